Context: an optimization exercise on an open-source flow, tuned for small area. The choices shown serve that exercise and are no tape-out recipe. RTL that was checked went through simulation tests only; none was proved equivalent to the original. The runs stand in the order in which they began. Some may have run side by side, so a run need not build on the results above it, and the first need not be the original design. Not every run is shown, and edits may drop behaviour that the tests do not exercise. No functional check of the RTL was part of runs 2 to 4 and 6 to 10. Power is estimated from default activity; no workload was simulated.

### flow/run.sh
#!/bin/bash
# synth_recipe.tcl (not shown) runs the flow's synth.tcl, then flattens the netlist and writes it again
# the make line also repeats each setting of config.mk as NAME=value (left out here)
make -C /OpenROAD-flow-scripts/flow DESIGN_CONFIG=/design/flow/config.mk WORK_HOME=/design/flow/orfs CLKGATE_MAP_FILE= SYNTH_SCRIPT=/design/flow/synth_recipe.tcl finish
### flow/config.mk
export PLATFORM = sky130hd
export DESIGN_NAME = rf_riscv_mp
export DESIGN_NICKNAME = rf_riscv_mp
export VERILOG_FILES = /design/flow/design.v
export SDC_FILE = /design/flow/constraint.sdc
export NUM_CORES = 4
export LEC_CHECK = 0
export CAP_MARGIN = 20
export CORE_MARGIN = 2
export CORE_UTILIZATION = 40
export SETUP_SLACK_MARGIN = 0.2
export SLEW_MARGIN = 20
### flow/constraint.sdc
create_clock -name core_clock -period 6.0 [get_ports {clk_i}]
set_input_delay 1.2000 -clock core_clock [delete_from_list [all_inputs] [get_ports {clk_i}]]
set_output_delay 1.2000 -clock core_clock [all_outputs]
set_load 0.01 [all_outputs]
### flow/design.v
module rf_riscv_mp #(
    parameter  int unsigned XLEN   = 32,
    parameter  int unsigned DEPTH  = 32,
    parameter  int unsigned NRD    = 4,
    parameter  int unsigned BYPASS = 1,
    localparam int unsigned AW     = $clog2(DEPTH)
) (
    input  logic                  clk_i,
    input  logic                  rst_i,
    output logic                  ready_o,
    input  logic [NRD*AW-1:0]     read_addr_i,
    output logic [NRD*XLEN-1:0]   read_data_o,
    input  logic                  we0_i,
    input  logic [AW-1:0]         wa0_i,
    input  logic [XLEN-1:0]       wd0_i,
    input  logic                  we1_i,
    input  logic [AW-1:0]         wa1_i,
    input  logic [XLEN-1:0]       wd1_i,
    output logic                  wr_conflict_o
);
    localparam logic [AW-1:0] LAST_ADDR = AW'(DEPTH - 1);
    typedef enum logic {
        CLEAR = 1'b0,
        RUN   = 1'b1
    } state_t;
    state_t          state_q, state_d;
    logic [AW-1:0]   clr_cnt_q, clr_cnt_d;
    logic            ready_q, ready_d;
    logic            conflict_q, conflict_d;
    logic            clr_we_c;
    logic            wr0_en_c;
    logic            wr1_en_c;
    logic [XLEN-1:0] mem_q [DEPTH];
    always_ff @(posedge clk_i) begin
        if (rst_i) begin
            state_q    <= CLEAR;
            clr_cnt_q  <= AW'(1);
            ready_q    <= 1'b0;
            conflict_q <= 1'b0;
        end else begin
            state_q    <= state_d;
            clr_cnt_q  <= clr_cnt_d;
            ready_q    <= ready_d;
            conflict_q <= conflict_d;
        end
    end
    always_comb begin
        state_d    = state_q;
        clr_cnt_d  = clr_cnt_q;
        ready_d    = ready_q;
        conflict_d = 1'b0;
        clr_we_c   = 1'b0;
        wr0_en_c   = 1'b0;
        wr1_en_c   = 1'b0;
        unique case (state_q)
            CLEAR: begin
                clr_we_c  = 1'b1;
                clr_cnt_d = AW'(clr_cnt_q + 1'b1);
                if (clr_cnt_q == LAST_ADDR) begin
                    state_d = RUN;
                    ready_d = 1'b1;
                end
            end
            RUN: begin
                wr0_en_c   = we0_i && (wa0_i != '0);
                wr1_en_c   = we1_i && (wa1_i != '0);
                conflict_d = wr0_en_c && wr1_en_c && (wa0_i == wa1_i);
            end
        endcase
    end
    always_ff @(posedge clk_i) begin
        if (!rst_i) begin
            if (clr_we_c) begin
                mem_q[clr_cnt_q] <= '0;
            end
            if (wr0_en_c) begin
                mem_q[wa0_i] <= wd0_i;
            end
            if (wr1_en_c) begin
                mem_q[wa1_i] <= wd1_i;
            end
        end
    end
    for (genvar k = 0; k < NRD; k++) begin : g_rd
        logic [AW-1:0]   raddr;
        logic [XLEN-1:0] rdata;
        assign raddr = read_addr_i[k*AW +: AW];
        always_comb begin
            rdata = mem_q[raddr];
            if (BYPASS != 0) begin
                if (wr0_en_c && (wa0_i == raddr)) begin
                    rdata = wd0_i;
                end
                if (wr1_en_c && (wa1_i == raddr)) begin
                    rdata = wd1_i;
                end
            end
            if ((state_q != RUN) || (raddr == '0)) begin
                rdata = '0;
            end
        end
        assign read_data_o[k*XLEN +: XLEN] = rdata;
    end
    assign ready_o       = ready_q;
    assign wr_conflict_o = conflict_q;
endmodule
==> results of run 1 <==
-- final cells by class --
type	count	area (um^2)
clock inverter	70	687
inverter	38	143
fill	17500	105000
timing repair buffer	644	6660
multi-input combinational	5561	44600
antenna	12	30.0
sequential	1032	30900
clock buffer	146	3100
tap	2624	3280
-- flip-flops by register name, summed over array words and instances, names as in the netlist --
name	count
mem_q	1024
clr_cnt_q	5
conflict_q	1
ready_q	1
state_q	1
-- power groups by stage --
| stage | combinational (mW) | sequential [mW] | clock, mW |
|---|---|---|---|
| after floorplan | 1.51 | 8.09 | 0 |
| after global placement | 2.58 | 8.10 | 0 |
| after detailed placement | 2.58 | 8.11 | 0 |
| after CTS | 2.58 | 7.96 | 7.40 |
| after global routing | 2.72 | 7.97 | 7.65 |
| final | 2.71 | 7.96 | 7.42 |
-- per-layer routing --
layer,share of wire (%),vias up,track usage (%)
li1,-,29100,-
met1,34,35000,46.9
met2,41,6771,52.3
met3,16,1637,12.9
met4,8.8,16,27.7
met5,0.029,-,0
-- timing repair --
item | in CTS | in global routing
setup buffers | 2 | 1
endpoints found under the setup margin | 108 | 85
gates resized for setup | 17 | 24
pin swaps | 2 | 2
-- Yosys cell counts (5+ instances only) --
cell                       instances
sky130_fd_sc_hd__inv_1            37
sky130_fd_sc_hd__or4_1            10
sky130_fd_sc_hd__mux2i_1         772
sky130_fd_sc_hd__nand3_1         138
sky130_fd_sc_hd__mux4_2          524
sky130_fd_sc_hd__o21ai_0        1246
sky130_fd_sc_hd__dfxtp_1           8
sky130_fd_sc_hd__o221ai_1        248
sky130_fd_sc_hd__a211o_1         248
sky130_fd_sc_hd__o22ai_1         279
sky130_fd_sc_hd__mux2_2          251
sky130_fd_sc_hd__edfxtp_1       1024
sky130_fd_sc_hd__nand2_1        1292
sky130_fd_sc_hd__nor2_1           45
sky130_fd_sc_hd__nand3b_1          9
sky130_fd_sc_hd__xor2_1           21
sky130_fd_sc_hd__xnor2_1          27
sky130_fd_sc_hd__a21oi_1         255
sky130_fd_sc_hd__nor3_1            5
sky130_fd_sc_hd__clkbuf_1        738
sky130_fd_sc_hd__nor4_1            8
sky130_fd_sc_hd__buf_1           102
sky130_fd_sc_hd__nor2b_1          11
sky130_fd_sc_hd__nand2b_1          6
sky130_fd_sc_hd__buf_2            83
sky130_fd_sc_hd__a22oi_1         124
-- path summary, 6_finish.rpt --
kind         slack [ns]         endpoint    startpoint
max                0.15  read_data_o[30]      wa0_i[4]
min                0.58     clr_cnt_q[4]  clr_cnt_q[4]
max reg2reg        2.09     mem_q[31][0]       state_q
min reg2reg        0.58     clr_cnt_q[4]  clr_cnt_q[4]
-- per-stage QoR --
step,utilization [%],instances,total power [mW]
global route,45.9,10100,18.3
finish,45.9,10100,18.1
CTS,45.8,10100,17.9
detailed placement,43.9,9895,10.7
floorplan,-,7559,9.60
global placement,43.9,9895,10.7
-- worst max-delay path, stage by stage --
cell and delay, ns:
sky130_fd_sc_hd__clkdlybuf4s50_1 0.42, sky130_fd_sc_hd__or4_4 0.61, sky130_fd_sc_hd__o211ai_4 0.27, sky130_fd_sc_hd__buf_4 0.16
sky130_fd_sc_hd__nor4_1 0.06, sky130_fd_sc_hd__buf_4 0.17, sky130_fd_sc_hd__a31oi_1 0.14, sky130_fd_sc_hd__o311ai_0 0.36
sky130_fd_sc_hd__a21oi_1 0.50, sky130_fd_sc_hd__buf_4 0.22, sky130_fd_sc_hd__clkdlybuf4s50_1 0.54
-- cell usage in the layout (no fill, tap or decap), types with 27 or more instances in the layout --
| cell type | count |
|---|---|
| sky130_fd_sc_hd__buf_12 | 94 |
| sky130_fd_sc_hd__inv_1 | 37 |
| sky130_fd_sc_hd__a22oi_1 | 124 |
| sky130_fd_sc_hd__xnor2_1 | 27 |
| sky130_fd_sc_hd__o221ai_1 | 248 |
| sky130_fd_sc_hd__a211o_1 | 248 |
| sky130_fd_sc_hd__edfxtp_1 | 1024 |
| sky130_fd_sc_hd__nor2_4 | 34 |
| sky130_fd_sc_hd__o22ai_4 | 31 |
| sky130_fd_sc_hd__nand2_1 | 1286 |
| sky130_fd_sc_hd__nand3_1 | 135 |
| sky130_fd_sc_hd__o21ai_0 | 1246 |
| sky130_fd_sc_hd__mux4_2 | 524 |
| sky130_fd_sc_hd__o22ai_1 | 248 |
| sky130_fd_sc_hd__mux2_2 | 251 |
| sky130_fd_sc_hd__clkbuf_16 | 119 |
| sky130_fd_sc_hd__a21oi_1 | 255 |
| sky130_fd_sc_hd__clkdlybuf4s50_1 | 192 |
| sky130_fd_sc_hd__mux2i_1 | 772 |
| sky130_fd_sc_hd__buf_4 | 320 |
-- cells by family after synthesis --
kind of cell	Yosys count	share of synthesized area [%]
AND/OR/NAND/NOR	1544	7.89
AO/OA/AOI/OAI	2420	18.8
multiplexers	1547	28.5
adder cells (fa/ha/maj)	2	0.0319
XOR/XNOR	48	0.537
flip-flops	1032	39.4
buffers and inverters	966	4.80
==> impl_summary.log, run 1 <==
INFO  metric fin_area = about 89000 um^2
INFO  metric grt_pass1_wl = between 500000 and 600000 um
INFO  metric power_density = 202 nW/um^2
INFO  metric postSynth.topFlopCell = sky130_fd_sc_hd__edfxtp_1
INFO  metric placed_cell_area = approximately 85000 um^2
INFO  metric synth.top_cell.area_share = about two fifths
INFO  metric synth_top_cells_by_area = sky130_fd_sc_hd__edfxtp_1 39%, sky130_fd_sc_hd__mux4_2 15%, sky130_fd_sc_hd__mux2i_1 9.9%
INFO  metric h-tree-depth = 3
INFO  metric core-area = 195000 um^2
INFO  metric root_buffer = sky130_fd_sc_hd__clkbuf_16
INFO  metric share_of_final_layout_standard_cells_stronger_than_drive_strength_1 = 19.8%
INFO  metric grt_util_all_layers = between 30% and 40%
INFO  metric timing_max_transition_violations_final = 0
INFO  metric start_kind = input pin
INFO  metric worst_setup_hold_path_clk_slew = roughly 0.060 ns
INFO  metric antenna_found_initial = 18
INFO  metric place_ws = approximately 0.014 ns
INFO  metric routabilityCongestion = slightly below 1
INFO  metric antenna_violating_nets_post_route = 0
INFO  metric cell_internal_pwr = about 13 mW
INFO  metric final_hold_viol_count = 0
INFO  metric floorplan.initialDensity = 40.2%
INFO  metric drt_wl_total = around 380000 um
INFO  metric timing_worst_slew_pin_value = around 1.2 ns
INFO  metric vias_per_cell = about 7
INFO  metric synth_enable_flop_cells = between 1000 and 1500
INFO  metric synth-async-reset-ratio = 0%
INFO  metric dp_hpwl = between 200000 and 250000 um
INFO  metric run_status = complete, no violations
INFO  metric number_of_global_route_vias_before_repair = between 60000 and 70000
INFO  metric cp_max_fo = 4
INFO  metric cts_inserted_buffers = 119
INFO  metric max_capacitance_violation_count = 0
INFO  metric finalHoldWorstSlack = approximately 0.58 ns
INFO  metric unique_cell_type_count_in_the_yosys_netlist = 53
INFO  metric synth.net_count = around 7700
INFO  metric initialDrtViolationCount = between 10000 and 15000
INFO  metric portion_of_total_power_attributed_to_the_clock_network = 41.0%
INFO  metric clock-sinks = 1032
INFO  metric clock_path_buffers = 3
INFO  metric ys_ff_latch = 1032
INFO  metric final_worst_path_setup_slack = 0.151 ns
INFO  metric vias = just over 70000
INFO  metric core.rowCount = about 160
INFO  metric grt_start_max_net_pins = 91
INFO  metric rsz_0062_raised_after_global_routing = true
INFO  metric syn_to_final_growth = 14.1%
INFO  metric path_class = input pin to output pin
INFO  metric power.ir.vdd_worst = about 270 uV
INFO  metric io_buffer_count = 227
INFO  metric seqPwrFrac = between 40% and 50%
INFO  metric worst_ep_arrival = 4.65 ns
INFO  metric tritoncts_clock_tree = built
INFO  metric fin_crit = 5.85 ns
INFO  metric setup_viol = 0
INFO  metric finalCritPeriodShare = a little under 100%
INFO  metric ys_seq_area_share = 39.4%
INFO  metric drt-wirelength-per-cell = about 38 um
INFO  metric final.setup.tns = 0 ns
INFO  metric worst_setup_path_end_kind = output pin
INFO  metric p_sw = around 5.2 mW
INFO  metric p_leak = approximately 30 nW
INFO  metric fp.dieH = approximately 450 um
INFO  metric max-slew-margin-rel = between 10% and 20%
INFO  metric clock-skew-final = 0.0583 ns
INFO  metric worst-endpoint-required = between 4 and 5 ns
INFO  metric fin_nets = 7496
INFO  metric post_synth.cell_area_avg = 10.4 um^2
INFO  metric clk_latency = roughly 0.84 ns
INFO  metric syn_inst = 7559
INFO  metric die_width = between 400 and 500 um
INFO  metric ff2ff_path_depth = 7
INFO  metric cts.hold.buffers_added = 0
INFO  metric power.share.combinational = 15.0%
INFO  metric post-synth-top-area-cell = sky130_fd_sc_hd__edfxtp_1
INFO  metric hp-class = register to register
INFO  metric max_freq = about 170 MHz
INFO  metric gr-total-overflow = 0
INFO  metric timing.hold.worst_path_depth = 2
INFO  metric drtPass1Iterations = 9
INFO  metric ioPinCount = 228
INFO  metric die_area = 199000 um^2
INFO  metric cell_area_after_synthesis = 78400 um^2
INFO  metric power.switching_fraction = approximately 29%
INFO  metric remaining_drc_errors = 0
INFO  metric synthesis.yosys.warnings = 1
==> run 2, diff against run 1 <==
==> flow/design.v (replaced) <==
module rf_riscv_mp #(
    parameter  int unsigned XLEN   = 32,
    parameter  int unsigned DEPTH  = 32,
    parameter  int unsigned NRD    = 4,
    parameter  int unsigned BYPASS = 1,
    localparam int unsigned AW     = $clog2(DEPTH)
) (
    input  logic                  clk_i,
    input  logic                  rst_i,
    output logic                  ready_o,
    input  logic [NRD*AW-1:0]     read_addr_i,
    output logic [NRD*XLEN-1:0]   read_data_o,
    input  logic                  we0_i,
    input  logic [AW-1:0]         wa0_i,
    input  logic [XLEN-1:0]       wd0_i,
    input  logic                  we1_i,
    input  logic [AW-1:0]         wa1_i,
    input  logic [XLEN-1:0]       wd1_i,
    output logic                  wr_conflict_o
);
    localparam logic [4:0] LFSR_INIT = 5'b00001;
    function automatic logic [4:0] lfsr_step(input logic [4:0] s);
        lfsr_step = {s[3:0], s[4] ^ s[2]};
    endfunction
    function automatic logic [4:0] lfsr_last();
        logic [4:0] s;
        s = LFSR_INIT;
        for (int i = 0; i < 30; i++) s = lfsr_step(s);
        lfsr_last = s;
    endfunction
    localparam logic [4:0] LFSR_LAST = lfsr_last();
    logic       run_q;
    logic [4:0] lfsr_q;
    logic       conflict_q;
    logic       wr0_en_c, wr1_en_c;
    always_ff @(posedge clk_i) begin
        if (rst_i) begin
            run_q      <= 1'b0;
            lfsr_q     <= LFSR_INIT;
            conflict_q <= 1'b0;
        end else begin
            lfsr_q     <= lfsr_step(lfsr_q);
            if (lfsr_q == LFSR_LAST) run_q <= 1'b1;
            conflict_q <= wr0_en_c && wr1_en_c && (wa0_i == wa1_i);
        end
    end
    assign wr0_en_c = run_q && we0_i && (wa0_i != '0);
    assign wr1_en_c = run_q && we1_i && (wa1_i != '0);
    logic [XLEN-1:0] mem_q [1:DEPTH-1];
    for (genvar r = 1; r < DEPTH; r++) begin : g_reg
        logic s1, s0, hold;
        assign s1   = !rst_i && wr1_en_c && (wa1_i == AW'(r));
        assign s0   = !rst_i && wr0_en_c && (wa0_i == AW'(r)) && !s1;
        assign hold = rst_i || (run_q && !s1 && !s0);
        logic [XLEN-1:0] mem_d;
        for (genvar b = 0; b < XLEN; b++) begin : g_bit
            rf_sel3 u_wr (
                .s0_i(s1), .d0_i(wd1_i[b]), .s1_i(s0), .d1_i(wd0_i[b]), .s2_i(hold), .d2_i(mem_q[r][b]),
                .y_o(mem_d[b])
            );
        end
        always_ff @(posedge clk_i) begin
            mem_q[r] <= mem_d;
        end
    end
    for (genvar k = 0; k < NRD; k++) begin : g_rd
        logic [AW-1:0]    raddr;
        logic             f1, f0;
        logic [DEPTH-1:1] rsel;
        logic [XLEN-1:0]  rdata;
        assign raddr = read_addr_i[k*AW +: AW];
        logic             hit1, hit0, nofwd;
        logic [7:0]       pre_hi;
        logic [3:0]       pre_lo;
        assign hit1  = (BYPASS != 0) && wr1_en_c && (wa1_i == raddr);
        assign hit0  = (BYPASS != 0) && wr0_en_c && (wa0_i == raddr);
        assign f1    = hit1;
        assign f0    = hit0 && !hit1;
        assign nofwd = run_q && !hit1 && !hit0;
        for (genvar i = 0; i < 8; i++) begin : g_hi
            assign pre_hi[i] = nofwd && (raddr[4:2] == 3'(i));
        end
        for (genvar j = 0; j < 4; j++) begin : g_lo
            assign pre_lo[j] = (raddr[1:0] == 2'(j));
        end
        for (genvar r = 1; r < DEPTH; r++) begin : g_sel
            assign rsel[r] = pre_hi[r/4] && pre_lo[r%4];
        end
        logic [32:0]     src_sel;
        logic [XLEN-1:0] src_dat [33];
        assign src_sel[0] = f1;
        assign src_dat[0] = wd1_i;
        assign src_sel[1] = f0;
        assign src_dat[1] = wd0_i;
        for (genvar r = 1; r < DEPTH; r++) begin : g_src
            assign src_sel[r+1] = rsel[r];
            assign src_dat[r+1] = mem_q[r];
        end
        for (genvar b = 0; b < XLEN; b++) begin : g_bit
            logic [10:0] grp_n;
            for (genvar g = 0; g < 11; g++) begin : g_grp
                rf_aoi3 u_aoi (
                    .s0_i(src_sel[3*g]),   .d0_i(src_dat[3*g][b]),
                    .s1_i(src_sel[3*g+1]), .d1_i(src_dat[3*g+1][b]),
                    .s2_i(src_sel[3*g+2]), .d2_i(src_dat[3*g+2][b]),
                    .y_n_o(grp_n[g])
                );
            end
            rf_nand11 u_or (.a_i(grp_n), .y_o(rdata[b]));
        end
        assign read_data_o[k*XLEN +: XLEN] = rdata;
    end
    assign ready_o       = run_q;
    assign wr_conflict_o = conflict_q;
endmodule
module rf_sel3 (
    input  logic s0_i, d0_i, s1_i, d1_i, s2_i, d2_i,
    output logic y_o
);
    assign y_o = (s0_i & d0_i) | (s1_i & d1_i) | (s2_i & d2_i);
endmodule
module rf_aoi3 (
    input  logic s0_i, d0_i, s1_i, d1_i, s2_i, d2_i,
    output logic y_n_o
);
    assign y_n_o = ~((s0_i & d0_i) | (s1_i & d1_i) | (s2_i & d2_i));
endmodule
module rf_nand11 (
    input  logic [10:0] a_i,
    output logic        y_o
);
    assign y_o = ~&a_i;
endmodule
--- a/flow/config.mk
+++ b/flow/config.mk
@@ -7,6 +7,8 @@
 export LEC_CHECK = 0
 export CAP_MARGIN = 20
 export CORE_MARGIN = 2
-export CORE_UTILIZATION = 40
+export CORE_UTILIZATION = 65
 export SETUP_SLACK_MARGIN = 0.2
 export SLEW_MARGIN = 20
+export SYNTH_HIERARCHICAL = 1
+export SYNTH_MINIMUM_KEEP_SIZE = 0
==> run 2 against run 1 <==
The run now fails in global routing. Synthesized area fell by 31%. Synthesized cell count is 28% lower.
==> impl_summary.log, run 2 <==
INFO  metric run_status = stopped before the end
INFO  metric lastStage = global routing
INFO  metric error_line = [ERROR GRT-0116] Global routing finished with congestion. Check the congestion regions in the DRC Viewer.
INFO  metric grt_start_max_net_pins = 42
INFO  metric root_buffer = sky130_fd_sc_hd__clkbuf_16
INFO  metric synth.top_cell.area_share = 44.2% (+5.0 points)
INFO  metric synth.net_count = 5544 (-28%)
INFO  metric number_of_global_route_vias_before_repair = 93800
INFO  metric clock-sinks = 999 (-3.2%)
INFO  metric synthesis.yosys.warnings = 17 (+16)
INFO  metric grt_util_all_layers = 104%
INFO  metric cts_inserted_buffers = 101 (-15%)
INFO  metric syn_inst = 5446 (-28%)
INFO  metric io_buffer_count = 227 (unchanged)
INFO  metric dp_cells = 7571 (-23%)
INFO  metric h-tree-depth = 3 (unchanged)
INFO  metric synth_top_cells_by_area = sky130_fd_sc_hd__a222oi_1 44%, sky130_fd_sc_hd__dfxtp_1 37%, sky130_fd_sc_hd__inv_1 7.1%
INFO  metric ioPinCount = 228 (unchanged)
INFO  metric floorplan.initialDensity = 65.3% (+25 points)
INFO  metric core.rowCount = 106 (-35%)
INFO  metric synth.cells.most_frequent = 2400 x sky130_fd_sc_hd__a222oi_1, 1022 x sky130_fd_sc_hd__inv_1, 999 x sky130_fd_sc_hd__dfxtp_1
INFO  metric ys_ff_latch = 999 (-3.2%)
INFO  metric grt_pass1_wl = roughly 670000 um
INFO  metric postSynth.topFlopCell = sky130_fd_sc_hd__dfxtp_1
INFO  metric die_width = 293 um (-34%)
INFO  metric placed_cell_area = 69000 um^2 (-19%)
INFO  metric post-synth-top-count-cell = sky130_fd_sc_hd__a222oi_1
INFO  metric cell_area_after_synthesis = 54300 um^2 (-31%)
INFO  metric dp_hpwl = 242000 um (+4.6%)
INFO  metric place_ws = -0.625 ns (-0.639 ns)
INFO  metric post_synth.cell_area_avg = 9.97 um^2 (-3.8%)
INFO  metric fp.dieH = 293 um (-34%)
INFO  metric clock_path_buffers = 3 (unchanged)
INFO  metric unique_cell_type_count_in_the_yosys_netlist = 39 (-26%)
INFO  metric ys_seq_area_share = 36.8% (-2.6 points)
INFO  metric synth_enable_flop_cells = 0 (-100%)
INFO  metric post-synth-top-area-cell = sky130_fd_sc_hd__a222oi_1
INFO  metric gr-total-overflow = between 5000 and 6000
INFO  metric routabilityCongestion = 1.37 (+41%)
INFO  metric synth-async-reset-ratio = 0% (unchanged)
## run 2: modules after synthesis, one instance, submodules excluded
module | area, um^2 | cells inside
rf_riscv_mp | 23500 | 1542
rf_aoi3 | 10.0 | 1
rf_nand11 | 23.8 | 4
rf_sel3 | 13.8 | 2
## run 2: cell families after synthesis
logic type / synth area share [%]
flops: 36.8
compound gates: 44.9
xor+xnor: 0.742
simple gates: 9.70
buf+inv: 7.82
## run 2: repair_timing
action / in CTS
hold buffers: 0
pin swaps: 325
setup buffers: 222
resized for setup: 356
cloned: 12
setup endpoints to repair: 128
## run 2: how the worst max path moves through the flow
stage / startpoint / to
after CTS: wa0_i[1] / read_data_o[125]
after detailed placement: wa0_i[4] / read_data_o[40]
after global placement: wa0_i[4] / read_data_o[83]
after floorplan: wa1_i[0] / read_data_o[32]
## run 2: routing by layer
| layer | overflow | track usage, % |
|---|---|---|
| met5 | 75 | 88.7 |
| met4 | 1342 | 109 |
| met3 | 620 | 96.0 |
| met2 | 2833 | 115 |
| met1 | 713 | 98.3 |
## run 2: power by group through the flow
stage / combinational, mW / sequential [mW] / clock (mW)
CTS: 0.962 / 6.64 / 6.80
detailed placement: 0.922 / 6.79 / 0
global placement: 0.900 / 6.79 / 0
floorplan: 0.228 / 6.79 / 0
==> run 3, diff against run 2 <==
==> flow/config.mk (replaced) <==
export PLATFORM = sky130hd
export DESIGN_NAME = rf_riscv_mp
export DESIGN_NICKNAME = rf_riscv_mp
export VERILOG_FILES = /design/flow/design.v
export SDC_FILE = /design/flow/constraint.sdc
export NUM_CORES = 4
export LEC_CHECK = 0
export CAP_MARGIN = 5
export CORE_MARGIN = 2
export CORE_UTILIZATION = 50
export GPL_TIMING_DRIVEN = 0
export SETUP_SLACK_MARGIN = 0.05
export SLEW_MARGIN = 5
export SYNTH_HIERARCHICAL = 1
export SYNTH_MINIMUM_KEEP_SIZE = 0
==> run 3 against run 2 <==
The flow again stops in global routing. Synthesized area stayed put. Synthesized cell count stayed put.
==> impl_summary.log, run 3 <==
INFO  metric cell_area_after_synthesis = 54300 um^2 (unchanged)
INFO  metric lastStage = global routing
INFO  metric synthesis.yosys.warnings = 17 (unchanged)
INFO  metric error_line = [ERROR GRT-0116] Global routing finished with congestion. Check the congestion regions in the DRC Viewer.
INFO  metric synth.cells.most_frequent = 2400 x sky130_fd_sc_hd__a222oi_1, 1022 x sky130_fd_sc_hd__inv_1, 999 x sky130_fd_sc_hd__dfxtp_1
INFO  metric dp_hpwl = 271000 um (+12%)
INFO  metric synth-async-reset-ratio = 0% (unchanged)
INFO  metric run_status = stopped before the end
INFO  metric h-tree-depth = 3 (unchanged)
INFO  metric ys_ff_latch = 999 (unchanged)
INFO  metric grt_util_all_layers = slightly above 80%
INFO  metric post_synth.cell_area_avg = 9.97 um^2 (unchanged)
INFO  metric ioPinCount = 228 (unchanged)
INFO  metric die_width = 334 um (+14%)
INFO  metric io_buffer_count = 207 (-8.8%)
INFO  metric gr-total-overflow = 445
INFO  metric synth_top_cells_by_area = sky130_fd_sc_hd__a222oi_1 44%, sky130_fd_sc_hd__dfxtp_1 37%, sky130_fd_sc_hd__inv_1 7.1%
INFO  metric core.rowCount = 120 (+13%)
INFO  metric grt_pass1_wl = between 600000 and 700000 um
INFO  metric synth.top_cell.area_share = 44.2% (unchanged)
INFO  metric post-synth-top-count-cell = sky130_fd_sc_hd__a222oi_1
INFO  metric grt_start_max_net_pins = 36
INFO  metric post-synth-top-area-cell = sky130_fd_sc_hd__a222oi_1
INFO  metric routabilityCongestion = 1.04 (-24%)
INFO  metric root_buffer = sky130_fd_sc_hd__clkbuf_16
INFO  metric syn_inst = 5446 (unchanged)
INFO  metric clock_path_buffers = 3 (unchanged)
INFO  metric dp_cells = 7574 (+0.040%)
INFO  metric synth_enable_flop_cells = 0 (unchanged)
INFO  metric floorplan.initialDensity = 50.6% (-15 points)
INFO  metric clock-sinks = 999 (unchanged)
INFO  metric fp.dieH = 334 um (+14%)
INFO  metric cts_inserted_buffers = 111 (+9.9%)
INFO  metric cts.hold.buffers_added = 0 (unchanged)
INFO  metric ys_seq_area_share = 36.8% (unchanged)
INFO  metric synth.net_count = 5544 (unchanged)
INFO  metric number_of_global_route_vias_before_repair = approximately 83000
INFO  metric postSynth.topFlopCell = sky130_fd_sc_hd__dfxtp_1
INFO  metric unique_cell_type_count_in_the_yosys_netlist = 39 (unchanged)
[run 3: cell counts after synthesis]
Identical to the previous run, type by type.
[run 3: worst max path at each step]
stage	depth (start not counted)	start	slack, ns	endpoint
3_3_place_gp	8	wa1_i[4]	-7.21	mem_q[30][19]
2_1_floorplan	9	wa1_i[0]	0.32	read_data_o[32]
4_1_cts	16	wa1_i[3]	0.006	read_data_o[112]
3_5_place_dp	12	wa1_i[2]	-1.68	read_data_o[119]
[run 3: stage by stage]
stage          setup TNS [ns]  hold slack (ns)  area [um^2]  setup WS, ns
4_1_cts                     0            0.479        73500       0.00638
3_5_place_dp          -175.57            0.464        66800         -1.68
3_3_place_gp         -2341.83            0.449        58700         -7.21
2_1_floorplan               0            0.439        54900         0.320
[run 3: per-module statistics from Yosys (local to each module, per instance)]
module,copies in the design,area [um^2]
rf_sel3,992,13.8
rf_nand11,128,23.8
rf_riscv_mp,1,23500
rf_aoi3,1408,10.0
[run 3: repair_timing]
item	CTS
setup buffers	209
setup endpoints to repair	128
gates cloned	7
gates resized for setup	356
endpoints found under the hold margin	0
pin swaps	344
[run 3: power by group through the flow]
| stage | logic, mW | clock network, mW | registers, mW |
|---|---|---|---|
| 2_1_floorplan | 0.228 | 0 | 6.79 |
| 3_3_place_gp | 0.768 | 0 | 6.79 |
| 3_5_place_dp | 0.802 | 0 | 6.79 |
| 4_1_cts | 0.820 | 7.38 | 6.64 |
[run 3: logic make-up after synthesis]
family | synth area share, %
AOI/OAI and AO/OA | 44.9
xor gates and xnor gates | 0.742
buffers and inverters | 7.82
DFF | 36.8
and+or+nand+nor | 9.70
[run 3: layer usage]
metal,overflow,global-route usage (%)
met4,196,77.6
met2,190,93.2
met1,29,83.6
met3,27,72.5
met5,3,44.2
==> run 4, diff against run 3 <==
==> flow/config.mk (replaced) <==
export PLATFORM = sky130hd
export DESIGN_NAME = rf_riscv_mp
export DESIGN_NICKNAME = rf_riscv_mp
export VERILOG_FILES = /design/flow/design.v
export SDC_FILE = /design/flow/constraint.sdc
export NUM_CORES = 4
export LEC_CHECK = 0
export CAP_MARGIN = 20
export CORE_MARGIN = 2
export CORE_UTILIZATION = 50
export GPL_TIMING_DRIVEN = 0
export SETUP_SLACK_MARGIN = 0.2
export SLEW_MARGIN = 20
export SYNTH_HIERARCHICAL = 1
export SYNTH_MINIMUM_KEEP_SIZE = 0
==> run 4 against run 3 <==
The flow again stops in global routing. Synthesized cell count did not move. Synthesized area did not move.
==> impl_summary.log, run 4 <==
INFO  metric grt_start_max_net_pins = 36
INFO  metric grt_util_all_layers = about 85%
INFO  metric synth.cells.most_frequent = 2400 x sky130_fd_sc_hd__a222oi_1, 1022 x sky130_fd_sc_hd__inv_1, 999 x sky130_fd_sc_hd__dfxtp_1
INFO  metric post-synth-top-count-cell = sky130_fd_sc_hd__a222oi_1
INFO  metric synth_enable_flop_cells = 0 (unchanged)
INFO  metric syn_inst = 5446 (unchanged)
INFO  metric post_synth_xor_area_fraction = 0.742% (unchanged)
INFO  metric post_synth.cell_area_avg = 9.97 um^2 (unchanged)
INFO  metric fp.dieH = 334 um (unchanged)
INFO  metric root_buffer = sky130_fd_sc_hd__clkbuf_16
INFO  metric ys_seq_area_share = 36.8% (unchanged)
INFO  metric lastStage = global routing
INFO  metric io_buffer_count = 207 (unchanged)
INFO  metric error_line = [ERROR GRT-0116] Global routing finished with congestion. Check the congestion regions in the DRC Viewer.
INFO  metric synth.net_count = 5544 (unchanged)
INFO  metric cell_area_after_synthesis = 54300 um^2 (unchanged)
INFO  metric clock-sinks = 999 (unchanged)
INFO  metric clock_path_buffers = 3 (unchanged)
INFO  metric core.rowCount = 120 (unchanged)
INFO  metric compound_gate_portion_of_the_synthesized_area = 44.9% (unchanged)
INFO  metric yosys.area_share.adder = 0% (unchanged)
INFO  metric placed_cell_area = 68100 um^2 (+2.0%)
INFO  metric synth_top_cells_by_area = sky130_fd_sc_hd__a222oi_1 44%, sky130_fd_sc_hd__dfxtp_1 37%, sky130_fd_sc_hd__inv_1 7.1%
INFO  metric cts.hold.buffers_added = 0 (unchanged)
INFO  metric grt_pass1_wl = approximately 700000 um
INFO  metric unique_cell_type_count_in_the_yosys_netlist = 39 (unchanged)
INFO  metric floorplan.initialDensity = 50.6% (unchanged)
INFO  metric h-tree-depth = 3 (unchanged)
INFO  metric post-synth-top-area-cell = sky130_fd_sc_hd__a222oi_1
INFO  metric dp_hpwl = 281000 um (+3.6%)
INFO  metric gr-total-overflow = 850
INFO  metric synth-async-reset-ratio = 0% (unchanged)
INFO  metric postSynth.topFlopCell = sky130_fd_sc_hd__dfxtp_1
INFO  metric routabilityCongestion = 1.04 (unchanged)
INFO  metric die_width = 334 um (unchanged)
INFO  metric dp_cells = 7725 (+2.0%)
INFO  metric run_status = stopped before the end
INFO  metric synth_comb_area_leader = compound AO/OA/AOI/OAI gates
INFO  metric synth.top_cell.area_share = 44.2% (unchanged)
INFO  metric synth_simple_gate_area_share = 9.70% (unchanged)
INFO  metric number_of_global_route_vias_before_repair = around 86000
INFO  metric synthesis.yosys.warnings = 17 (unchanged)
INFO  metric synth.area.mux_share = 0% (unchanged)
INFO  metric cts_inserted_buffers = 110 (-0.90%)
INFO  metric ys_ff_latch = 999 (unchanged)
INFO  metric ioPinCount = 228 (unchanged)
==> run 4: per-layer routing <==
layer / global-route usage [%] / GRT overflow
met5: 52.3 / 14
met4: 82.5 / 349
met3: 76.5 / 52
met2: 95.2 / 383
met1: 85.6 / 52
==> run 4: per-module statistics from Yosys (local to each module, per instance) <==
module | area [um^2] | flops+latches
rf_sel3 | 13.8 | 0
rf_riscv_mp | 23500 | 999
rf_nand11 | 23.8 | 0
rf_aoi3 | 10.0 | 0
==> run 4: worst max path at each step <==
stage,endpoint,from
after floorplan,read_data_o[32],wa1_i[0]
after global placement,mem_q[30][19],wa1_i[4]
after detailed placement,read_data_o[119],wa1_i[2]
after CTS,read_data_o[18],wa1_i[3]
==> run 4: power by group through the flow <==
stage               sequential [mW]  clock (mW)  combinational, mW
CTS                            6.64        7.52              0.913
detailed placement             6.79           0              0.883
floorplan                      6.79           0              0.228
global placement               6.79           0              0.768
==> run 4: kinds of logic after synthesis <==
group	after synthesis
AO/OA/AOI/OAI	2440
XOR/XNOR	46
buffers and inverters	1097
flip-flops	999
AND/OR/NAND/NOR	864
==> run 4: what timing repair did <==
item,in CTS
gates cloned,10
setup buffers,214
pin swaps,396
resized for setup,505
endpoints found under the setup margin,128
==> run 4: per-stage QoR <==
| step | setup TNS, ns | worst slack, ns |
|---|---|---|
| after floorplan | 0 | 0.320 |
| after global placement | -2341.83 | -7.21 |
| after detailed placement | -188.14 | -1.89 |
| after CTS | 0 | 0.157 |
==> run 5, diff against run 4 <==
--- a/flow/design.v
+++ b/flow/design.v
@@ -64,49 +64,16 @@
         end
     end
     for (genvar k = 0; k < NRD; k++) begin : g_rd
-        logic [AW-1:0]    raddr;
-        logic             f1, f0;
-        logic [DEPTH-1:1] rsel;
-        logic [XLEN-1:0]  rdata;
+        logic [AW-1:0]   raddr;
+        logic [XLEN-1:0] rdata;
         assign raddr = read_addr_i[k*AW +: AW];
-        logic             hit1, hit0, nofwd;
-        logic [7:0]       pre_hi;
-        logic [3:0]       pre_lo;
-        assign hit1  = (BYPASS != 0) && wr1_en_c && (wa1_i == raddr);
-        assign hit0  = (BYPASS != 0) && wr0_en_c && (wa0_i == raddr);
-        assign f1    = hit1;
-        assign f0    = hit0 && !hit1;
-        assign nofwd = run_q && !hit1 && !hit0;
-        for (genvar i = 0; i < 8; i++) begin : g_hi
-            assign pre_hi[i] = nofwd && (raddr[4:2] == 3'(i));
-        end
-        for (genvar j = 0; j < 4; j++) begin : g_lo
-            assign pre_lo[j] = (raddr[1:0] == 2'(j));
-        end
-        for (genvar r = 1; r < DEPTH; r++) begin : g_sel
-            assign rsel[r] = pre_hi[r/4] && pre_lo[r%4];
-        end
-        logic [32:0]     src_sel;
-        logic [XLEN-1:0] src_dat [33];
-        assign src_sel[0] = f1;
-        assign src_dat[0] = wd1_i;
-        assign src_sel[1] = f0;
-        assign src_dat[1] = wd0_i;
-        for (genvar r = 1; r < DEPTH; r++) begin : g_src
-            assign src_sel[r+1] = rsel[r];
-            assign src_dat[r+1] = mem_q[r];
-        end
-        for (genvar b = 0; b < XLEN; b++) begin : g_bit
-            logic [10:0] grp_n;
-            for (genvar g = 0; g < 11; g++) begin : g_grp
-                rf_aoi3 u_aoi (
-                    .s0_i(src_sel[3*g]),   .d0_i(src_dat[3*g][b]),
-                    .s1_i(src_sel[3*g+1]), .d1_i(src_dat[3*g+1][b]),
-                    .s2_i(src_sel[3*g+2]), .d2_i(src_dat[3*g+2][b]),
-                    .y_n_o(grp_n[g])
-                );
+        always_comb begin
+            rdata = (raddr == '0) ? '0 : mem_q[raddr];
+            if (BYPASS != 0) begin
+                if (wr0_en_c && (wa0_i == raddr)) rdata = wd0_i;
+                if (wr1_en_c && (wa1_i == raddr)) rdata = wd1_i;
             end
-            rf_nand11 u_or (.a_i(grp_n), .y_o(rdata[b]));
+            if (!run_q || (raddr == '0)) rdata = '0;
         end
         assign read_data_o[k*XLEN +: XLEN] = rdata;
     end
@@ -119,15 +86,3 @@
 );
     assign y_o = (s0_i & d0_i) | (s1_i & d1_i) | (s2_i & d2_i);
 endmodule
-module rf_aoi3 (
-    input  logic s0_i, d0_i, s1_i, d1_i, s2_i, d2_i,
-    output logic y_n_o
-);
-    assign y_n_o = ~((s0_i & d0_i) | (s1_i & d1_i) | (s2_i & d2_i));
-endmodule
-module rf_nand11 (
-    input  logic [10:0] a_i,
-    output logic        y_o
-);
-    assign y_o = ~&a_i;
-endmodule
--- a/flow/config.mk
+++ b/flow/config.mk
@@ -7,8 +7,7 @@
 export LEC_CHECK = 0
 export CAP_MARGIN = 20
 export CORE_MARGIN = 2
-export CORE_UTILIZATION = 50
-export GPL_TIMING_DRIVEN = 0
+export CORE_UTILIZATION = 40
 export SETUP_SLACK_MARGIN = 0.2
 export SLEW_MARGIN = 20
 export SYNTH_HIERARCHICAL = 1
==> run 5 against run 4 <==
Synthesized cell count rose by 36%. Synthesized area rose by 15%. The run again fails in global routing.
==> impl_summary.log, run 5 <==
INFO  metric unique_cell_type_count_in_the_yosys_netlist = 79 (+100%)
INFO  metric postSynth.topFlopCell = sky130_fd_sc_hd__dfxtp_1
INFO  metric synth.top_cell.area_share = 32.0% (-12 points)
INFO  metric place_ws = 0.00417 ns (+1.90 ns)
INFO  metric io_buffer_count = 227 (+9.7%)
INFO  metric run_status = stopped before the end
INFO  metric routabilityCongestion = 1.28 (+23%)
INFO  metric ys_ff_latch = 999 (unchanged)
INFO  metric post-synth-top-count-cell = sky130_fd_sc_hd__inv_1
INFO  metric synth.net_count = 7489 (+35%)
INFO  metric lastStage = global routing
INFO  metric cts_inserted_buffers = 117 (+6.4%)
INFO  metric ys_seq_area_share = 32.0% (-4.8 points)
INFO  metric grt_util_all_layers = between 90% and 100%
INFO  metric floorplan.initialDensity = 40.2% (-10 points)
INFO  metric synth_enable_flop_cells = 0 (unchanged)
INFO  metric root_buffer = sky130_fd_sc_hd__clkbuf_16
INFO  metric post-synth-top-area-cell = sky130_fd_sc_hd__dfxtp_1
INFO  metric error_line = [ERROR GRT-0116] Global routing finished with congestion. Check the congestion regions in the DRC Viewer.
INFO  metric placed_cell_area = 75800 um^2 (+11%)
INFO  metric number_of_global_route_vias_before_repair = between 100k and 150k
INFO  metric synth_top_cells_by_area = sky130_fd_sc_hd__dfxtp_1 32%, sky130_fd_sc_hd__a222oi_1 16%, sky130_fd_sc_hd__a22oi_1 10%
INFO  metric h-tree-depth = 3 (unchanged)
INFO  metric grt_pass1_wl = 1030000 um
INFO  metric fp.dieH = 399 um (+20%)
INFO  metric post_synth.cell_area_avg = 8.46 um^2 (-15%)
INFO  metric clock-sinks = 999 (unchanged)
INFO  metric ioPinCount = 228 (unchanged)
INFO  metric cell_area_after_synthesis = 62500 um^2 (+15%)
INFO  metric core.rowCount = 145 (+21%)
INFO  metric dp_hpwl = 446000 um (+59%)
INFO  metric grt_start_max_net_pins = 54
INFO  metric die_width = 399 um (+20%)
INFO  metric gr-total-overflow = 1141
INFO  metric clock_path_buffers = 3 (unchanged)
INFO  metric syn_inst = 7391 (+36%)
INFO  metric synth-async-reset-ratio = 0% (unchanged)
INFO  metric synth.cells.most_frequent = 1015 x sky130_fd_sc_hd__inv_1, 1001 x sky130_fd_sc_hd__a222oi_1, 999 x sky130_fd_sc_hd__dfxtp_1
INFO  metric synthesis.yosys.warnings = 41 (+24)
## run 5: metrics by stage
| step | instances | TNS [ns] | total power, mW |
|---|---|---|---|
| after floorplan | 7391 | 0 | 7.25 |
| after global placement | 10000 | -0.00807 | 8.82 |
| after detailed placement | 10000 | 0 | 8.83 |
| after CTS | 10200 | 0 | 16.4 |
## run 5: power by group through the flow
stage,clock network (mW),logic [mW],registers [mW]
after CTS,7.76,2.04,6.64
after floorplan,0,0.466,6.79
after global placement,0,2.03,6.79
after detailed placement,0,2.04,6.79
## run 5: cells by family after synthesis
logic type	Yosys count	share of synthesized area (%)
flip-flops	999	32.0
XOR/XNOR	46	0.644
AO/OA/AOI/OAI	3422	45.8
multiplexers	39	0.683
buffers and inverters	1554	9.91
AND/OR/NAND/NOR	1331	11.0
## run 5: metal layers
metal,global-route usage (%),overflow
met1,93.1,172
met2,97.0,366
met3,87.9,225
met4,87.1,329
met5,75.6,49
## run 5: worst min-delay path by stage
stage                 to  depth (start not counted)
2_1_floorplan  lfsr_q[2]                          1
3_3_place_gp   lfsr_q[1]                          1
3_5_place_dp   lfsr_q[2]                          1
4_1_cts        lfsr_q[4]                          1
## run 5: Yosys stat by module (local to each module, per instance)
| module | flops+latches | copies in the design |
|---|---|---|
| rf_sel3 | 0 | 992 |
| rf_riscv_mp | 999 | 1 |
## run 5: timing repair
item	in CTS
hold endpoints to repair	0
gates resized for setup	7
setup endpoints to repair	9
hold buffers	0
pin swaps	2
setup buffers	2
==> run 6, diff against run 5 <==
==> flow/design.v: back to that of run 2 <==
==> flow/flow/run.sh (new file) <==
#!/bin/bash
# Standard ORFS layout, with the register array placed as a grid before global placement.
set -euo pipefail
here=$(pwd)
export PRE_GLOBAL_PLACE_SKIP_IO_TCL=$here/flow/array_place.tcl
export PRE_RESIZE_TCL=$here/flow/unfix.tcl
bash standard.sh finish > "$here/standard_flow.log" 2>&1
==> flow/flow/array_place.tcl (new file) <==
# Structured placement of the register array, run before global placement (skip IO).
# Flops, their write AND-OR-invert cells and the read AND-OR-invert cells are placed as a grid:
# 16 columns; register r uses two rows, the first holding bit c and the second bit c+16 of
# column c. The placed cells are marked FIRM so global placement arranges the rest around them;
# unfix.tcl releases them before resizing.
set block  [ord::get_db_block]
set core   [$block getCoreArea]
set site_w 460
set row_h  2720
set COLS   16
set PITCH  [expr {[info exists ::env(ARRAY_PITCH)] ? $::env(ARRAY_PITCH) : 48}]
set NREG   31
set NROWS  [expr {2 * $NREG}]
set rows   [$block getRows]
set row0_y [[lindex $rows 0] getOrigin]
set row0_x [lindex $row0_y 0]
set row0_y [lindex $row0_y 1]
set nrows_core [llength $rows]
set nsites_core [[lindex $rows 0] getSiteCount]

set first_row [expr {($nrows_core - $NROWS) / 2}]
set first_site [expr {($nsites_core - $COLS * $PITCH) / 2}]
if {$first_site < 0 || $first_row < 0} { error "array does not fit in the core" }

# Tap cells per row, as sorted x positions
array set taps {}
foreach inst [$block getInsts] {
  if {[[$inst getMaster] getType] eq "CORE_WELLTAP" || [string match "TAP_*" [$inst getName]]} {
    set loc [$inst getLocation]
    set ri [expr {([lindex $loc 1] - $row0_y) / $row_h}]
    lappend taps($ri) [lindex $loc 0]
  }
}

proc driver_of {net} {
  foreach it [$net getITerms] {
    if {[$it isOutputSignal]} { return [$it getInst] }
  }
  return ""
}

proc in_net {inst pin} {
  foreach it [$inst getITerms] {
    if {[[$it getMTerm] getName] eq $pin} { return [$it getNet] }
  }
  return ""
}

set placed 0
# place inst at site cursor (in dbu x) of row ri; returns the new cursor
proc put {inst x ri} {
  global taps row_h row0_y site_w rows placed
  set w [[$inst getMaster] getWidth]
  if {[info exists taps($ri)]} {
    set moved 1
    while {$moved} {
      set moved 0
      foreach tx $taps($ri) {
        if {$x < $tx + $site_w && $tx < $x + $w} { set x [expr {$tx + $site_w}]; set moved 1 }
      }
    }
  }
  set row [lindex $rows $ri]
  $inst setOrient [$row getOrient]
  $inst setLocation $x [expr {$row0_y + $ri * $row_h}]
  $inst setPlacementStatus FIRM
  incr placed
  return [expr {$x + $w}]
}

proc esc {s} { return [string map {[ \\[ ] \\]} $s] }

# Read AOI cells of bit b, in (group, lane) order, spread evenly over the 31 registers' rows
for {set b 0} {$b < 32} {incr b} {
  for {set i 0} {$i < 44} {incr i} {
    set g [expr {$i / 4}]
    set k [expr {$i % 4}]
    set net [$block findNet [esc "g_rd\[$k\].g_bit\[$b\].g_grp\[$g\].u_aoi.y_n_o"]]
    if {$net eq "NULL"} { error "no read net $k $b $g" }
    set r [expr {1 + ($i * $NREG) / 44}]
    lappend rd_cells($r,$b) [driver_of $net]
  }
}

for {set r 1} {$r <= $NREG} {incr r} {
  for {set b 0} {$b < 32} {incr b} {
    set c [expr {$b % 16}]
    set h [expr {$b / 16}]
    set ri [expr {$first_row + 2 * ($r - 1) + $h}]
    set x [expr {$row0_x + ($first_site + $c * $PITCH) * $site_w}]
    set ff [$block findInst [esc "mem_q\[$r\]\[$b\]\$_DFF_P_"]]
    if {$ff eq "NULL"} { error "no flop $r $b" }
    set winv [driver_of [in_net $ff D]]
    set x [put $ff $x $ri]
    if {$winv ne "" && [[$winv getMaster] getName] eq "sky130_fd_sc_hd__inv_1"} {
      set waoi [driver_of [in_net $winv A]]
      set x [put $winv $x $ri]
      if {$waoi ne ""} { set x [put $waoi $x $ri] }
    } elseif {$winv ne ""} {
      set x [put $winv $x $ri]
    }
    foreach a $rd_cells($r,$b) { set x [put $a $x $ri] }
    set limit [expr {$row0_x + ($first_site + ($c + 1) * $PITCH) * $site_w}]
    if {$x > $limit} { puts "array_place: row $ri column $c overflows by [expr {($x - $limit) / $site_w}] sites" }
  }
}
puts "array_place: placed $placed cells, rows $first_row.. sites $first_site.., pitch $PITCH"
==> flow/flow/unfix.tcl (new file) <==
# Release the array cells that array_place.tcl fixed, so resizing and detailed placement treat
# them like every other cell.
set n 0
foreach inst [[ord::get_db_block] getInsts] {
  if {[$inst getPlacementStatus] eq "FIRM"} { $inst setPlacementStatus PLACED; incr n }
}
puts "unfix: released $n cells"
==> flow/standard.sh (new file) <==
#!/bin/bash
# synth_recipe.tcl (not shown) runs the flow's synth.tcl, then flattens the netlist and writes it again
# the make line also repeats each setting of config.mk as NAME=value (left out here)
make -C /OpenROAD-flow-scripts/flow DESIGN_CONFIG=/design/flow/config.mk WORK_HOME=/design/flow/orfs CLKGATE_MAP_FILE= SYNTH_SCRIPT=/design/flow/synth_recipe.tcl "${@:-finish}"
--- a/flow/config.mk
+++ b/flow/config.mk
@@ -6,8 +6,8 @@
 export NUM_CORES = 4
 export LEC_CHECK = 0
 export CAP_MARGIN = 20
-export CORE_MARGIN = 2
-export CORE_UTILIZATION = 40
+export CORE_AREA = 4 4 426 266
+export DIE_AREA = 0 0 430 270
 export SETUP_SLACK_MARGIN = 0.2
 export SLEW_MARGIN = 20
 export SYNTH_HIERARCHICAL = 1
removed: flow/run.sh
==> run 6 against run 5 <==
Synthesized cell count fell by 26%. The flow stops in global placement without I/O. Synthesized area fell by 13%.
==> impl_summary.log, run 6 <==
INFO  metric synth.top_cell.area_share = 44.2% (+12 points)
INFO  metric synth_top_cells_by_area = sky130_fd_sc_hd__a222oi_1 44%, sky130_fd_sc_hd__dfxtp_1 37%, sky130_fd_sc_hd__inv_1 7.1%
INFO  metric post-synth-top-count-cell = sky130_fd_sc_hd__a222oi_1
INFO  metric synth-async-reset-ratio = 0% (unchanged)
INFO  metric ys_seq_area_share = 36.8% (+4.8 points)
INFO  metric post_synth_xor_area_fraction = 0.742% (+0.097 points)
INFO  metric compound_gate_portion_of_the_synthesized_area = 44.9% (-0.85 points)
INFO  metric synth_enable_flop_cells = 0 (unchanged)
INFO  metric error_line = Error: global_place_skip_io.tcl, 4 can't read "rows": no such variable
INFO  metric synthesis.yosys.warnings = 17 (-59%)
INFO  metric floorplan.initialDensity = 49.8% (+9.7 points)
INFO  metric postSynth.topFlopCell = sky130_fd_sc_hd__dfxtp_1
INFO  metric ys_ff_latch = 999 (unchanged)
INFO  metric synth_simple_gate_area_share = 9.70% (-1.3 points)
INFO  metric synth.net_count = 5544 (-26%)
INFO  metric cell_area_after_synthesis = 54300 um^2 (-13%)
INFO  metric lastStage = global placement without I/O
INFO  metric post_synth.cell_area_avg = 9.97 um^2 (+18%)
INFO  metric post-synth-top-area-cell = sky130_fd_sc_hd__a222oi_1
INFO  metric synth_comb_area_leader = compound AO/OA/AOI/OAI gates
INFO  metric die_width = 430 um (+7.7%)
INFO  metric yosys.area_share.adder = 0% (unchanged)
INFO  metric synth.cells.most_frequent = 2400 x sky130_fd_sc_hd__a222oi_1, 1022 x sky130_fd_sc_hd__inv_1, 999 x sky130_fd_sc_hd__dfxtp_1
INFO  metric synth.area.mux_share = 0% (-0.68 points)
INFO  metric unique_cell_type_count_in_the_yosys_netlist = 39 (-51%)
INFO  metric run_status = stopped before the end
INFO  metric core.rowCount = 95 (-34%)
INFO  metric fp.dieH = 270 um (-32%)
INFO  metric syn_inst = 5446 (-26%)
run 6: changes by cell type after synthesis, sizes merged, moves of 197 or more:
| cell | before | now |
|---|---|---|
| a22o | 470 | 0 |
| buf | 310 | 44 |
| a222oi | 1001 | 2400 |
| a22oi | 830 | 0 |
| clkbuf | 228 | 31 |
| a221oi | 460 | 0 |
| a21oi | 302 | 0 |
| nor2 | 307 | 43 |
run 6: Yosys stat by module (local to each module, per instance):
module	flops+latches	cell area, um^2
rf_aoi3	0	10.0
rf_nand11	0	23.8
rf_riscv_mp	999	23500
rf_sel3	0	13.8
run 6: cells by family after synthesis:
logic type	Yosys count
compound gates	2440
buf+inv	1097
flops	999
xor+xnor	46
simple gates	864
==> run 7, diff against run 6 <==
--- a/flow/flow/array_place.tcl
+++ b/flow/flow/array_place.tcl
@@ -3,6 +3,8 @@
 # 16 columns; register r uses two rows, the first holding bit c and the second bit c+16 of
 # column c. The placed cells are marked FIRM so global placement arranges the rest around them;
 # unfix.tcl releases them before resizing.
+# ORFS sources hooks from inside a proc: run this file at global level instead
+if {[info level] > 0} { uplevel #0 [list source [info script]]; return }
 set block  [ord::get_db_block]
 set core   [$block getCoreArea]
 set site_w 460
@@ -47,25 +49,38 @@
 }
 
 set placed 0
-# place inst at site cursor (in dbu x) of row ri; returns the new cursor
-proc put {inst x ri} {
-  global taps row_h row0_y site_w rows placed
-  set w [[$inst getMaster] getWidth]
-  if {[info exists taps($ri)]} {
-    set moved 1
-    while {$moved} {
-      set moved 0
-      foreach tx $taps($ri) {
-        if {$x < $tx + $site_w && $tx < $x + $w} { set x [expr {$tx + $site_w}]; set moved 1 }
-      }
-    }
-  }
+# place inst at x (dbu) in row ri
+proc put_at {inst x ri} {
+  global row_h row0_y rows placed
   set row [lindex $rows $ri]
   $inst setOrient [$row getOrient]
   $inst setLocation $x [expr {$row0_y + $ri * $row_h}]
   $inst setPlacementStatus FIRM
   incr placed
-  return [expr {$x + $w}]
+}
+
+# pack the cells from x on in row ri, in order, but filling the gap before a tap cell with a
+# later cell that fits when the next one does not; returns the new cursor
+proc pack {cells x ri} {
+  global taps site_w
+  set tl {}
+  if {[info exists taps($ri)]} { set tl [lsort -integer $taps($ri)] }
+  while {[llength $cells] > 0} {
+    set t ""
+    foreach tx $tl { if {$tx + $site_w > $x} { set t $tx; break } }
+    if {$t eq ""} { set gap 1000000000 } else { set gap [expr {$t - $x}] }
+    if {$gap <= 0} { set x [expr {$t + $site_w}]; continue }
+    set pick -1
+    for {set i 0} {$i < [llength $cells]} {incr i} {
+      if {[[[lindex $cells $i] getMaster] getWidth] <= $gap} { set pick $i; break }
+    }
+    if {$pick < 0} { set x [expr {$t + $site_w}]; continue }
+    set inst [lindex $cells $pick]
+    set cells [lreplace $cells $pick $pick]
+    put_at $inst $x $ri
+    set x [expr {$x + [[$inst getMaster] getWidth]}]
+  }
+  return $x
 }
 
 proc esc {s} { return [string map {[ \\[ ] \\]} $s] }
@@ -91,15 +106,15 @@
     set ff [$block findInst [esc "mem_q\[$r\]\[$b\]\$_DFF_P_"]]
     if {$ff eq "NULL"} { error "no flop $r $b" }
     set winv [driver_of [in_net $ff D]]
-    set x [put $ff $x $ri]
+    set cells [list $ff]
     if {$winv ne "" && [[$winv getMaster] getName] eq "sky130_fd_sc_hd__inv_1"} {
+      lappend cells $winv
       set waoi [driver_of [in_net $winv A]]
-      set x [put $winv $x $ri]
-      if {$waoi ne ""} { set x [put $waoi $x $ri] }
+      if {$waoi ne ""} { lappend cells $waoi }
     } elseif {$winv ne ""} {
-      set x [put $winv $x $ri]
+      lappend cells $winv
     }
-    foreach a $rd_cells($r,$b) { set x [put $a $x $ri] }
+    set x [pack [concat $cells $rd_cells($r,$b)] $x $ri]
     set limit [expr {$row0_x + ($first_site + ($c + 1) * $PITCH) * $site_w}]
     if {$x > $limit} { puts "array_place: row $ri column $c overflows by [expr {($x - $limit) / $site_w}] sites" }
   }
==> run 7 against run 6 <==
The flow stops in global routing. Synthesized cell count stayed put. Synthesized area stayed put.
==> impl_summary.log, run 7 <==
INFO  metric run_status = stopped before the end
INFO  metric lastStage = global routing
INFO  metric error_line = [ERROR GRT-0116] Global routing finished with congestion. Check the congestion regions in the DRC Viewer.
INFO  metric dp_hpwl = a little under 400000 um
INFO  metric core.rowCount = 95 (unchanged)
INFO  metric grt_util_all_layers = 109%
INFO  metric placed_cell_area = around 78000 um^2
INFO  metric post-synth-top-area-cell = sky130_fd_sc_hd__a222oi_1
INFO  metric post_synth.cell_area_avg = 9.97 um^2 (unchanged)
INFO  metric ys_seq_area_share = 36.8% (unchanged)
INFO  metric floorplan.initialDensity = 49.8% (unchanged)
INFO  metric fp.dieH = 270 um (unchanged)
INFO  metric synth-async-reset-ratio = 0% (unchanged)
INFO  metric number_of_global_route_vias_before_repair = 112000
INFO  metric h-tree-depth = 3
INFO  metric syn_inst = 5446 (unchanged)
INFO  metric io_buffer_count = around 230
INFO  metric unique_cell_type_count_in_the_yosys_netlist = 39 (unchanged)
INFO  metric cell_area_after_synthesis = 54300 um^2 (unchanged)
INFO  metric synth_top_cells_by_area = sky130_fd_sc_hd__a222oi_1 44%, sky130_fd_sc_hd__dfxtp_1 37%, sky130_fd_sc_hd__inv_1 7.1%
INFO  metric root_buffer = sky130_fd_sc_hd__clkbuf_16
INFO  metric synthesis.yosys.warnings = 17 (unchanged)
INFO  metric ioPinCount = ~230
INFO  metric grt_start_max_net_pins = between 40 and 50
INFO  metric routabilityCongestion = around 1.7
INFO  metric cts_inserted_buffers = 90
INFO  metric clock-sinks = 999
INFO  metric synth.net_count = 5544 (unchanged)
INFO  metric postSynth.topFlopCell = sky130_fd_sc_hd__dfxtp_1
INFO  metric ys_ff_latch = 999 (unchanged)
INFO  metric synth.cells.most_frequent = 2400 x sky130_fd_sc_hd__a222oi_1, 1022 x sky130_fd_sc_hd__inv_1, 999 x sky130_fd_sc_hd__dfxtp_1
INFO  metric synth_enable_flop_cells = 0 (unchanged)
INFO  metric die_width = 430 um (unchanged)
INFO  metric clock_path_buffers = 3
INFO  metric post-synth-top-count-cell = sky130_fd_sc_hd__a222oi_1
INFO  metric grt_pass1_wl = 925000 um
INFO  metric gr-total-overflow = ~14000
INFO  metric synth.top_cell.area_share = 44.2% (unchanged)
==> run 7: cell counts after synthesis <==
Identical to the previous run, type by type.
==> run 7: repair_timing <==
action                     in CTS
setup endpoints to repair     128
pin swaps                     549
gates resized for setup      1306
setup buffers                 476
hold endpoints to repair        0
cloned                         15
hold buffers                    0
==> run 7: cell families after synthesis <==
logic type      synth area share [%]
flops                           36.8
buf+inv                         7.82
compound gates                  44.9
xor+xnor                       0.742
simple gates                    9.70
==> run 7: power groups by stage <==
stage,clock network (mW),logic [mW],registers (mW)
floorplan,0,0.228,6.79
global placement,0,0.826,6.79
detailed placement,0,0.854,6.79
CTS,6.16,0.951,6.64
==> run 7: routing by layer <==
metal | global-route usage (%) | overflow
met5 | 92.7 | 248
met4 | 115 | 3199
met3 | 96.3 | 1203
met2 | 128 | 7546
met1 | 99.8 | 1776
==> run 7: per-stage QoR <==
step                setup slack (ns)  std cells  util, %
detailed placement             -1.77       9240     71.2
floorplan                      0.320       5446        -
CTS                           -0.679       9891     80.6
global placement               -2.35       9127     70.4
==> run 7: Yosys stat by module, one instance, submodules excluded <==
module	times used	flip-flops and latches
rf_aoi3	1408	0
rf_sel3	992	0
rf_riscv_mp	1	999
rf_nand11	128	0
==> run 7: how the worst max path moves through the flow <==
| stage | start | end | cells past startpoint |
|---|---|---|---|
| after floorplan | wa1_i[0] | read_data_o[32] | 9 |
| after global placement | wa0_i[1] | read_data_o[86] | 14 |
| after detailed placement | wa0_i[1] | read_data_o[86] | 16 |
| after CTS | read_addr_i[0] | read_data_o[6] | 18 |
==> run 8, diff against run 7 <==
--- a/flow/config.mk
+++ b/flow/config.mk
@@ -8,6 +8,7 @@
 export CAP_MARGIN = 20
 export CORE_AREA = 4 4 426 266
 export DIE_AREA = 0 0 430 270
+export GPL_TIMING_DRIVEN = 0
 export SETUP_SLACK_MARGIN = 0.2
 export SLEW_MARGIN = 20
 export SYNTH_HIERARCHICAL = 1
==> run 8 against run 7 <==
The flow stops in global placement. Synthesized cell count unchanged. Synthesized area unchanged.
==> impl_summary.log, run 8 <==
INFO  metric synth_simple_gate_area_share = 9.70% (unchanged)
INFO  metric error_line = [ERROR GPL-0305] RePlAce diverged during gradient descent calculation, resulting in an invalid step length (Inf or NaN). This is often caused by numerical instability ...
INFO  metric post_synth.cell_area_avg = 9.97 um^2 (unchanged)
INFO  metric fp.dieH = 270 um (unchanged)
INFO  metric synth.net_count = 5544 (unchanged)
INFO  metric run_status = stopped before the end
INFO  metric lastStage = global placement
INFO  metric synth_comb_area_leader = compound AO/OA/AOI/OAI gates
INFO  metric synthesis.yosys.warnings = 17 (unchanged)
INFO  metric synth-async-reset-ratio = 0% (unchanged)
INFO  metric ys_seq_area_share = 36.8% (unchanged)
INFO  metric post-synth-top-count-cell = sky130_fd_sc_hd__a222oi_1
INFO  metric synth.top_cell.area_share = 44.2% (unchanged)
INFO  metric postSynth.topFlopCell = sky130_fd_sc_hd__dfxtp_1
INFO  metric synth.area.mux_share = 0% (unchanged)
INFO  metric unique_cell_type_count_in_the_yosys_netlist = 39 (unchanged)
INFO  metric io_buffer_count = 207 (-8.8%)
INFO  metric core.rowCount = 95 (unchanged)
INFO  metric ys_ff_latch = 999 (unchanged)
INFO  metric post_synth_xor_area_fraction = 0.742% (unchanged)
INFO  metric synth_top_cells_by_area = sky130_fd_sc_hd__a222oi_1 44%, sky130_fd_sc_hd__dfxtp_1 37%, sky130_fd_sc_hd__inv_1 7.1%
INFO  metric ioPinCount = 228 (unchanged)
INFO  metric post-synth-top-area-cell = sky130_fd_sc_hd__a222oi_1
INFO  metric synth.cells.most_frequent = 2400 x sky130_fd_sc_hd__a222oi_1, 1022 x sky130_fd_sc_hd__inv_1, 999 x sky130_fd_sc_hd__dfxtp_1
INFO  metric cell_area_after_synthesis = 54300 um^2 (unchanged)
INFO  metric syn_inst = 5446 (unchanged)
INFO  metric compound_gate_portion_of_the_synthesized_area = 44.9% (unchanged)
INFO  metric synth_enable_flop_cells = 0 (unchanged)
INFO  metric die_width = 430 um (unchanged)
INFO  metric yosys.area_share.adder = 0% (unchanged)
INFO  metric floorplan.initialDensity = 49.8% (unchanged)
## run 8: cell counts after synthesis
No cell type changed its count.
## run 8: per-module statistics from Yosys, one instance, submodules excluded
module | cells | flops+latches | copies in the design | cell area [um^2]
rf_riscv_mp | 1542 | 999 | 1 | 23500
rf_sel3 | 2 | 0 | 992 | 13.8
rf_nand11 | 4 | 0 | 128 | 23.8
rf_aoi3 | 1 | 0 | 1408 | 10.0
## run 8: logic make-up after synthesis
| group | count (synthesis) |
|---|---|
| flops | 999 |
| xor+xnor | 46 |
| compound gates | 2440 |
| buf+inv | 1097 |
| simple gates | 864 |
==> run 9, diff against run 8 <==
--- a/flow/config.mk
+++ b/flow/config.mk
@@ -8,6 +8,7 @@
 export CAP_MARGIN = 20
 export CORE_AREA = 4 4 426 266
 export DIE_AREA = 0 0 430 270
+export GPL_ROUTABILITY_DRIVEN = 0
 export GPL_TIMING_DRIVEN = 0
 export SETUP_SLACK_MARGIN = 0.2
 export SLEW_MARGIN = 20
==> run 9 against run 8 <==
Synthesized cell count did not move. Synthesized area did not move. The flow stops in global routing.
==> impl_summary.log, run 9 <==
INFO  metric post_synth.cell_area_avg = 9.97 um^2 (unchanged)
INFO  metric die_width = 430 um (unchanged)
INFO  metric error_line = [ERROR GRT-0116] Global routing finished with congestion. Check the congestion regions in the DRC Viewer.
INFO  metric synth.top_cell.area_share = 44.2% (unchanged)
INFO  metric run_status = stopped before the end
INFO  metric dp_hpwl = 239000 um
INFO  metric place_ws = -2.23 ns
INFO  metric unique_cell_type_count_in_the_yosys_netlist = 39 (unchanged)
INFO  metric ys_ff_latch = 999 (unchanged)
INFO  metric post-synth-top-count-cell = sky130_fd_sc_hd__a222oi_1
INFO  metric synth-async-reset-ratio = 0% (unchanged)
INFO  metric root_buffer = sky130_fd_sc_hd__clkbuf_16
INFO  metric floorplan.initialDensity = 49.8% (unchanged)
INFO  metric number_of_global_route_vias_before_repair = 90800
INFO  metric synth.cells.most_frequent = 2400 x sky130_fd_sc_hd__a222oi_1, 1022 x sky130_fd_sc_hd__inv_1, 999 x sky130_fd_sc_hd__dfxtp_1
INFO  metric h-tree-depth = 3
INFO  metric fp.dieH = 270 um (unchanged)
INFO  metric synth_enable_flop_cells = 0 (unchanged)
INFO  metric grt_start_max_net_pins = 36
INFO  metric grt_util_all_layers = around 87%
INFO  metric post-synth-top-area-cell = sky130_fd_sc_hd__a222oi_1
INFO  metric postSynth.topFlopCell = sky130_fd_sc_hd__dfxtp_1
INFO  metric synth_top_cells_by_area = sky130_fd_sc_hd__a222oi_1 44%, sky130_fd_sc_hd__dfxtp_1 37%, sky130_fd_sc_hd__inv_1 7.1%
INFO  metric io_buffer_count = 207 (unchanged)
INFO  metric syn_inst = 5446 (unchanged)
INFO  metric synthesis.yosys.warnings = 17 (unchanged)
INFO  metric cts_inserted_buffers = 87
INFO  metric lastStage = global routing
INFO  metric synth.net_count = 5544 (unchanged)
INFO  metric clock_path_buffers = 3
INFO  metric grt_pass1_wl = 739000 um
INFO  metric cell_area_after_synthesis = 54300 um^2 (unchanged)
INFO  metric gr-total-overflow = roughly 5000
INFO  metric dp_cells = approximately 7400
INFO  metric clock-sinks = between 900 and 1000
INFO  metric ys_seq_area_share = 36.8% (unchanged)
INFO  metric ioPinCount = 228 (unchanged)
INFO  metric core.rowCount = 95 (unchanged)
==> run 9: cell counts after synthesis <==
No cell type changed its count.
==> run 9: repair_timing <==
action / 4_1_cts
hold buffers: 0
gates cloned: 26
endpoints found under the setup margin: 128
pin swaps: 417
resized for setup: 569
setup buffers: 225
==> run 9: kinds of logic after synthesis <==
family,after synthesis,share of synthesized area (%)
xor gates and xnor gates,46,0.742
AOI/OAI and AO/OA,2440,44.9
buffers and inverters,1097,7.82
DFF,999,36.8
and+or+nand+nor,864,9.70
==> run 9: power groups by stage <==
stage / registers, mW / clock network, mW / logic (mW)
floorplan: 6.79 / 0 / 0.228
global placement: 6.79 / 0 / 0.600
detailed placement: 6.79 / 0 / 0.659
CTS: 6.64 / 5.73 / 0.705
==> run 9: per-layer routing <==
layer	track usage [%]	overflow
met1	85.9	485
met4	87.7	1447
met5	59.6	63
met2	94.6	2652
met3	80.4	452
==> run 9: worst max path at each step <==
stage                         startpoint               to  slack (ns)  cells after the start
after floorplan                 wa1_i[0]  read_data_o[32]        0.32                      9
after global placement    read_addr_i[4]  read_data_o[12]       -3.15                     10
after detailed placement  read_addr_i[4]  read_data_o[12]       -2.23                     13
after CTS                 read_addr_i[9]  read_data_o[42]        0.04                     13
==> run 9: through the flow <==
stage	cell area, um^2	util, %
after floorplan	54900	-
after detailed placement	62900	57.7
after CTS	69500	63.8
after global placement	58800	53.9
==> run 9: per-module statistics from Yosys (local to each module, per instance) <==
module	flip-flops and latches	area [um^2]	cells
rf_nand11	0	23.8	4
rf_aoi3	0	10.0	1
rf_riscv_mp	999	23500	1542
rf_sel3	0	13.8	2
==> run 10, diff against run 9 <==
--- a/flow/flow/run.sh
+++ b/flow/flow/run.sh
@@ -4,4 +4,5 @@
 here=$(pwd)
 export PRE_GLOBAL_PLACE_SKIP_IO_TCL=$here/flow/array_place.tcl
 export PRE_RESIZE_TCL=$here/flow/unfix.tcl
+export BUFFER_PORTS_ARGS="-buffer_cell sky130_fd_sc_hd__buf_2"
 bash standard.sh finish > "$here/standard_flow.log" 2>&1
==> run 10 against run 9 <==
The flow again stops in global routing. Synthesized cell count unchanged. Synthesized area unchanged.
==> impl_summary.log, run 10 <==
INFO  metric cell_area_after_synthesis = 54300 um^2 (unchanged)
INFO  metric cts_inserted_buffers = 85 (-2.3%)
INFO  metric post-synth-top-count-cell = sky130_fd_sc_hd__a222oi_1
INFO  metric h-tree-depth = 3 (unchanged)
INFO  metric io_buffer_count = 207 (unchanged)
INFO  metric root_buffer = sky130_fd_sc_hd__clkbuf_16
INFO  metric error_line = [ERROR GRT-0116] Global routing finished with congestion. Check the congestion regions in the DRC Viewer.
INFO  metric lastStage = global routing
INFO  metric ioPinCount = 228 (unchanged)
INFO  metric place_ws = -1.69 ns (+0.535 ns)
INFO  metric grt_pass1_wl = between 700000 and 800000 um
INFO  metric gr-total-overflow = roughly 4700
INFO  metric synth_enable_flop_cells = 0 (unchanged)
INFO  metric grt_start_max_net_pins = 36
INFO  metric core.rowCount = 95 (unchanged)
INFO  metric postSynth.topFlopCell = sky130_fd_sc_hd__dfxtp_1
INFO  metric dp_cells = 7410 (unchanged)
INFO  metric clock-sinks = 999 (unchanged)
INFO  metric post-synth-top-area-cell = sky130_fd_sc_hd__a222oi_1
INFO  metric synth.top_cell.area_share = 44.2% (unchanged)
INFO  metric clock_path_buffers = 3 (unchanged)
INFO  metric ys_ff_latch = 999 (unchanged)
INFO  metric synth.net_count = 5544 (unchanged)
INFO  metric floorplan.initialDensity = 49.8% (unchanged)
INFO  metric fp.dieH = 270 um (unchanged)
INFO  metric cts.hold.buffers_added = 0 (unchanged)
INFO  metric post_synth.cell_area_avg = 9.97 um^2 (unchanged)
INFO  metric ys_seq_area_share = 36.8% (unchanged)
INFO  metric synth_top_cells_by_area = sky130_fd_sc_hd__a222oi_1 44%, sky130_fd_sc_hd__dfxtp_1 37%, sky130_fd_sc_hd__inv_1 7.1%
INFO  metric synth.cells.most_frequent = 2400 x sky130_fd_sc_hd__a222oi_1, 1022 x sky130_fd_sc_hd__inv_1, 999 x sky130_fd_sc_hd__dfxtp_1
INFO  metric unique_cell_type_count_in_the_yosys_netlist = 39 (unchanged)
INFO  metric grt_util_all_layers = a little over four fifths
INFO  metric synth-async-reset-ratio = 0% (unchanged)
INFO  metric number_of_global_route_vias_before_repair = 88400
INFO  metric dp_hpwl = 240000 um (+0.22%)
INFO  metric synthesis.yosys.warnings = 17 (unchanged)
INFO  metric syn_inst = 5446 (unchanged)
INFO  metric die_width = 430 um (unchanged)
INFO  metric run_status = stopped before the end
-- run 10: cell counts after synthesis --
No cell type changed its count.
-- run 10: worst max path at each step --
stage          cells past startpoint         endpoint            from
4_1_cts                           14  read_data_o[29]  read_addr_i[0]
3_5_place_dp                      13  read_data_o[13]  read_addr_i[1]
3_3_place_gp                      10  read_data_o[12]        wa1_i[0]
2_1_floorplan                      9  read_data_o[32]        wa1_i[0]
-- run 10: power groups by stage --
stage	Sequential, mW	Clock (mW)	Combinational [mW]
after CTS	6.64	5.79	0.668
after detailed placement	6.79	0	0.626
after global placement	6.79	0	0.568
after floorplan	6.79	0	0.228
-- run 10: per-module statistics from Yosys (local to each module, per instance) --
module / copies in the design / cells inside
rf_nand11: 128 / 4
rf_sel3: 992 / 2
rf_riscv_mp: 1 / 1542
rf_aoi3: 1408 / 1
-- run 10: routing by layer --
layer,global-route usage [%],overflow
met5,56.6,63
met4,85.5,1339
met3,79.1,344
met2,91.1,2513
met1,81.8,418
-- run 10: cells by family after synthesis --
logic type      after synthesis  share of synthesized area, %
compound gates             2440                          44.9
buf+inv                    1097                          7.82
flops                       999                          36.8
simple gates                864                          9.70
xor+xnor                     46                         0.742
-- run 10: per-stage QoR --
stage          area, um^2  TNS (ns)
2_1_floorplan       54900         0
3_3_place_gp        57700   -409.59
3_5_place_dp        61900   -143.87
4_1_cts             67600   -0.0453
-- run 10: repair_timing --
| action | in CTS |
|---|---|
| pin swaps | 219 |
| setup buffers | 145 |
| setup endpoints to repair | 128 |
| endpoints found under the hold margin | 0 |
| gates cloned | 12 |
| resized for setup | 311 |
==> run 11, diff against run 10 <==
--- a/flow/design.v
+++ b/flow/design.v
@@ -65,20 +65,19 @@
     end
     for (genvar k = 0; k < NRD; k++) begin : g_rd
         logic [AW-1:0]    raddr;
-        logic             f1, f0;
+        logic             hit1, hit0, f1, f0, nf;
+        logic [7:0]       pre_hi;
+        logic [3:0]       pre_lo;
         logic [DEPTH-1:1] rsel;
         logic [XLEN-1:0]  rdata;
         assign raddr = read_addr_i[k*AW +: AW];
-        logic             hit1, hit0, nofwd;
-        logic [7:0]       pre_hi;
-        logic [3:0]       pre_lo;
         assign hit1  = (BYPASS != 0) && wr1_en_c && (wa1_i == raddr);
         assign hit0  = (BYPASS != 0) && wr0_en_c && (wa0_i == raddr);
         assign f1    = hit1;
         assign f0    = hit0 && !hit1;
-        assign nofwd = run_q && !hit1 && !hit0;
+        assign nf    = !hit1 && !hit0;
         for (genvar i = 0; i < 8; i++) begin : g_hi
-            assign pre_hi[i] = nofwd && (raddr[4:2] == 3'(i));
+            assign pre_hi[i] = run_q && (raddr[4:2] == 3'(i));
         end
         for (genvar j = 0; j < 4; j++) begin : g_lo
             assign pre_lo[j] = (raddr[1:0] == 2'(j));
@@ -86,27 +85,25 @@
         for (genvar r = 1; r < DEPTH; r++) begin : g_sel
             assign rsel[r] = pre_hi[r/4] && pre_lo[r%4];
         end
-        logic [32:0]     src_sel;
-        logic [XLEN-1:0] src_dat [33];
-        assign src_sel[0] = f1;
-        assign src_dat[0] = wd1_i;
-        assign src_sel[1] = f0;
-        assign src_dat[1] = wd0_i;
-        for (genvar r = 1; r < DEPTH; r++) begin : g_src
-            assign src_sel[r+1] = rsel[r];
-            assign src_dat[r+1] = mem_q[r];
-        end
         for (genvar b = 0; b < XLEN; b++) begin : g_bit
             logic [10:0] grp_n;
-            for (genvar g = 0; g < 11; g++) begin : g_grp
+            for (genvar g = 0; g < 10; g++) begin : g_grp
                 rf_aoi3 u_aoi (
-                    .s0_i(src_sel[3*g]),   .d0_i(src_dat[3*g][b]),
-                    .s1_i(src_sel[3*g+1]), .d1_i(src_dat[3*g+1][b]),
-                    .s2_i(src_sel[3*g+2]), .d2_i(src_dat[3*g+2][b]),
+                    .s0_i(rsel[3*g+1]), .d0_i(mem_q[3*g+1][b]),
+                    .s1_i(rsel[3*g+2]), .d1_i(mem_q[3*g+2][b]),
+                    .s2_i(rsel[3*g+3]), .d2_i(mem_q[3*g+3][b]),
                     .y_n_o(grp_n[g])
                 );
             end
-            rf_nand11 u_or (.a_i(grp_n), .y_o(rdata[b]));
+            rf_nand2 u_n31 (.a_i(rsel[31]), .b_i(mem_q[31][b]), .y_n_o(grp_n[10]));
+            logic [2:0] part;
+            rf_nand4 u_c0 (.a_i(grp_n[3:0]),  .y_o(part[0]));
+            rf_nand4 u_c1 (.a_i(grp_n[7:4]),  .y_o(part[1]));
+            rf_nand3 u_c2 (.a_i(grp_n[10:8]), .y_o(part[2]));
+            rf_rdout u_out (
+                .part_i(part), .f1_i(f1), .wd1_i(wd1_i[b]), .f0_i(f0), .wd0_i(wd0_i[b]),
+                .nf_i(nf), .y_o(rdata[b])
+            );
         end
         assign read_data_o[k*XLEN +: XLEN] = rdata;
     end
@@ -125,9 +122,28 @@
 );
     assign y_n_o = ~((s0_i & d0_i) | (s1_i & d1_i) | (s2_i & d2_i));
 endmodule
-module rf_nand11 (
-    input  logic [10:0] a_i,
-    output logic        y_o
+module rf_nand2 (
+    input  logic a_i, b_i,
+    output logic y_n_o
+);
+    assign y_n_o = ~(a_i & b_i);
+endmodule
+module rf_nand4 (
+    input  logic [3:0] a_i,
+    output logic       y_o
 );
     assign y_o = ~&a_i;
 endmodule
+module rf_nand3 (
+    input  logic [2:0] a_i,
+    output logic       y_o
+);
+    assign y_o = ~&a_i;
+endmodule
+module rf_rdout (
+    input  logic [2:0] part_i,
+    input  logic       f1_i, wd1_i, f0_i, wd0_i, nf_i,
+    output logic       y_o
+);
+    assign y_o = (f1_i & wd1_i) | (f0_i & wd0_i) | (nf_i & |part_i);
+endmodule
--- a/flow/flow/array_place.tcl
+++ b/flow/flow/array_place.tcl
@@ -10,7 +10,7 @@
 set site_w 460
 set row_h  2720
 set COLS   16
-set PITCH  [expr {[info exists ::env(ARRAY_PITCH)] ? $::env(ARRAY_PITCH) : 48}]
+set PITCH  [expr {[info exists ::env(ARRAY_PITCH)] ? $::env(ARRAY_PITCH) : 60}]
 set NREG   31
 set NROWS  [expr {2 * $NREG}]
 set rows   [$block getRows]
@@ -85,28 +85,53 @@
 
 proc esc {s} { return [string map {[ \\[ ] \\]} $s] }
 
-# Read AOI cells of bit b, in (group, lane) order, spread evenly over the 31 registers' rows
-for {set b 0} {$b < 32} {incr b} {
-  for {set i 0} {$i < 44} {incr i} {
-    set g [expr {$i / 4}]
-    set k [expr {$i % 4}]
-    set net [$block findNet [esc "g_rd\[$k\].g_bit\[$b\].g_grp\[$g\].u_aoi.y_n_o"]]
-    if {$net eq "NULL"} { error "no read net $k $b $g" }
-    set r [expr {1 + ($i * $NREG) / 44}]
-    lappend rd_cells($r,$b) [driver_of $net]
+# the first of the named nets that exists
+proc find_net_any {names} {
+  global block
+  foreach n $names {
+    set net [$block findNet [esc $n]]
+    if {$net ne "NULL"} { return $net }
   }
+  return "NULL"
+}
+
+# Cells of the output cone of net (its driver and, through nets without a name of their own,
+# the drivers feeding it)
+proc cone_of {net} {
+  set out {}
+  set todo [list $net]
+  while {[llength $todo] > 0} {
+    set n [lindex $todo 0]
+    set todo [lrange $todo 1 end]
+    set d [driver_of $n]
+    if {$d eq "" || [lsearch -exact $out $d] >= 0} continue
+    lappend out $d
+    foreach it [$d getITerms] {
+      if {[$it isInputSignal] && [$it getNet] ne "NULL"} {
+        set nm [[$it getNet] getName]
+        if {[string match "_*" $nm]} { lappend todo [$it getNet] }
+      }
+    }
+  }
+  return $out
+}
+
+# Row loads, in sites, per (register, bit): flop + write cells first
+proc width_sites {inst} { global site_w; return [expr {[[$inst getMaster] getWidth] / $site_w}] }
+proc assign_cell {inst b lo hi} {
+  global load rd_cells
+  set best $lo
+  for {set r $lo} {$r <= $hi} {incr r} { if {$load($r,$b) < $load($best,$b)} { set best $r } }
+  lappend rd_cells($best,$b) $inst
+  set load($best,$b) [expr {$load($best,$b) + [width_sites $inst]}]
 }
 
 for {set r 1} {$r <= $NREG} {incr r} {
   for {set b 0} {$b < 32} {incr b} {
-    set c [expr {$b % 16}]
-    set h [expr {$b / 16}]
-    set ri [expr {$first_row + 2 * ($r - 1) + $h}]
-    set x [expr {$row0_x + ($first_site + $c * $PITCH) * $site_w}]
     set ff [$block findInst [esc "mem_q\[$r\]\[$b\]\$_DFF_P_"]]
     if {$ff eq "NULL"} { error "no flop $r $b" }
+    set cells [list $ff]
     set winv [driver_of [in_net $ff D]]
-    set cells [list $ff]
     if {$winv ne "" && [[$winv getMaster] getName] eq "sky130_fd_sc_hd__inv_1"} {
       lappend cells $winv
       set waoi [driver_of [in_net $winv A]]
@@ -114,9 +139,54 @@
     } elseif {$winv ne ""} {
       lappend cells $winv
     }
-    set x [pack [concat $cells $rd_cells($r,$b)] $x $ri]
+    set wr_cells($r,$b) $cells
+    set rd_cells($r,$b) {}
+    set load($r,$b) 0
+    foreach c $cells { set load($r,$b) [expr {$load($r,$b) + [width_sites $c]}] }
+  }
+}
+
+for {set b 0} {$b < 32} {incr b} {
+  # read AND-OR-invert cells: group g holds x(3g+1)..x(3g+3); x31 has its own NAND
+  for {set g 0} {$g < 11} {incr g} {
+    for {set k 0} {$k < 4} {incr k} {
+      if {$g < 10} {
+        set net [find_net_any [list "g_rd\[$k\].g_bit\[$b\].g_grp\[$g\].u_aoi.y_n_o" "g_rd\[$k\].g_bit\[$b\].grp_n\[$g\]"]]
+        set lo [expr {3 * $g + 1}]
+        set hi [expr {3 * $g + 3}]
+      } else {
+        set net [find_net_any [list "g_rd\[$k\].g_bit\[$b\].u_n31.y_n_o" "g_rd\[$k\].g_bit\[$b\].grp_n\[10\]"]]
+        set lo 30
+        set hi 31
+      }
+      if {$net eq "NULL"} { error "no read net $k $b $g" }
+      assign_cell [driver_of $net] $b $lo $hi
+    }
+  }
+  # the three partial ORs near their terms, the output select in the middle
+  for {set k 0} {$k < 4} {incr k} {
+    foreach {part lo hi} {0 4 9 1 16 21 2 26 31} {
+      set net [find_net_any [list "g_rd\[$k\].g_bit\[$b\].u_c$part.y_o" "g_rd\[$k\].g_bit\[$b\].part\[$part\]"]]
+      if {$net eq "NULL"} { error "no net $part $k $b" }
+      assign_cell [driver_of $net] $b $lo $hi
+    }
+    set net [$block findNet [esc "g_rd\[$k\].g_bit\[$b\].u_out.y_o"]]
+    if {$net eq "NULL"} { error "no out net $k $b" }
+    foreach c [cone_of $net] { assign_cell $c $b 10 20 }
+  }
+}
+
+set maxload 0
+for {set r 1} {$r <= $NREG} {incr r} {
+  for {set b 0} {$b < 32} {incr b} {
+    if {$load($r,$b) > $maxload} { set maxload $load($r,$b) }
+    set c [expr {$b % 16}]
+    set h [expr {$b / 16}]
+    set ri [expr {$first_row + 2 * ($r - 1) + $h}]
+    set x [expr {$row0_x + ($first_site + $c * $PITCH) * $site_w}]
+    set x [pack [concat $wr_cells($r,$b) $rd_cells($r,$b)] $x $ri]
     set limit [expr {$row0_x + ($first_site + ($c + 1) * $PITCH) * $site_w}]
     if {$x > $limit} { puts "array_place: row $ri column $c overflows by [expr {($x - $limit) / $site_w}] sites" }
   }
 }
-puts "array_place: placed $placed cells, rows $first_row.. sites $first_site.., pitch $PITCH"
+puts "array_place: placed $placed cells, rows $first_row.. sites $first_site.., pitch $PITCH, largest row load $maxload sites"
--- a/flow/config.mk
+++ b/flow/config.mk
@@ -6,8 +6,8 @@
 export NUM_CORES = 4
 export LEC_CHECK = 0
 export CAP_MARGIN = 20
-export CORE_AREA = 4 4 426 266
-export DIE_AREA = 0 0 430 270
+export CORE_AREA = 4 4 496 266
+export DIE_AREA = 0 0 500 270
 export GPL_ROUTABILITY_DRIVEN = 0
 export GPL_TIMING_DRIVEN = 0
 export SETUP_SLACK_MARGIN = 0.2
==> run 11 against run 10 <==
The run again fails in global routing. Synthesized cell count is 3.8% higher. Synthesized area is 0.36% lower.
==> impl_summary.log, run 11 <==
INFO  metric postSynth.topFlopCell = sky130_fd_sc_hd__dfxtp_1
INFO  metric h-tree-depth = 3 (unchanged)
INFO  metric cell_area_after_synthesis = 54100 um^2 (-0.36%)
INFO  metric ys_seq_area_share = 37.0% (+0.13 points)
INFO  metric die_width = 500 um (+16%)
INFO  metric number_of_global_route_vias_before_repair = 78900
INFO  metric grt_util_all_layers = between 50% and 60%
INFO  metric post_synth_xor_area_fraction = 0.744% (+0.0027 points)
INFO  metric core.rowCount = 95 (unchanged)
INFO  metric cts_inserted_buffers = 83 (-2.4%)
INFO  metric root_buffer = sky130_fd_sc_hd__clkbuf_16
INFO  metric io_buffer_count = 209 (+0.97%)
INFO  metric clock_path_buffers = 3 (unchanged)
INFO  metric synth.area.mux_share = 0% (unchanged)
INFO  metric unique_cell_type_count_in_the_yosys_netlist = 37 (-5.1%)
INFO  metric gr-total-overflow = around 200
INFO  metric lastStage = global routing
INFO  metric ys_ff_latch = 999 (unchanged)
INFO  metric synth_enable_flop_cells = 0 (unchanged)
INFO  metric grt_start_max_net_pins = 36
INFO  metric fp.dieH = 270 um (unchanged)
INFO  metric ioPinCount = 228 (unchanged)
INFO  metric clock-sinks = 999 (unchanged)
INFO  metric error_line = [ERROR GRT-0116] Global routing finished with congestion. Check the congestion regions in the DRC Viewer.
INFO  metric synth_top_cells_by_area = sky130_fd_sc_hd__a222oi_1 42%, sky130_fd_sc_hd__dfxtp_1 37%, sky130_fd_sc_hd__inv_1 6.9%
INFO  metric post-synth-top-area-cell = sky130_fd_sc_hd__a222oi_1
INFO  metric floorplan.initialDensity = 42.6% (-7.2 points)
INFO  metric yosys.area_share.adder = 0% (unchanged)
INFO  metric synth_simple_gate_area_share = 9.19% (-0.51 points)
INFO  metric grt_pass1_wl = about 560000 um
INFO  metric syn_inst = 5653 (+3.8%)
INFO  metric synth.net_count = 5751 (+3.7%)
INFO  metric compound_gate_portion_of_the_synthesized_area = 45.8% (+0.91 points)
INFO  metric synth.top_cell.area_share = 42.0% (-2.2 points)
INFO  metric cts.hold.buffers_added = 0 (unchanged)
INFO  metric post-synth-top-count-cell = sky130_fd_sc_hd__a222oi_1
INFO  metric synthesis.yosys.warnings = 9 (-8)
INFO  metric synth_comb_area_leader = compound AO/OA/AOI/OAI gates
INFO  metric place_ws = 0.221 ns (+1.91 ns)
INFO  metric dp_hpwl = 234000 um (-2.3%)
INFO  metric synth-async-reset-ratio = 0% (unchanged)
INFO  metric synth.cells.most_frequent = 2272 x sky130_fd_sc_hd__a222oi_1, 999 x sky130_fd_sc_hd__dfxtp_1, 992 x sky130_fd_sc_hd__inv_1
INFO  metric run_status = stopped before the end
INFO  metric post_synth.cell_area_avg = 9.57 um^2 (-4.0%)
==> run 11: changes by cell type after synthesis, sizes merged, moves of 24 or more <==
| cell | before | now |
|---|---|---|
| a222oi | 2400 | 2272 |
| or3 | 133 | 2 |
| nor2 | 43 | 185 |
| inv | 1022 | 992 |
| nand2 | 73 | 281 |
| nor3 | 11 | 64 |
| a22oi | 0 | 128 |
| a31o | 30 | 0 |
| nor4 | 136 | 9 |
| buf | 44 | 20 |
| o31ai | 1 | 128 |
==> run 11: power by group through the flow <==
stage | clock, mW | sequential [mW] | combinational [mW]
CTS | 5.61 | 6.63 | 0.684
detailed placement | 0 | 6.79 | 0.668
global placement | 0 | 6.79 | 0.541
floorplan | 0 | 6.79 | 0.185
==> run 11: how the worst min path moves through the flow <==
stage                     slack [ns]  cells after the start         to
after detailed placement        0.47                      1  lfsr_q[1]
after floorplan                 0.44                      1  lfsr_q[1]
after CTS                       0.48                      1  lfsr_q[1]
after global placement          0.46                      1  lfsr_q[1]
==> run 11: Yosys stat by module, one instance, submodules excluded <==
module	flip-flops and latches	cells	area [um^2]	copies in the design
rf_sel3	0	2	13.8	992
rf_rdout	0	3	18.8	128
rf_aoi3	0	1	10.0	1280
rf_nand3	0	1	5.00	128
rf_riscv_mp	999	1493	22500	1
rf_nand4	0	1	6.26	256
rf_nand2	0	1	3.75	128
==> run 11: cell families after synthesis <==
group | Yosys count
AO/OA/AOI/OAI | 2544
XOR/XNOR | 46
buffers and inverters | 1042
flip-flops | 999
AND/OR/NAND/NOR | 1022
==> run 11: through the flow <==
| stage | instance area [um^2] | hold slack, ns | std cells | utilization [%] |
|---|---|---|---|---|
| 4_1_cts | 67300 | 0.479 | 8105 | 53.0 |
| 3_5_place_dp | 64400 | 0.466 | 7934 | 50.7 |
| 3_3_place_gp | 57300 | 0.459 | 7559 | 45.1 |
| 2_1_floorplan | 54200 | 0.439 | 5653 | - |
==> run 11: timing repair <==
item / CTS
pin swaps: 8
setup buffers: 25
resized for setup: 1
endpoints found under the hold margin: 0
setup endpoints to repair: 7
==> run 11: routing by layer <==
| metal | global-route usage, % | overflow |
|---|---|---|
| met1 | 57.9 | 14 |
| met2 | 61.5 | 86 |
| met3 | 54.9 | 20 |
| met4 | 47.3 | 72 |
| met5 | 28.8 | 4 |
==> run 12, diff against run 11 <==
--- a/flow/flow/array_place.tcl
+++ b/flow/flow/array_place.tcl
@@ -1,7 +1,7 @@
 # Structured placement of the register array, run before global placement (skip IO).
 # Flops, their write AND-OR-invert cells and the read AND-OR-invert cells are placed as a grid:
-# 16 columns; register r uses two rows, the first holding bit c and the second bit c+16 of
-# column c. The placed cells are marked FIRM so global placement arranges the rest around them;
+# 16 columns; register r uses RPR rows, the first holding bit c and the second bit c+16 of
+# column c, the others left to the remaining logic and the routing. The placed cells are marked FIRM so global placement arranges the rest around them;
 # unfix.tcl releases them before resizing.
 # ORFS sources hooks from inside a proc: run this file at global level instead
 if {[info level] > 0} { uplevel #0 [list source [info script]]; return }
@@ -12,7 +12,10 @@
 set COLS   16
 set PITCH  [expr {[info exists ::env(ARRAY_PITCH)] ? $::env(ARRAY_PITCH) : 60}]
 set NREG   31
-set NROWS  [expr {2 * $NREG}]
+# empty sites left after each cell, for pin access
+set GAP    [expr {[info exists ::env(ARRAY_GAP)] ? $::env(ARRAY_GAP) : 1}]
+set RPR    [expr {[info exists ::env(ARRAY_RPR)] ? $::env(ARRAY_RPR) : 3}]
+set NROWS  [expr {$RPR * $NREG}]
 set rows   [$block getRows]
 set row0_y [[lindex $rows 0] getOrigin]
 set row0_x [lindex $row0_y 0]
@@ -62,7 +65,7 @@
 # pack the cells from x on in row ri, in order, but filling the gap before a tap cell with a
 # later cell that fits when the next one does not; returns the new cursor
 proc pack {cells x ri} {
-  global taps site_w
+  global taps site_w GAP
   set tl {}
   if {[info exists taps($ri)]} { set tl [lsort -integer $taps($ri)] }
   while {[llength $cells] > 0} {
@@ -78,7 +81,7 @@
     set inst [lindex $cells $pick]
     set cells [lreplace $cells $pick $pick]
     put_at $inst $x $ri
-    set x [expr {$x + [[$inst getMaster] getWidth]}]
+    set x [expr {$x + [[$inst getMaster] getWidth] + $GAP * $site_w}]
   }
   return $x
 }
@@ -182,7 +185,7 @@
     if {$load($r,$b) > $maxload} { set maxload $load($r,$b) }
     set c [expr {$b % 16}]
     set h [expr {$b / 16}]
-    set ri [expr {$first_row + 2 * ($r - 1) + $h}]
+    set ri [expr {$first_row + $RPR * ($r - 1) + $h}]
     set x [expr {$row0_x + ($first_site + $c * $PITCH) * $site_w}]
     set x [pack [concat $wr_cells($r,$b) $rd_cells($r,$b)] $x $ri]
     set limit [expr {$row0_x + ($first_site + ($c + 1) * $PITCH) * $site_w}]
==> flow/config.mk (replaced) <==
export PLATFORM = sky130hd
export DESIGN_NAME = rf_riscv_mp
export DESIGN_NICKNAME = rf_riscv_mp
export VERILOG_FILES = /design/flow/design.v
export SDC_FILE = /design/flow/constraint.sdc
export NUM_CORES = 4
export LEC_CHECK = 0
export CAP_MARGIN = 10
export CORE_AREA = 4 4 496 306
export DIE_AREA = 0 0 500 310
export GPL_ROUTABILITY_DRIVEN = 0
export GPL_TIMING_DRIVEN = 0
export MIN_ROUTING_LAYER = met2
export SETUP_SLACK_MARGIN = 0.2
export SLEW_MARGIN = 10
export SYNTH_HIERARCHICAL = 1
export SYNTH_MINIMUM_KEEP_SIZE = 0
==> run 12 against run 11 <==
The run again fails in global routing. Synthesized cell count is the same. Synthesized area is the same.
==> impl_summary.log, run 12 <==
INFO  metric cts_inserted_buffers = 101 (+22%)
INFO  metric synth-async-reset-ratio = 0% (unchanged)
INFO  metric io_buffer_count = 209 (unchanged)
INFO  metric gr-total-overflow = 2657
INFO  metric ys_ff_latch = 999 (unchanged)
INFO  metric synth.cells.most_frequent = 2272 x sky130_fd_sc_hd__a222oi_1, 999 x sky130_fd_sc_hd__dfxtp_1, 992 x sky130_fd_sc_hd__inv_1
INFO  metric post_synth.cell_area_avg = 9.57 um^2 (unchanged)
INFO  metric grt_util_all_layers = around four fifths
INFO  metric post-synth-top-count-cell = sky130_fd_sc_hd__a222oi_1
INFO  metric grt_start_max_net_pins = 36
INFO  metric fp.dieH = 310 um (+15%)
INFO  metric lastStage = global routing
INFO  metric syn_inst = 5653 (unchanged)
INFO  metric dp_cells = 8172 (+3.0%)
INFO  metric dp_hpwl = 256000 um (+9.4%)
INFO  metric synth.net_count = 5751 (unchanged)
INFO  metric synth.top_cell.area_share = 42.0% (unchanged)
INFO  metric unique_cell_type_count_in_the_yosys_netlist = 37 (unchanged)
INFO  metric synthesis.yosys.warnings = 9 (unchanged)
INFO  metric synth_enable_flop_cells = 0 (unchanged)
INFO  metric number_of_global_route_vias_before_repair = between 100k and 150k
INFO  metric grt_pass1_wl = between 600000 and 700000 um
INFO  metric postSynth.topFlopCell = sky130_fd_sc_hd__dfxtp_1
INFO  metric clock-sinks = 999 (unchanged)
INFO  metric ys_seq_area_share = 37.0% (unchanged)
INFO  metric h-tree-depth = 3 (unchanged)
INFO  metric core.rowCount = 110 (+16%)
INFO  metric synth_top_cells_by_area = sky130_fd_sc_hd__a222oi_1 42%, sky130_fd_sc_hd__dfxtp_1 37%, sky130_fd_sc_hd__inv_1 6.9%
INFO  metric cell_area_after_synthesis = 54100 um^2 (unchanged)
INFO  metric ioPinCount = 228 (unchanged)
INFO  metric run_status = stopped before the end
INFO  metric cts.hold.buffers_added = 0 (unchanged)
INFO  metric error_line = [ERROR GRT-0116] Global routing finished with congestion. Check the congestion regions in the DRC Viewer.
INFO  metric post-synth-top-area-cell = sky130_fd_sc_hd__a222oi_1
INFO  metric clock_path_buffers = 3 (unchanged)
INFO  metric root_buffer = sky130_fd_sc_hd__clkbuf_16
INFO  metric die_width = 500 um (unchanged)
INFO  metric floorplan.initialDensity = 36.8% (-5.8 points)
-- run 12: cell counts after synthesis --
No cell type changed its count.
-- run 12: power groups by stage --
stage	combinational, mW	clock (mW)	sequential, mW
4_1_cts	0.699	6.78	6.64
3_5_place_dp	0.694	0	6.79
2_1_floorplan	0.185	0	6.79
3_3_place_gp	0.571	0	6.79
-- run 12: worst max-delay path by stage --
stage,startpoint,slack (ns),endpoint
after floorplan,wa1_i[1],0.1,mem_q[8][0]
after global placement,rst_i,-6.55,mem_q[3][31]
after CTS,run_q,0.23,read_data_o[76]
after detailed placement,read_addr_i[16],0.06,read_data_o[119]
-- run 12: modules after synthesis, one instance, submodules excluded --
module       cells  flops+latches
rf_nand3         1              0
rf_rdout         3              0
rf_sel3          2              0
rf_aoi3          1              0
rf_nand4         1              0
rf_riscv_mp   1493            999
rf_nand2         1              0
-- run 12: per-stage QoR --
stage               util, %  worst slack, ns  setup TNS (ns)  power [mW]  cell area (um^2)
floorplan                 -           0.0973               0        6.97             54200
global placement       39.2            -6.55        -2643.08        7.36             57700
detailed placement     44.2           0.0612               0        7.48             65000
CTS                    46.7            0.232               0        14.1             68600
-- run 12: what timing repair did --
item                                    4_1_cts
endpoints found under the setup margin       23
gates resized for setup                       6
setup buffers                                 7
hold endpoints to repair                      0
pin swaps                                     4
-- run 12: metal layers --
| layer | global-route usage (%) | GRT overflow |
|---|---|---|
| met2 | 81.8 | 702 |
| met4 | 65.4 | 345 |
| met1 | - | - |
| met3 | 89.9 | 1435 |
| met5 | 77.0 | 175 |
-- run 12: cell families after synthesis --
group / count (synthesis) / share of synthesized area, %
AO/OA/AOI/OAI: 2544 / 45.8
buffers and inverters: 1042 / 7.29
AND/OR/NAND/NOR: 1022 / 9.19
flip-flops: 999 / 37.0
XOR/XNOR: 46 / 0.744
==> run 13, diff against run 12 <==
--- a/flow/flow/run.sh
+++ b/flow/flow/run.sh
@@ -5,4 +5,5 @@
 export PRE_GLOBAL_PLACE_SKIP_IO_TCL=$here/flow/array_place.tcl
 export PRE_RESIZE_TCL=$here/flow/unfix.tcl
 export BUFFER_PORTS_ARGS="-buffer_cell sky130_fd_sc_hd__buf_2"
+export CTS_ARGS="-sink_clustering_enable -repair_clock_nets -dont_use_dummy_load -buf_list sky130_fd_sc_hd__clkbuf_8 -sink_clustering_size 24 -sink_clustering_max_diameter 80"
 bash standard.sh finish > "$here/standard_flow.log" 2>&1
--- a/flow/flow/array_place.tcl
+++ b/flow/flow/array_place.tcl
@@ -1,7 +1,8 @@
 # Structured placement of the register array, run before global placement (skip IO).
 # Flops, their write AND-OR-invert cells and the read AND-OR-invert cells are placed as a grid:
-# 16 columns; register r uses RPR rows, the first holding bit c and the second bit c+16 of
-# column c, the others left to the remaining logic and the routing. The placed cells are marked FIRM so global placement arranges the rest around them;
+# 16 columns; register r uses RPR rows: bit c of column c has its flop and write cells in the
+# register's first row and its read cells in the second; bit c+16 uses the third and fourth;
+# the others are left to the remaining logic and the routing. The placed cells are marked FIRM so global placement arranges the rest around them;
 # unfix.tcl releases them before resizing.
 # ORFS sources hooks from inside a proc: run this file at global level instead
 if {[info level] > 0} { uplevel #0 [list source [info script]]; return }
@@ -10,11 +11,11 @@
 set site_w 460
 set row_h  2720
 set COLS   16
-set PITCH  [expr {[info exists ::env(ARRAY_PITCH)] ? $::env(ARRAY_PITCH) : 60}]
+set PITCH  [expr {[info exists ::env(ARRAY_PITCH)] ? $::env(ARRAY_PITCH) : 40}]
 set NREG   31
 # empty sites left after each cell, for pin access
-set GAP    [expr {[info exists ::env(ARRAY_GAP)] ? $::env(ARRAY_GAP) : 1}]
-set RPR    [expr {[info exists ::env(ARRAY_RPR)] ? $::env(ARRAY_RPR) : 3}]
+set GAP    [expr {[info exists ::env(ARRAY_GAP)] ? $::env(ARRAY_GAP) : 2}]
+set RPR    [expr {[info exists ::env(ARRAY_RPR)] ? $::env(ARRAY_RPR) : 6}]
 set NROWS  [expr {$RPR * $NREG}]
 set rows   [$block getRows]
 set row0_y [[lindex $rows 0] getOrigin]
@@ -145,7 +146,6 @@
     set wr_cells($r,$b) $cells
     set rd_cells($r,$b) {}
     set load($r,$b) 0
-    foreach c $cells { set load($r,$b) [expr {$load($r,$b) + [width_sites $c]}] }
   }
 }
 
@@ -185,11 +185,14 @@
     if {$load($r,$b) > $maxload} { set maxload $load($r,$b) }
     set c [expr {$b % 16}]
     set h [expr {$b / 16}]
-    set ri [expr {$first_row + $RPR * ($r - 1) + $h}]
-    set x [expr {$row0_x + ($first_site + $c * $PITCH) * $site_w}]
-    set x [pack [concat $wr_cells($r,$b) $rd_cells($r,$b)] $x $ri]
+    # write row (flop and its write cells), then the read row just above it
+    set ri [expr {$first_row + $RPR * ($r - 1) + 2 * $h}]
+    set x0 [expr {$row0_x + ($first_site + $c * $PITCH) * $site_w}]
     set limit [expr {$row0_x + ($first_site + ($c + 1) * $PITCH) * $site_w}]
+    set x [pack $wr_cells($r,$b) $x0 $ri]
     if {$x > $limit} { puts "array_place: row $ri column $c overflows by [expr {($x - $limit) / $site_w}] sites" }
+    set x [pack $rd_cells($r,$b) $x0 [expr {$ri + 1}]]
+    if {$x > $limit} { puts "array_place: row [expr {$ri + 1}] column $c overflows by [expr {($x - $limit) / $site_w}] sites" }
   }
 }
 puts "array_place: placed $placed cells, rows $first_row.. sites $first_site.., pitch $PITCH, largest row load $maxload sites"
==> flow/config.mk (replaced) <==
export PLATFORM = sky130hd
export DESIGN_NAME = rf_riscv_mp
export DESIGN_NICKNAME = rf_riscv_mp
export VERILOG_FILES = /design/flow/design.v
export SDC_FILE = /design/flow/constraint.sdc
export NUM_CORES = 4
export LEC_CHECK = 0
export CAP_MARGIN = 5
export CORE_AREA = 4 4 356 556
export DIE_AREA = 0 0 360 560
export GPL_ROUTABILITY_DRIVEN = 0
export GPL_TIMING_DRIVEN = 0
export SETUP_SLACK_MARGIN = 0.05
export SLEW_MARGIN = 5
export SYNTH_HIERARCHICAL = 1
export SYNTH_MINIMUM_KEEP_SIZE = 0
==> run 13 against run 12 <==
The run again fails in global routing. Synthesized cell count unchanged. Synthesized area unchanged.
==> impl_summary.log, run 13 <==
INFO  metric run_status = stopped before the end
INFO  metric lastStage = global routing
INFO  metric error_line = [ERROR GRT-0116] Global routing finished with congestion. Check the congestion regions in the DRC Viewer.
INFO  metric synthesis.yosys.warnings = 9 (unchanged)
INFO  metric core.rowCount = 202 (+84%)
INFO  metric clock-sinks = 999 (unchanged)
INFO  metric postSynth.topFlopCell = sky130_fd_sc_hd__dfxtp_1
INFO  metric post_synth.cell_area_avg = 9.57 um^2 (unchanged)
INFO  metric grt_util_all_layers = 44.6%
INFO  metric ys_ff_latch = 999 (unchanged)
INFO  metric dp_hpwl = 326000 um (+27%)
INFO  metric synth.cells.most_frequent = 2272 x sky130_fd_sc_hd__a222oi_1, 999 x sky130_fd_sc_hd__dfxtp_1, 992 x sky130_fd_sc_hd__inv_1
INFO  metric synth.top_cell.area_share = 42.0% (unchanged)
INFO  metric unique_cell_type_count_in_the_yosys_netlist = 37 (unchanged)
INFO  metric synth_top_cells_by_area = sky130_fd_sc_hd__a222oi_1 42%, sky130_fd_sc_hd__dfxtp_1 37%, sky130_fd_sc_hd__inv_1 6.9%
INFO  metric post-synth-top-count-cell = sky130_fd_sc_hd__a222oi_1
INFO  metric synth.net_count = 5751 (unchanged)
INFO  metric post-synth-top-area-cell = sky130_fd_sc_hd__a222oi_1
INFO  metric cell_area_after_synthesis = 54100 um^2 (unchanged)
INFO  metric grt_start_max_net_pins = 36
INFO  metric cts.hold.buffers_added = 0 (unchanged)
INFO  metric die_width = 360 um (-28%)
INFO  metric cts_inserted_buffers = 52 (-49%)
INFO  metric ys_seq_area_share = 37.0% (unchanged)
INFO  metric grt_pass1_wl = 634000 um
INFO  metric gr-total-overflow = 4
INFO  metric synth-async-reset-ratio = 0% (unchanged)
INFO  metric fp.dieH = 560 um (+81%)
INFO  metric number_of_global_route_vias_before_repair = 72500
INFO  metric syn_inst = 5653 (unchanged)
INFO  metric io_buffer_count = 209 (unchanged)
INFO  metric place_ws = 0.0168 ns (-0.0444 ns)
INFO  metric placed_cell_area = 61500 um^2 (-5.4%)
INFO  metric ioPinCount = 228 (unchanged)
INFO  metric dp_cells = 8579 (+5.0%)
INFO  metric h-tree-depth = 2 (-1)
INFO  metric synth_enable_flop_cells = 0 (unchanged)
INFO  metric clock_path_buffers = 3 (unchanged)
INFO  metric floorplan.initialDensity = 28.0% (-8.8 points)
INFO  metric root_buffer = sky130_fd_sc_hd__clkbuf_8
run 13: cell counts after synthesis:
Identical to the previous run, type by type.
run 13: power groups by stage:
stage                     Combinational, mW  Clock [mW]  Sequential (mW)
after CTS                             0.773        3.26             6.64
after detailed placement              0.738           0             6.79
after global placement                0.640           0             6.79
after floorplan                       0.185           0             6.79
run 13: cells by family after synthesis:
logic type      after synthesis  share of synthesized area (%)
compound gates             2544                           45.8
xor+xnor                     46                          0.744
buf+inv                    1042                           7.29
flops                       999                           37.0
simple gates               1022                           9.19
run 13: per-layer routing:
layer	track usage, %	GRT overflow
met5	8.01	0
met4	48.8	3
met3	22.7	0
met2	64.1	1
met1	43.5	0
run 13: per-module statistics from Yosys (local to each module, per instance):
module       cells  area (um^2)  flip-flops and latches
rf_nand4         1         6.26                       0
rf_sel3          2         13.8                       0
rf_riscv_mp   1493        22500                     999
rf_rdout         3         18.8                       0
rf_nand2         1         3.75                       0
rf_nand3         1         5.00                       0
rf_aoi3          1         10.0                       0
run 13: worst max path at each step:
| stage | startpoint | end | slack, ns | cells past startpoint |
|---|---|---|---|---|
| floorplan | wa1_i[0] | mem_q[4][0] | 0.07 | 6 |
| global placement | wa1_i[2] | mem_q[3][2] | -6.11 | 7 |
| detailed placement | read_addr_i[15] | read_data_o[100] | 0.02 | 8 |
| CTS | run_q | read_data_o[24] | 0.03 | 10 |
run 13: timing repair:
item                                    CTS
gates resized for setup                  63
endpoints found under the setup margin  117
hold endpoints to repair                  0
pin swaps                                48
gates cloned                             42
setup buffers                            39
run 13: metrics by stage:
| step | utilization [%] | setup TNS, ns | total power [mW] | hold WS, ns |
|---|---|---|---|---|
| after CTS | 32.8 | 0 | 10.7 | 0.479 |
| after detailed placement | 31.9 | 0 | 7.52 | 0.457 |
| after global placement | 30.2 | -2257.36 | 7.43 | 0.453 |
| after floorplan | - | 0 | 6.97 | 0.439 |
==> run 14, diff against run 13 <==
--- a/flow/design.v
+++ b/flow/design.v
@@ -75,9 +75,9 @@
         assign hit0  = (BYPASS != 0) && wr0_en_c && (wa0_i == raddr);
         assign f1    = hit1;
         assign f0    = hit0 && !hit1;
-        assign nf    = !hit1 && !hit0;
+        assign nf    = run_q && !hit1 && !hit0;
         for (genvar i = 0; i < 8; i++) begin : g_hi
-            assign pre_hi[i] = run_q && (raddr[4:2] == 3'(i));
+            assign pre_hi[i] = (raddr[4:2] == 3'(i));
         end
         for (genvar j = 0; j < 4; j++) begin : g_lo
             assign pre_lo[j] = (raddr[1:0] == 2'(j));
==> flow/flow/run.sh (replaced) <==
#!/bin/bash
# Standard ORFS layout, with the register array placed as a grid before global placement.
set -euo pipefail
here=$(pwd)
export PRE_GLOBAL_PLACE_SKIP_IO_TCL=$here/flow/array_place.tcl
export PRE_RESIZE_TCL=$here/flow/unfix.tcl
export BUFFER_PORTS_ARGS="-buffer_cell sky130_fd_sc_hd__buf_2"
export CTS_ARGS="-sink_clustering_enable -repair_clock_nets -dont_use_dummy_load -buf_list sky130_fd_sc_hd__clkbuf_8"
bash standard.sh finish > "$here/standard_flow.log" 2>&1
--- a/flow/flow/array_place.tcl
+++ b/flow/flow/array_place.tcl
@@ -1,8 +1,7 @@
 # Structured placement of the register array, run before global placement (skip IO).
 # Flops, their write AND-OR-invert cells and the read AND-OR-invert cells are placed as a grid:
-# 16 columns; register r uses RPR rows: bit c of column c has its flop and write cells in the
-# register's first row and its read cells in the second; bit c+16 uses the third and fourth;
-# the others are left to the remaining logic and the routing. The placed cells are marked FIRM so global placement arranges the rest around them;
+# 16 columns; register r uses RPR rows, the first holding bit c and the second bit c+16 of
+# column c, the others left to the remaining logic and the routing. The placed cells are marked FIRM so global placement arranges the rest around them;
 # unfix.tcl releases them before resizing.
 # ORFS sources hooks from inside a proc: run this file at global level instead
 if {[info level] > 0} { uplevel #0 [list source [info script]]; return }
@@ -11,11 +10,11 @@
 set site_w 460
 set row_h  2720
 set COLS   16
-set PITCH  [expr {[info exists ::env(ARRAY_PITCH)] ? $::env(ARRAY_PITCH) : 40}]
+set PITCH  [expr {[info exists ::env(ARRAY_PITCH)] ? $::env(ARRAY_PITCH) : 80}]
 set NREG   31
 # empty sites left after each cell, for pin access
 set GAP    [expr {[info exists ::env(ARRAY_GAP)] ? $::env(ARRAY_GAP) : 2}]
-set RPR    [expr {[info exists ::env(ARRAY_RPR)] ? $::env(ARRAY_RPR) : 6}]
+set RPR    [expr {[info exists ::env(ARRAY_RPR)] ? $::env(ARRAY_RPR) : 4}]
 set NROWS  [expr {$RPR * $NREG}]
 set rows   [$block getRows]
 set row0_y [[lindex $rows 0] getOrigin]
@@ -146,6 +145,7 @@
     set wr_cells($r,$b) $cells
     set rd_cells($r,$b) {}
     set load($r,$b) 0
+    foreach c $cells { set load($r,$b) [expr {$load($r,$b) + [width_sites $c]}] }
   }
 }
 
@@ -185,14 +185,11 @@
     if {$load($r,$b) > $maxload} { set maxload $load($r,$b) }
     set c [expr {$b % 16}]
     set h [expr {$b / 16}]
-    # write row (flop and its write cells), then the read row just above it
-    set ri [expr {$first_row + $RPR * ($r - 1) + 2 * $h}]
-    set x0 [expr {$row0_x + ($first_site + $c * $PITCH) * $site_w}]
+    set ri [expr {$first_row + $RPR * ($r - 1) + $h}]
+    set x [expr {$row0_x + ($first_site + $c * $PITCH) * $site_w}]
+    set x [pack [concat $wr_cells($r,$b) $rd_cells($r,$b)] $x $ri]
     set limit [expr {$row0_x + ($first_site + ($c + 1) * $PITCH) * $site_w}]
-    set x [pack $wr_cells($r,$b) $x0 $ri]
     if {$x > $limit} { puts "array_place: row $ri column $c overflows by [expr {($x - $limit) / $site_w}] sites" }
-    set x [pack $rd_cells($r,$b) $x0 [expr {$ri + 1}]]
-    if {$x > $limit} { puts "array_place: row [expr {$ri + 1}] column $c overflows by [expr {($x - $limit) / $site_w}] sites" }
   }
 }
 puts "array_place: placed $placed cells, rows $first_row.. sites $first_site.., pitch $PITCH, largest row load $maxload sites"
==> flow/config.mk (replaced) <==
export PLATFORM = sky130hd
export DESIGN_NAME = rf_riscv_mp
export DESIGN_NICKNAME = rf_riscv_mp
export VERILOG_FILES = /design/flow/design.v
export SDC_FILE = /design/flow/constraint.sdc
export NUM_CORES = 4
export LEC_CHECK = 0
export CAP_MARGIN = 10
export CORE_AREA = 4 4 636 396
export DIE_AREA = 0 0 640 400
export GPL_ROUTABILITY_DRIVEN = 0
export GPL_TIMING_DRIVEN = 0
export SETUP_SLACK_MARGIN = 0.45
export SLEW_MARGIN = 10
export SYNTH_HIERARCHICAL = 1
export SYNTH_MINIMUM_KEEP_SIZE = 0
==> run 14 against run 13 <==
Now clean on timing, DRC and antenna. Synthesized area hardly changed. Synthesized cell count down 0.19%.
==> impl_summary.log, run 14 <==
INFO  metric layout.cells.most_common = sky130_fd_sc_hd__a222oi_1
INFO  metric antenna_violating_nets_post_route = 0
INFO  metric max_freq = 178 MHz
INFO  metric worst_setup_hold_path_clk_slew = roughly 0.06 ns
INFO  metric worst_hold_path.endpoint = lfsr_q[2]
INFO  metric worst_ep_arrival = between 4 and 5 ns
INFO  metric h-tree-depth = 4 (+2)
INFO  metric finalPower = 13.4 mW
INFO  metric clk_latency = approximately 0.96 ns
INFO  metric critical_path.reg2reg.startpoint = run_q
INFO  metric cell_area_after_synthesis = 54100 um^2 (about the same)
INFO  metric timing_max_transition_violations_final = 0
INFO  metric portion_of_total_power_attributed_to_the_clock_network = between 40% and 50%
INFO  metric core.rowCount = 143 (-29%)
INFO  metric multi_input_comb_area = 31700 um^2
INFO  metric start_kind = input pin
INFO  metric fin_nets = approximately 6500
INFO  metric post_synth.cell_area_avg = 9.59 um^2 (+0.21%)
INFO  metric cell_internal_pwr = slightly below 10 mW
INFO  metric timing.hold.worst_path_depth = 1
INFO  metric synth_enable_flop_cells = 0 (unchanged)
INFO  metric vias = 69100
INFO  metric final_worst_path_setup_slack = 0.390 ns
INFO  metric floorplan.initialDensity = 22.0% (-6.0 points)
INFO  metric unique_cell_type_count_in_the_yosys_netlist = 40 (+8.1%)
INFO  metric drt-wirelength-per-cell = between 40 and 50 um
INFO  metric clock-skew-final = 0.0606 ns
INFO  metric io_buffer_count = 211 (+0.96%)
INFO  metric synth.top_cell.area_share = 42.0% (about the same)
INFO  metric antenna_found_initial = 15
INFO  metric rsz_0062_raised_after_global_routing = true
INFO  metric vias_per_cell = 7.12
INFO  metric post-synth-top-area-cell = sky130_fd_sc_hd__a222oi_1
INFO  metric gr-total-overflow = 0
INFO  metric synth.net_count = 5740 (-0.19%)
INFO  metric postSynth.topFlopCell = sky130_fd_sc_hd__dfxtp_1
INFO  metric power.switching_fraction = 28.3%
INFO  metric root_buffer = sky130_fd_sc_hd__clkbuf_8
INFO  metric grt_pass1_wl = 521000 um
INFO  metric fin_crit = roughly 5.6 ns
INFO  metric grt_start_max_net_pins = 36
INFO  metric ys_ff_latch = 999 (unchanged)
INFO  metric drtPass1Iterations = 22
INFO  metric registers_with_the_most_flip_flops = mem_q x992, lfsr_q x5
INFO  metric r2r_setup_slack = 2.18 ns
INFO  metric path_class = input pin to output pin
INFO  metric final_hold_viol_count = 0
INFO  metric ioPinCount = 228 (unchanged)
INFO  metric tritoncts_clock_tree = built
INFO  metric fin_util = between 20% and 30%
INFO  metric power_density = a little under 200 nW/um^2
INFO  metric number_of_flip_flops_in_the_largest_register = 992
INFO  metric ff2ff_path_depth = 10
INFO  metric synth.cells.most_frequent = 2272 x sky130_fd_sc_hd__a222oi_1, 999 x sky130_fd_sc_hd__dfxtp_1, 992 x sky130_fd_sc_hd__inv_1
INFO  metric cp_max_fo = 24
INFO  metric worst_flop_to_flop_path_endpoint = mem_q[28][0]
INFO  metric drt_wl_total = approximately 390000 um
INFO  metric nFillCells = around 26000
INFO  metric clock_path_buffers = 4 (+1)
INFO  metric setup_viol = 0
INFO  metric die_width = 640 um (+78%)
INFO  metric dp_hpwl = 319000 um (-2.0%)
INFO  metric fp.dieH = 400 um (-29%)
INFO  metric sequential_cell_area = 20000 um^2
INFO  metric number_of_global_route_vias_before_repair = about 62000
INFO  metric die_area = about 260000 um^2
INFO  metric cts.hold.buffers_added = 0 (unchanged)
INFO  metric p_sw = approximately 3.8 mW
INFO  metric grt_util_all_layers = between 20% and 30%
INFO  metric max_capacitance_violation_count = 0
INFO  metric share_of_final_layout_standard_cells_stronger_than_drive_strength_1 = 16.7%
INFO  metric finalCritPeriodShare = between 90% and 100%
INFO  metric p_leak = around 30 nW
INFO  metric timing_worst_slew_pin_value = ~1.3 ns
INFO  metric top_register = mem_q
INFO  metric synthesis.yosys.warnings = 9 (unchanged)
INFO  metric synth-async-reset-ratio = 0% (unchanged)
INFO  metric synth_top_cells_by_area = sky130_fd_sc_hd__a222oi_1 42%, sky130_fd_sc_hd__dfxtp_1 37%, sky130_fd_sc_hd__inv_1 6.9%
INFO  metric clock-sinks = 999 (unchanged)
INFO  metric post-synth-top-count-cell = sky130_fd_sc_hd__a222oi_1
INFO  metric power.ir.vdd_worst = about 150 uV
INFO  metric syn_to_final_growth = 27.1%
INFO  metric worst_setup_path_end_kind = output pin
INFO  metric remaining_drc_errors = 0
INFO  metric initialDrtViolationCount = around 24000
INFO  metric max-slew-margin-rel = between 10% and 20%
INFO  metric run_status = complete, no violations
INFO  metric power.share.combinational = under 10%
INFO  metric seqPwrFrac = between 40 and 50%
INFO  metric hp-class = register to register
INFO  metric ys_seq_area_share = 36.9% (about the same)
INFO  metric cts_inserted_buffers = 189 (+260%)
INFO  metric place_ws = 0.259 ns (+0.242 ns)
INFO  metric layout.cells.most_common_list = 2272 x sky130_fd_sc_hd__a222oi_1, 999 x sky130_fd_sc_hd__dfxtp_1, 992 x sky130_fd_sc_hd__inv_1
INFO  metric core-area = between 200000 and 250000 um^2
INFO  metric syn_inst = 5642 (-0.19%)
INFO  metric min_from = lfsr_q[1]
INFO  metric worst-endpoint-required = between 4 and 5 ns
-- run 14: timing repair --
item,4_1_cts,5_1_grt
hold endpoints to repair,0,0
resized for setup,1,54
setup buffers,0,10
endpoints found under the setup margin,92,42
cloned,0,0
pin swaps,0,8
-- run 14: worst max-delay path by stage --
| stage | to | startpoint | cells past startpoint |
|---|---|---|---|
| 2_1_floorplan | mem_q[16][0] | wa1_i[3] | 8 |
| 3_3_place_gp | mem_q[28][18] | wa1_i[4] | 8 |
| 3_5_place_dp | read_data_o[37] | read_addr_i[6] | 10 |
| 4_1_cts | read_data_o[96] | read_addr_i[15] | 9 |
| 5_1_grt | read_data_o[27] | read_addr_i[2] | 10 |
| 6_report | read_data_o[27] | read_addr_i[2] | 10 |
-- run 14: cells by family (layout without fill, tap and decap cells) --
| family | after synthesis | count (layout) | synth area share [%] |
|---|---|---|---|
| flip-flops | 999 | 999 | 36.9 |
| buffers and inverters | 1042 | 1821 | 7.30 |
| AO/OA/AOI/OAI | 2531 | 2531 | 45.6 |
| XOR/XNOR | 46 | 46 | 0.744 |
| other | 0 | 13 | 0 |
| AND/OR/NAND/NOR | 1024 | 1024 | 9.38 |
-- run 14: area by class of cell --
type                            count  area share [%]
Antenna cell                       13          0.0473
Sequential cell                   999            29.1
Tap cell                         3262            5.93
Buffer                             46           0.389
Timing Repair Buffer              594            9.21
Multi-Input combinational cell   3601            46.1
Clock buffer                      189            3.78
Inverter                          992            5.41
-- run 14: through the flow --
stage | hold slack, ns | TNS [ns] | cells | area [um^2]
after floorplan | 0.439 | 0 | 5642 | 54200
after global placement | 0.446 | -2894.25 | 9115 | 59300
after detailed placement | 0.469 | 0 | 9488 | 66000
after CTS | 0.476 | 0 | 9673 | 68600
after global routing | 0.489 | 0 | 9693 | 68800
final | 0.475 | 0 | 9696 | 68800
-- run 14: power groups by stage --
stage | Clock (mW) | Combinational [mW] | Sequential [mW]
after floorplan | 0 | 0.278 | 6.79
after global placement | 0 | 0.833 | 6.79
after detailed placement | 0 | 1.03 | 6.79
after CTS | 5.83 | 1.03 | 6.65
after global routing | 6.04 | 1.11 | 6.64
final | 5.65 | 1.10 | 6.65
-- run 14: routing by layer --
metal | up-vias | track usage, % | share of wire, %
met5 | - | 0.0379 | 0
met4 | 0 | 17.5 | 7.3
met3 | 1153 | 4.55 | 14
met2 | 6513 | 43.9 | 42
met1 | 33300 | 38.5 | 37
li1 | 28100 | - | -
-- run 14: Yosys stat by module, one instance, submodules excluded --
module	area [um^2]	cells	times used
rf_rdout	18.8	3	128
rf_sel3	13.8	2	992
rf_aoi3	10.0	1	1280
rf_nand2	3.75	1	128
rf_nand4	6.26	1	256
rf_nand3	5.00	1	128
rf_riscv_mp	22500	1482	1
-- run 14: critical path: stages --
cell                       delay [ns]
sky130_fd_sc_hd__clkbuf_4        0.23
sky130_fd_sc_hd__nor2_1          0.09
sky130_fd_sc_hd__nand2_2         0.15
sky130_fd_sc_hd__nor2_4          0.11
sky130_fd_sc_hd__buf_12          0.19
sky130_fd_sc_hd__a222oi_1        1.14
sky130_fd_sc_hd__nand4_1         0.53
sky130_fd_sc_hd__o31ai_2         0.43
sky130_fd_sc_hd__nand2_1         0.10
sky130_fd_sc_hd__clkbuf_4        0.22

[separate check: timing with driven ports]
The flow's constraints put no driver on any port. The routed layouts listed below were extracted and timed again, unchanged, in two steps.
Step 1 sets driving cells, clkbuf_16 on the clock port and buf_2 on the other inputs (assumed; they add their load-dependent delay and slew).
Step 2 moves the port delays by t, midway between the first and last clock arrival at a register: inputs arrive t later, outputs are due t later. That takes back most of the time a late clock gives input paths.
Slacks: ideal / step 1 / step 2; pairs: ideal / step 1.
run	shift t [ns]	setup WS [ns]	worst hold slack (ns)	worst setup path after step 2	worst slew at a driven data input, ns
run 1	0.883	0.151 / 0.114 / 0.114	0.578 / 0.578 / 0.578	input to output	0.15
run 14	1.028	0.390 / 0.257 / 0.257	0.475 / 0.475 / 0.475	input to output	0.16
After both steps setup and hold are still met in every run listed. The setup slack of run 14, which loses most, moves by -0.133 ns with the drivers and by -0.133 ns with both steps.
